Background: an optimization exercise with open tools, aiming at small area and few clock cycles. Do not read the settings as production practice. Function was checked by simulation only, so behaviour that the tests miss may differ from the original. The runs stand in the order in which they began. Some may have run side by side, so a run need not build on the results above it, and the first need not be the original design. The series may have gaps, and a smaller design here may also do less where the tests do not look. Power is estimated from default activity; no workload was simulated.

==> flow/design.v <==
`default_nettype none
package rsag_pkg;
    localparam int MAX_SPAN    = 64;
    localparam int PIXEL_BYTES = 2;
    localparam int LEN_W = 7;
    localparam int PB_W  = $clog2(PIXEL_BYTES) + 2;
    localparam logic [LEN_W-1:0]       MAX_SPAN_V    = LEN_W'(MAX_SPAN);
    localparam logic signed [PB_W-1:0] PIXEL_BYTES_S = PB_W'(PIXEL_BYTES);
    typedef enum logic [2:0] {
        REG_ORIGIN_X      = 3'd0,
        REG_ORIGIN_Y      = 3'd1,
        REG_CLIP_LEFT     = 3'd2,
        REG_CLIP_RIGHT    = 3'd3,
        REG_CLIP_TOP      = 3'd4,
        REG_CLIP_BOTTOM   = 3'd5,
        REG_SOURCE_STRIDE = 3'd6,
        REG_DEST_STRIDE   = 3'd7
    } t_reg_idx;
    typedef struct packed {
        logic signed [15:0] origin_x;
        logic signed [15:0] origin_y;
        logic signed [15:0] clip_left;
        logic signed [15:0] clip_right;
        logic signed [15:0] clip_top;
        logic signed [15:0] clip_bottom;
        logic [15:0]        source_stride;
        logic [15:0]        dest_stride;
    } t_cfg;
    typedef struct packed {
        logic               valid;
        logic               last;
        logic [LEN_W-1:0]   idx;
        logic signed [16:0] x;
        logic signed [16:0] y;
        logic signed [15:0] src_x0;
        logic signed [15:0] src_y0;
        logic signed [31:0] step_x;
        logic signed [31:0] step_y;
    } t_pix;
endpackage
`default_nettype wire
`default_nettype none
module rsag_walker (
    input  wire logic                        i_clk,
    input  wire logic                        i_rst_n,
    input  wire rsag_pkg::t_cfg              i_cfg,
    input  wire logic                        i_start,
    output logic                             o_busy,
    input  wire logic signed [15:0]          i_row_offset,
    input  wire logic signed [15:0]          i_column_offset,
    input  wire logic signed [15:0]          i_src_start_x,
    input  wire logic signed [15:0]          i_src_start_y,
    input  wire logic signed [31:0]          i_step_x,
    input  wire logic signed [31:0]          i_step_y,
    input  wire logic [rsag_pkg::LEN_W-1:0]  i_span_length,
    output rsag_pkg::t_pix                   o_pix
);
    typedef enum logic [2:0] {
        ST_IDLE  = 3'b001,
        ST_BOUND = 3'b010,
        ST_RUN   = 3'b100
    } t_state;
    t_state             r_state, n_state;
    logic signed [16:0] r_y, r_x;
    logic [rsag_pkg::LEN_W-1:0]   r_len;
    logic signed [15:0] r_sx0, r_sy0;
    logic signed [31:0] r_stx, r_sty;
    logic [rsag_pkg::LEN_W-1:0]   r_i, r_end;
    logic signed [17:0] left_gap, room, first_c, hi_c, len_s;
    logic               row_ok, nonempty, last_c;
    always_comb begin
        left_gap = {{2{i_cfg.clip_left[15]}}, i_cfg.clip_left} - {r_x[16], r_x};
        room     = {{2{i_cfg.clip_right[15]}}, i_cfg.clip_right} - {r_x[16], r_x} + 18'sd1;
        len_s    = $signed({{(18-rsag_pkg::LEN_W){1'b0}}, r_len});
        first_c  = (left_gap > 18'sd0) ? left_gap : 18'sd0;
        hi_c     = (room < len_s) ? room : len_s;
        row_ok   = (r_y >= $signed({i_cfg.clip_top[15], i_cfg.clip_top}))
                && (r_y <= $signed({i_cfg.clip_bottom[15], i_cfg.clip_bottom}));
        nonempty = row_ok && (first_c < hi_c);
        last_c   = ((r_i + rsag_pkg::LEN_W'(1)) == r_end);
    end
    always_comb begin
        n_state = r_state;
        unique case (r_state)
            ST_IDLE: begin
                if (i_start) begin
                    n_state = ST_BOUND;
                end
            end
            ST_BOUND: begin
                n_state = nonempty ? ST_RUN : ST_IDLE;
            end
            ST_RUN: begin
                if (last_c) begin
                    n_state = ST_IDLE;
                end
            end
            default: n_state = ST_IDLE;
        endcase
    end
    always_ff @(posedge i_clk) begin
        if (!i_rst_n) begin
            r_state <= ST_IDLE;
        end else begin
            r_state <= n_state;
        end
    end
    always_ff @(posedge i_clk) begin
        if (r_state == ST_IDLE && i_start) begin
            r_y   <= {i_cfg.origin_y[15], i_cfg.origin_y} + {i_row_offset[15], i_row_offset};
            r_x   <= {i_cfg.origin_x[15], i_cfg.origin_x}
                   + {i_column_offset[15], i_column_offset};
            r_len <= (i_span_length > rsag_pkg::MAX_SPAN_V) ? rsag_pkg::MAX_SPAN_V : i_span_length;
            r_sx0 <= i_src_start_x;
            r_sy0 <= i_src_start_y;
            r_stx <= i_step_x;
            r_sty <= i_step_y;
        end
        if (r_state == ST_BOUND) begin
            r_i   <= first_c[rsag_pkg::LEN_W-1:0];
            r_end <= hi_c[rsag_pkg::LEN_W-1:0];
        end else if (r_state == ST_RUN) begin
            r_i <= r_i + rsag_pkg::LEN_W'(1);
        end
    end
    assign o_busy = (r_state != ST_IDLE);
    always_comb begin
        o_pix.valid  = (r_state == ST_RUN);
        o_pix.last   = last_c;
        o_pix.idx    = r_i;
        o_pix.x      = r_x;
        o_pix.y      = r_y;
        o_pix.src_x0 = r_sx0;
        o_pix.src_y0 = r_sy0;
        o_pix.step_x = r_stx;
        o_pix.step_y = r_sty;
    end
endmodule
`default_nettype wire
`default_nettype none
module rsag_pipe (
    input  wire logic               i_clk,
    input  wire logic               i_rst_n,
    input  wire logic [15:0]        i_source_stride,
    input  wire logic [15:0]        i_dest_stride,
    input  wire rsag_pkg::t_pix     i_pix,
    output logic                    o_valid,
    output logic signed [47:0]      o_source_offset,
    output logic signed [47:0]      o_dest_offset,
    output logic                    o_last_pixel
);
    logic               r_v1, r_l1;
    logic signed [39:0] r_px1, r_py1;
    logic signed [15:0] r_sx01, r_sy01;
    logic signed [16:0] r_y1;
    logic signed [17:0] r_dx1;
    logic               r_v2, r_l2;
    logic signed [24:0] r_sx2, r_sy2;
    logic signed [16:0] r_y2;
    logic signed [17:0] r_dx2;
    logic                       r_v3, r_l3;
    logic signed [41:0]         r_soy3;
    logic signed [24+rsag_pkg::PB_W:0]    r_sox3;
    logic signed [33:0]         r_doy3;
    logic signed [17+rsag_pkg::PB_W:0]    r_dox3;
    always_ff @(posedge i_clk) begin
        if (!i_rst_n) begin
            r_v1    <= 1'b0;
            r_v2    <= 1'b0;
            r_v3    <= 1'b0;
            o_valid <= 1'b0;
        end else begin
            r_v1    <= i_pix.valid;
            r_v2    <= r_v1;
            r_v3    <= r_v2;
            o_valid <= r_v3;
        end
    end
    always_ff @(posedge i_clk) begin
        r_l1   <= i_pix.last;
        r_px1  <= i_pix.step_x * $signed({1'b0, i_pix.idx});
        r_py1  <= i_pix.step_y * $signed({1'b0, i_pix.idx});
        r_sx01 <= i_pix.src_x0;
        r_sy01 <= i_pix.src_y0;
        r_y1   <= i_pix.y;
        r_dx1  <= {i_pix.x[16], i_pix.x} + $signed({{(18-rsag_pkg::LEN_W){1'b0}}, i_pix.idx});
        r_l2  <= r_l1;
        r_sx2 <= {{9{r_sx01[15]}}, r_sx01} + {r_px1[39], r_px1[39:16]};
        r_sy2 <= {{9{r_sy01[15]}}, r_sy01} + {r_py1[39], r_py1[39:16]};
        r_y2  <= r_y1;
        r_dx2 <= r_dx1;
        r_l3   <= r_l2;
        r_soy3 <= r_sy2 * $signed({1'b0, i_source_stride});
        r_sox3 <= r_sx2 * rsag_pkg::PIXEL_BYTES_S;
        r_doy3 <= r_y2 * $signed({1'b0, i_dest_stride});
        r_dox3 <= r_dx2 * rsag_pkg::PIXEL_BYTES_S;
        o_last_pixel    <= r_l3;
        o_source_offset <= 48'(r_soy3) + 48'(r_sox3);
        o_dest_offset   <= 48'(r_doy3) + 48'(r_dox3);
    end
endmodule
`default_nettype wire
`default_nettype none
module rotated_span_address_generator_core (
    input  wire logic                        i_clk,
    input  wire logic                        i_rst_n,
    input  wire logic                        i_start,
    output logic                             o_busy,
    input  wire logic                        i_cfg_we,
    input  wire logic [2:0]                  i_cfg_index,
    input  wire logic [15:0]                 i_cfg_data,
    input  wire logic signed [15:0]          i_row_offset,
    input  wire logic signed [15:0]          i_column_offset,
    input  wire logic signed [15:0]          i_src_start_x,
    input  wire logic signed [15:0]          i_src_start_y,
    input  wire logic signed [31:0]          i_step_x,
    input  wire logic signed [31:0]          i_step_y,
    input  wire logic [rsag_pkg::LEN_W-1:0]  i_span_length,
    output logic                             o_valid,
    output logic signed [47:0]               o_source_offset,
    output logic signed [47:0]               o_dest_offset,
    output logic                             o_last_pixel
);
    rsag_pkg::t_cfg r_cfg;
    rsag_pkg::t_pix pix;
    always_ff @(posedge i_clk) begin
        if (!i_rst_n) begin
            r_cfg.origin_x      <= 16'sh0000;
            r_cfg.origin_y      <= 16'sh0000;
            r_cfg.clip_left     <= 16'sh8000;
            r_cfg.clip_right    <= 16'sh7FFF;
            r_cfg.clip_top      <= 16'sh8000;
            r_cfg.clip_bottom   <= 16'sh7FFF;
            r_cfg.source_stride <= 16'h0000;
            r_cfg.dest_stride   <= 16'h0000;
        end else if (i_cfg_we) begin
            unique case (i_cfg_index)
                rsag_pkg::REG_ORIGIN_X:      r_cfg.origin_x      <= $signed(i_cfg_data);
                rsag_pkg::REG_ORIGIN_Y:      r_cfg.origin_y      <= $signed(i_cfg_data);
                rsag_pkg::REG_CLIP_LEFT:     r_cfg.clip_left     <= $signed(i_cfg_data);
                rsag_pkg::REG_CLIP_RIGHT:    r_cfg.clip_right    <= $signed(i_cfg_data);
                rsag_pkg::REG_CLIP_TOP:      r_cfg.clip_top      <= $signed(i_cfg_data);
                rsag_pkg::REG_CLIP_BOTTOM:   r_cfg.clip_bottom   <= $signed(i_cfg_data);
                rsag_pkg::REG_SOURCE_STRIDE: r_cfg.source_stride <= i_cfg_data;
                rsag_pkg::REG_DEST_STRIDE:   r_cfg.dest_stride   <= i_cfg_data;
                default:           r_cfg               <= r_cfg;
            endcase
        end
    end
    rsag_walker u_walker (
        .i_clk           (i_clk),
        .i_rst_n         (i_rst_n),
        .i_cfg           (r_cfg),
        .i_start         (i_start),
        .o_busy          (o_busy),
        .i_row_offset    (i_row_offset),
        .i_column_offset (i_column_offset),
        .i_src_start_x   (i_src_start_x),
        .i_src_start_y   (i_src_start_y),
        .i_step_x        (i_step_x),
        .i_step_y        (i_step_y),
        .i_span_length   (i_span_length),
        .o_pix           (pix)
    );
    rsag_pipe u_pipe (
        .i_clk           (i_clk),
        .i_rst_n         (i_rst_n),
        .i_source_stride (r_cfg.source_stride),
        .i_dest_stride   (r_cfg.dest_stride),
        .i_pix           (pix),
        .o_valid         (o_valid),
        .o_source_offset (o_source_offset),
        .o_dest_offset   (o_dest_offset),
        .o_last_pixel    (o_last_pixel)
    );
endmodule
`default_nettype wire
==> flow/run.sh <==
#!/bin/bash
# synth_recipe.tcl (not shown) runs the flow's synth.tcl, then flattens the netlist and writes it again
# the make line also repeats each setting of config.mk as NAME=value (left out here)
make -C /OpenROAD-flow-scripts/flow DESIGN_CONFIG=/design/flow/config.mk WORK_HOME=/design/flow/orfs CLKGATE_MAP_FILE= SYNTH_SCRIPT=/design/flow/synth_recipe.tcl finish
==> flow/config.mk <==
export PLATFORM = sky130hd
export DESIGN_NAME = rotated_span_address_generator_core
export DESIGN_NICKNAME = rotated_span_address_generator_core
export VERILOG_FILES = /design/flow/design.v
export SDC_FILE = /design/flow/constraint.sdc
export NUM_CORES = 4
export LEC_CHECK = 0
export CAP_MARGIN = 20
export CORE_MARGIN = 2
export CORE_UTILIZATION = 40
export SLEW_MARGIN = 20
==> flow/constraint.sdc <==
create_clock -name core_clock -period 7.0 [get_ports {i_clk}]
set_input_delay 1.4000 -clock core_clock [delete_from_list [all_inputs] [get_ports {i_clk}]]
set_output_delay 1.4000 -clock core_clock [all_outputs]
set_load 0.01 [all_outputs]
==> impl_metrics.tcl, run 1 <==
set metrics [dict create \
    ys_warn_count 3 \
    grt-ovfl-total 0 \
    place_hpwl_mm 141 \
    pwr_density_cell_nw_per_um2 250 \
    antenna_found_initial 11 \
    final_cell_area_um2 76000 \
    finalMaxSlewViolations 0 \
    gp_congestion 0.882 \
    status "timing/DRC/antenna clean" \
    layout_commonest_cell "inv_1" \
    wirelength_met1_mm 78.2 \
    setup_tns_ns 0 \
    dieArea_um2 172000 \
    post_drt_wl_per_cell_um 17.9 \
    cts_made_buffers 85 \
    tightestPinTransition_ns 1.08 \
    grt_first_pass_wirelength_mm 277 \
    critPathBufInv 5 \
    max_freq_mhz 152 \
    netlist_area_um2 67700 \
    path_cells "buf_4, nand2_1, fa_1, inv_1, fa_1, inv_1, fa_1, fa_1, inv_1, fa_1, fa_1, ha_1, a21o_1, nor3_1, o21ai_1, a311o_1, a21oi_2, buf_4, a2111o_1, a21oi_1, a2111o_1, a21oi_1, xnor2_1" \
    period_share_pct 94.2 \
    pin_count 257 \
    cts.clk_slew.worst_paths_ns 0.06 \
    synth_ff_type "dfxtp_1" \
    fill_cells 15988 \
    total_power_w 0.0190 \
    wl_mm 173 \
    met2_length_mm 80.9 \
    die_h_um 415 \
    htreeDepth 3 \
    fin_crit_ns 6.60 \
    clock_sinks 687 \
    final_cell_mix "inv_1, fa_1, nand2_1" \
    ys_async_sr_fraction_pct 0 \
    met3WireLength_mm 7.65 \
    ys_ff_latch 687 \
    crit_fanout 15 \
    coreArea_um2 168000 \
    cp_slowest_cell "fa_1" \
    rsz0062_at_grt "no" \
    vias 47551 \
    crit_path_start_kind "register" \
    synth.area.top_cells "fa_1, dfxtp_1, ha_1, inv_1, edfxtp_1" \
    placed_area_um2 72900 \
    first_global_vias 49923 \
    synth_cell_types 82 \
    die_w_um 415 \
    cts.path.max_buffers 3 \
    cts_tree "done" \
    skew_ns 0.0315 \
    initial_core_util_pct 40.4 \
    cp.arrival_ns 7.21 \
    setup_viol 0 \
    slowest_delay_ns 0.54 \
    hp-class "reg -> reg" \
    whs_ns 0.321 \
    syn_inst 7134 \
    maxCapViolations 0 \
    grt_max_degree 140 \
    antenna_left 0 \
    slew_headroom_pct 27.7 \
    worstSkewPairLatency_ns 0.71 \
    critical_path_class "reg -> reg" \
    grtUsageTotal_pct 20.2 \
    root_buffer "clkbuf_16" \
    fin_nets 9138 \
    fp-row-count 150 \
    drive_gt1_share_pct 4.32 \
    postCtsHoldBufs 0 \
    place_ws_ns 0.0434 \
    top_layer "met5" \
    synth_seq_area_share_pct 22.6 \
    synth_nets 8917 \
    hold_viol 0 \
    area_growth_pct 12.3 \
    cp_common_cell "fa_1" \
    place.port_buffers 256 \
    crit_family "adder cells" \
    synth_area_per_cell_um2 9.48 \
    power.leakage_nw 34.9 \
    ff2ff_setup_slack_ns 0.40 \
    synth_enable_flop_cells 151 \
    worstPathRequired_ns 7.61 \
    ir_drop_mv 0.218 \
    first_pass_iters 8 \
    drt_iter0_markers 2818 \
    cp-end-kind "register" \
    synth_top_area_share_pct 29.9 \
    synth_area_leader_cell "fa_1" \
    drc 0 \
    viasPerCell 4.94 \
    layout_setup_ws_ns 0.405 \
]
## cells by family after synthesis
family	count (synthesis)	synth area share (%)
AO/OA/AOI/OAI	857	8.49
adder cells (fa/ha/maj)	1625	41.2
flip-flops	687	22.6
buffers and inverters	1545	8.70
AND/OR/NAND/NOR	2129	15.2
other	1	0.00554
multiplexers	8	0.124
XOR/XNOR	282	3.65
## per-layer routing
layer | GRT usage (%) | vias up
met5 | 0 | -
met4 | 7.14 | 2
met3 | 2.30 | 217
met2 | 33.4 | 1070
met1 | 27.5 | 23527
li1 | - | 22735
## Yosys cell counts, types with 65 or more instances
| cell type | instances |
|---|---|
| inv_1 | 1308 |
| fa_1 | 1009 |
| nand2_1 | 934 |
| ha_1 | 616 |
| and2_1 | 597 |
| dfxtp_1 | 536 |
| a21oi_1 | 212 |
| nor2_1 | 211 |
| xnor2_1 | 208 |
| clkbuf_1 | 197 |
| edfxtp_1 | 151 |
| a21o_1 | 121 |
| o21ai_0 | 121 |
| a21boi_0 | 112 |
| nand3_1 | 87 |
| xor2_1 | 74 |
| nor3_1 | 69 |
| nor2b_1 | 65 |
## area by class of cell
class	instances	area, um2	share of cell area [%]
diodes	7	17.5	0.0231
clock buffers	109	2420	3.19
clock inverters	47	572	0.752
inverters	1308	4910	6.46
multi-input cells	4902	46600	61.3
flip-flops and latches	687	15300	20.1
well taps	2204	2760	3.63
repair buffers	371	3440	4.53
## registers in the layout, indices dropped and copies added (netlist names), 17 cells and up
name,count
r_cfg,128
u_pipe.o_dest_offset,35
u_pipe.o_source_offset,43
u_pipe.r_dox3,18
u_pipe.r_doy3,34
u_pipe.r_dx1,18
u_pipe.r_dx2,18
u_pipe.r_px1,24
u_pipe.r_py1,24
u_pipe.r_sox3,25
u_pipe.r_soy3,42
u_pipe.r_sx2,25
u_pipe.r_sy2,25
u_pipe.r_y1,17
u_pipe.r_y2,17
u_walker.r_stx,32
u_walker.r_sty,32
u_walker.r_x,17
u_walker.r_y,17
## stage by stage
step,utilization (%),cells
2_1_floorplan,-,7134
3_3_place_gp,43.5,9472
3_5_place_dp,43.5,9472
4_1_cts,45.3,9628
5_1_grt,45.3,9631
6_report,45.3,9635
## final timing paths
check / from / to / cells past startpoint
worst max-delay path: r_cfg[18]$_SDFFE_PN0P_ / u_pipe.r_soy3[41]$_DFF_P_ / 23
worst min-delay path: u_pipe.r_dx2[1]$_DFF_P_ / u_pipe.r_dox3[2]$_DFF_P_ / 0
worst max register to register: r_cfg[18]$_SDFFE_PN0P_ / u_pipe.r_soy3[41]$_DFF_P_ / 23
worst min register to register: u_pipe.r_dx2[1]$_DFF_P_ / u_pipe.r_dox3[2]$_DFF_P_ / 0
## where the power goes
| part | leakage, nW | switching (W) | internal (W) |
|---|---|---|---|
| registers | 5.90 | 0.000717 | 0.00504 |
| clock network | 1.47 | 0.00189 | 0.00281 |
| logic | 27.5 | 0.00474 | 0.00379 |
## timing repair
action / in CTS / in global routing
resized for setup: 1 / 20
cloned: 0 / 0
pin swaps: 0 / 1
setup buffers: 0 / 0
endpoints found under the setup margin: 1 / 8
Testbench counts, summed over its fixed seeds: cycles 134,831.
==> run 2, diff against run 1 <==
==> flow/design.v (replaced) <==
`default_nettype none
package rsag_pkg;
    localparam int MAX_SPAN = 64;
    localparam int LEN_W    = 7;
endpackage
`default_nettype wire
`default_nettype none
module rsag_walker (
    input  wire logic               i_clk,
    input  wire logic               i_rst_n,
    input  wire logic               i_load,
    input  wire logic               i_take,
    input  wire logic [15:0]        i_ss,
    input  wire logic [15:0]        i_ds,
    input  wire logic signed [16:0] i_y,
    input  wire logic signed [16:0] i_lo,
    input  wire logic [5:0]         i_f,
    input  wire logic [5:0]         i_nm1,
    input  wire logic signed [15:0] i_sx0,
    input  wire logic signed [15:0] i_sy0,
    input  wire logic signed [31:0] i_stx,
    input  wire logic signed [31:0] i_sty,
    output logic                    o_busy,
    output logic                    o_done,
    output logic [38:0]             o_src,
    output logic [33:0]             o_dst,
    output logic [33:0]             o_inc,
    output logic [15:0]             o_fx0,
    output logic [15:0]             o_fy0,
    output logic [15:0]             o_fx,
    output logic [15:0]             o_fy,
    output logic [5:0]              o_nm1
);
    localparam logic [2:0] ST_IDLE = 3'd0;
    localparam logic [2:0] ST_FY   = 3'd1;
    localparam logic [2:0] ST_FX   = 3'd2;
    localparam logic [2:0] ST_MUL  = 3'd3;
    localparam logic [2:0] ST_DONE = 3'd4;
    logic [2:0]  r_state;
    logic [3:0]  r_cnt;
    logic [41:0] r_p;       
    logic        r_pprev;
    logic [21:0] r_m;       
    logic [15:0] r_fx0, r_fy0, r_fx, r_fy;
    logic [5:0]  r_f, r_nm1;
    logic [34:0] r_k;       
    logic        r_kprev;
    logic [36:0] r_d;       
    logic        r_dprev;
    function automatic logic [2:0] booth(input logic b1, input logic b0, input logic prev);
        logic one, two;
        one = b0 ^ prev;
        two = (b1 & ~b0 & ~prev) | (~b1 & b0 & prev);
        booth = {b1, two, one};
    endfunction
    logic        lane_f;
    logic [2:0]  pd;
    logic [34:0] p_a, p_h, p_pp, p_t;
    logic [41:0] p_next;
    always_comb begin
        lane_f = (r_state == ST_FY) || (r_state == ST_FX);
        pd     = booth(r_p[1], r_p[0], r_pprev);
        if (r_state == ST_FY)
            p_a = {{3{r_k[15]}}, r_k[15:0], r_fy};
        else if (r_state == ST_FX)
            p_a = {{3{r_k[32]}}, r_k[32:17], r_fx};
        else
            p_a = {{13{r_m[21]}}, r_m};
        p_h   = lane_f ? {r_p[41], r_p[41:8]} : {{11{r_p[41]}}, r_p[41:18]};
        p_pp  = pd[1] ? {p_a[33:0], 1'b0} : (pd[0] ? p_a : 35'd0);
        p_t   = p_h + (pd[2] ? ~p_pp : p_pp) + {34'd0, pd[2]};
        if (lane_f)
            p_next = {p_t[34], p_t[34:2], p_t[1:0], r_p[7:2]};
        else
            p_next = {p_t[24], p_t[24:2], p_t[1:0], r_p[17:2]};
    end
    logic [2:0]  kd, dd;
    logic [19:0] k_t, d_t, k_pp, d_pp;
    always_comb begin
        kd   = booth(r_k[1], r_k[0], r_kprev);
        k_pp = kd[1] ? {2'b00, i_ss, 1'b0} : (kd[0] ? {3'b000, i_ss} : 20'd0);
        k_t  = {r_k[34], r_k[34:16]} + (kd[2] ? ~k_pp : k_pp) + {19'd0, kd[2]};
        dd   = booth(r_d[1], r_d[0], r_dprev);
        d_pp = dd[1] ? {2'b00, i_ds, 1'b0} : (dd[0] ? {3'b000, i_ds} : 20'd0);
        d_t  = {r_d[36], r_d[36:18]} + (dd[2] ? ~d_pp : d_pp) + {19'd0, dd[2]};
    end
    wire last_f   = (r_cnt == 4'd3);
    wire last_mul = (r_cnt == 4'd8);
    always_ff @(posedge i_clk) begin
        if (!i_rst_n) begin
            r_state <= ST_IDLE;
        end else if (i_load) begin
            r_state <= (i_f == 6'd0) ? ST_MUL : ST_FY;
        end else begin
            case (r_state)
                ST_FY:   if (last_f) r_state <= ST_FX;
                ST_FX:   if (last_f) r_state <= ST_MUL;
                ST_MUL:  if (last_mul) r_state <= ST_DONE;
                ST_DONE: if (i_take) r_state <= ST_IDLE;
                default: r_state <= ST_IDLE;
            endcase
        end
    end
    always_ff @(posedge i_clk) begin
        if (i_load) begin
            r_cnt   <= 4'd0;
            r_pprev <= 1'b0;
            r_kprev <= 1'b0;
            r_dprev <= 1'b0;
            r_k     <= {{2{i_stx[31]}}, i_stx[31:16], 1'b0, i_sty[31:16]};
            r_d     <= {i_lo[16], i_lo, 1'b0, i_y[16], i_y};
            r_fx    <= i_stx[15:0];
            r_fy    <= i_sty[15:0];
            r_f     <= i_f;
            r_nm1   <= i_nm1;
            if (i_f == 6'd0) begin
                r_p   <= {{7{i_sx0[15]}}, i_sx0, 1'b0, 2'b00, i_ss};
                r_m   <= {{6{i_sy0[15]}}, i_sy0};
                r_fx0 <= 16'd0;
                r_fy0 <= 16'd0;
            end else begin
                r_p   <= {{2{i_sy0[15]}}, i_sy0, 16'd0, 2'b00, i_f};
                r_fx0 <= i_sx0;
            end
        end else begin
            case (r_state)
                ST_FY: begin
                    r_cnt   <= last_f ? 4'd0 : r_cnt + 4'd1;
                    if (last_f) begin
                        r_m     <= p_next[37:16];
                        r_fy0   <= p_next[15:0];
                        r_p     <= {{2{r_fx0[15]}}, r_fx0, 16'd0, 2'b00, r_f};
                        r_pprev <= 1'b0;
                    end else begin
                        r_p     <= p_next;
                        r_pprev <= r_p[1];
                    end
                end
                ST_FX: begin
                    r_cnt   <= last_f ? 4'd0 : r_cnt + 4'd1;
                    if (last_f) begin
                        r_fx0   <= p_next[15:0];
                        r_p     <= {p_next[37], p_next[37:16], 1'b0, 2'b00, i_ss};
                        r_pprev <= 1'b0;
                    end else begin
                        r_p     <= p_next;
                        r_pprev <= r_p[1];
                    end
                end
                ST_MUL: begin
                    r_cnt   <= r_cnt + 4'd1;
                    r_p     <= p_next;
                    r_pprev <= r_p[1];
                    r_d     <= {d_t[19], d_t[19:2], d_t[1:0], r_d[17:2]};
                    r_dprev <= r_d[1];
                    if (!last_mul) begin
                        r_k     <= {k_t[19], k_t[19:2], k_t[1:0], r_k[15:2]};
                        r_kprev <= r_k[1];
                    end
                end
                default: ;
            endcase
        end
    end
    assign o_busy = (r_state != ST_IDLE);
    assign o_done = (r_state == ST_DONE);
    assign o_src  = r_p[38:0];
    assign o_dst  = r_d[33:0];
    assign o_inc  = r_k[33:0];
    assign o_fx0  = r_fx0;
    assign o_fy0  = r_fy0;
    assign o_fx   = r_fx;
    assign o_fy   = r_fy;
    assign o_nm1  = r_nm1;
endmodule
`default_nettype wire
`default_nettype none
module rsag_pipe (
    input  wire logic               i_clk,
    input  wire logic               i_rst_n,
    input  wire logic               i_load,
    input  wire logic [15:0]        i_ss,
    input  wire logic [38:0]        i_src,
    input  wire logic [33:0]        i_dst,
    input  wire logic [33:0]        i_inc,
    input  wire logic [15:0]        i_fx0,
    input  wire logic [15:0]        i_fy0,
    input  wire logic [15:0]        i_fx,
    input  wire logic [15:0]        i_fy,
    input  wire logic [5:0]         i_nm1,
    output logic                    o_free,
    output logic                    o_valid,
    output logic signed [47:0]      o_source_offset,
    output logic signed [47:0]      o_dest_offset,
    output logic                    o_last_pixel
);
    logic        r_valid;
    logic [5:0]  r_left;
    logic [38:0] r_src;
    logic [33:0] r_dst, r_inc;
    logic [15:0] r_fxa, r_fya, r_fx, r_fy;
    logic [16:0] fx_sum, fy_sum;
    logic [38:0] src_sum;
    always_comb begin
        fx_sum  = {1'b0, r_fxa} + {1'b0, r_fx};
        fy_sum  = {1'b0, r_fya} + {1'b0, r_fy};
        src_sum = r_src + {{5{r_inc[33]}}, r_inc}
                + {23'd0, fy_sum[16] ? i_ss : 16'd0}
                + {37'd0, fx_sum[16], 1'b0};
    end
    always_ff @(posedge i_clk) begin
        if (!i_rst_n) begin
            r_valid <= 1'b0;
        end else if (i_load) begin
            r_valid <= 1'b1;
        end else if (r_left == 6'd0) begin
            r_valid <= 1'b0;
        end
    end
    always_ff @(posedge i_clk) begin
        if (i_load) begin
            r_left <= i_nm1;
            r_src  <= i_src;
            r_dst  <= i_dst;
            r_inc  <= i_inc;
            r_fxa  <= i_fx0;
            r_fya  <= i_fy0;
            r_fx   <= i_fx;
            r_fy   <= i_fy;
        end else begin
            r_left <= r_left - 6'd1;
            r_src  <= src_sum;
            r_dst  <= {r_dst[33:1] + 33'd1, r_dst[0]};
            r_fxa  <= fx_sum[15:0];
            r_fya  <= fy_sum[15:0];
        end
    end
    assign o_free          = !r_valid || (r_left == 6'd0);
    assign o_valid         = r_valid;
    assign o_last_pixel    = (r_left == 6'd0);
    assign o_source_offset = {{9{r_src[38]}}, r_src};
    assign o_dest_offset   = {{14{r_dst[33]}}, r_dst};
endmodule
`default_nettype wire
`default_nettype none
module rotated_span_address_generator_core (
    input  wire logic                        i_clk,
    input  wire logic                        i_rst_n,
    input  wire logic                        i_start,
    output logic                             o_busy,
    input  wire logic                        i_cfg_we,
    input  wire logic [2:0]                  i_cfg_index,
    input  wire logic [15:0]                 i_cfg_data,
    input  wire logic signed [15:0]          i_row_offset,
    input  wire logic signed [15:0]          i_column_offset,
    input  wire logic signed [15:0]          i_src_start_x,
    input  wire logic signed [15:0]          i_src_start_y,
    input  wire logic signed [31:0]          i_step_x,
    input  wire logic signed [31:0]          i_step_y,
    input  wire logic [rsag_pkg::LEN_W-1:0]  i_span_length,
    output logic                             o_valid,
    output logic signed [47:0]               o_source_offset,
    output logic signed [47:0]               o_dest_offset,
    output logic                             o_last_pixel
);
    logic signed [15:0] r_origin_x, r_origin_y;
    logic signed [15:0] r_clip_left, r_clip_right, r_clip_top, r_clip_bottom;
    logic        [15:0] r_source_stride, r_dest_stride;
    always_ff @(posedge i_clk) begin
        if (!i_rst_n) begin
            r_origin_x      <= 16'sh0000;
            r_origin_y      <= 16'sh0000;
            r_clip_left     <= 16'sh8000;
            r_clip_right    <= 16'sh7FFF;
            r_clip_top      <= 16'sh8000;
            r_clip_bottom   <= 16'sh7FFF;
            r_source_stride <= 16'h0000;
            r_dest_stride   <= 16'h0000;
        end else if (i_cfg_we) begin
            case (i_cfg_index)
                3'd0: r_origin_x      <= i_cfg_data;
                3'd1: r_origin_y      <= i_cfg_data;
                3'd2: r_clip_left     <= i_cfg_data;
                3'd3: r_clip_right    <= i_cfg_data;
                3'd4: r_clip_top      <= i_cfg_data;
                3'd5: r_clip_bottom   <= i_cfg_data;
                3'd6: r_source_stride <= i_cfg_data;
                default: r_dest_stride <= i_cfg_data;
            endcase
        end
    end
    logic signed [16:0] y, x, lo;
    logic signed [17:0] xe, hi;
    logic        [6:0]  len;
    logic               row_ok, nonempty;
    logic        [5:0]  f, nm1;
    always_comb begin
        y        = 17'(i_row_offset) + 17'(r_origin_y);
        x        = 17'(i_column_offset) + 17'(r_origin_x);
        len      = i_span_length[6] ? 7'd64 : i_span_length;
        xe       = 18'(x) + $signed({11'd0, len}) - 18'sd1;
        lo       = (x < 17'(r_clip_left)) ? 17'(r_clip_left) : x;
        hi       = (xe > 18'(r_clip_right)) ? 18'(r_clip_right) : xe;
        row_ok   = (y >= 17'(r_clip_top)) && (y <= 17'(r_clip_bottom));
        nonempty = row_ok && (18'(lo) <= hi);
        f        = 6'(lo - x);
        nm1      = 6'(hi[16:0] - lo);
    end
    logic        accept;
    logic        done, pipe_free;
    logic        h_busy;
    assign accept = i_start && !o_busy && nonempty;
    logic [38:0] w_src;
    logic [33:0] w_dst, w_inc;
    logic [15:0] w_fx0, w_fy0, w_fx, w_fy;
    logic [5:0]  w_nm1;
    rsag_walker u_walker (
        .i_clk       (i_clk),
        .i_rst_n     (i_rst_n),
        .i_load      (accept),
        .i_take      (pipe_free),
        .i_ss        (r_source_stride),
        .i_ds        (r_dest_stride),
        .i_y         (y),
        .i_lo        (lo),
        .i_f         (f),
        .i_nm1       (nm1),
        .i_sx0       (i_src_start_x),
        .i_sy0       (i_src_start_y),
        .i_stx       (i_step_x),
        .i_sty       (i_step_y),
        .o_busy      (h_busy),
        .o_done      (done),
        .o_src       (w_src),
        .o_dst       (w_dst),
        .o_inc       (w_inc),
        .o_fx0       (w_fx0),
        .o_fy0       (w_fy0),
        .o_fx        (w_fx),
        .o_fy        (w_fy),
        .o_nm1       (w_nm1)
    );
    rsag_pipe u_pipe (
        .i_clk           (i_clk),
        .i_rst_n         (i_rst_n),
        .i_load          (done && pipe_free),
        .i_ss            (r_source_stride),
        .i_src           (w_src),
        .i_dst           (w_dst),
        .i_inc           (w_inc),
        .i_fx0           (w_fx0),
        .i_fy0           (w_fy0),
        .i_fx            (w_fx),
        .i_fy            (w_fy),
        .i_nm1           (w_nm1),
        .o_free          (pipe_free),
        .o_valid         (o_valid),
        .o_source_offset (o_source_offset),
        .o_dest_offset   (o_dest_offset),
        .o_last_pixel    (o_last_pixel)
    );
    assign o_busy = h_busy && !(done && pipe_free);
endmodule
`default_nettype wire
==> run 2 against run 1 <==
Fmax decreased by 22%. Global-route usage increased by 6.6 points. Largest power group unchanged. First-iteration DRC count increased by 11%. Now fails the layout checks on setup timing. Critical path depth is 24 higher. Highest routed layer is now met4. Count of clock-buffer cells in the layout shrank 26. Clock skew up 0.011 ns. Die area down 45%. Final cell count down 37%. Design area decreased by 38%.
==> impl_metrics.tcl, run 2 <==
set metrics [dict create \
    netlist_area_um2 36800 \
    cts_made_buffers 66 \
    synth_area_leader_cell "edfxtp_1" \
    coreArea_um2 91500 \
    antenna_found_initial 1 \
    vias 34370 \
    first_pass_iters 6 \
    ir_drop_mv 0.264 \
    pwr_density_cell_nw_per_um2 374 \
    synth_area_per_cell_um2 8.50 \
    min_path_cells 2 \
    wl_mm 132 \
    first_global_vias 31687 \
    grtUsageTotal_pct 26.9 \
    regMostFlops "u_walker.r_p" \
    period_share_pct 121 \
    reg2reg_to "u_walker.r_p[0]$_DFFE_PP_" \
    clock_sinks 525 \
    rsz0062_at_grt "yes" \
    fin_crit_ns 8.44 \
    initial_core_util_pct 40.3 \
    min_from "u_walker.r_nm1[3]$_DFFE_PP_" \
    cts.path.max_buffers 3 \
    dieArea_um2 94600 \
    synth_ff_type "edfxtp_1" \
    place_hpwl_mm 96.3 \
    synth_nets 4831 \
    die_w_um 308 \
    worstPathRequired_ns 7.38 \
    setup_viol 388 \
    cp_slowest_cell "or4_4" \
    area_growth_pct 27.6 \
    pin_count 257 \
    gp_congestion 0.991 \
    synth_seq_area_share_pct 36.0 \
    grt_max_degree 114 \
    crit_family "compound AO/OA/AOI/OAI gates" \
    grt-ovfl-total 0 \
    hp-class "reg -> reg" \
    root_buffer "clkbuf_16" \
    power.leakage_nw 19.0 \
    htreeDepth 3 \
    setup_tns_ns -498.04 \
    num_antenna_cells 0 \
    post_drt_wl_per_cell_um 21.8 \
    ff2ff_setup_slack_ns -0.94 \
    maxCapViolations 0 \
    cp.arrival_ns 8.82 \
    layout_setup_ws_ns -1.44 \
    synth_top_area_share_pct 22.3 \
    crit_path_start_kind "primary input" \
    critPathBufInv 14 \
    crit_fanout 7 \
    rr_startpoint "r_origin_x[0]$_SDFFE_PN0P_" \
    place.port_buffers 256 \
    status "failed layout checks" \
    drc 0 \
    synth_enable_flop_cells 274 \
    critical_path_class "in -> reg" \
    fin_util_pct 51.4 \
    synth.area.top_cells "edfxtp_1, dfxtp_1, ha_1, nand2_1, a21oi_1" \
    met2_usage_pct 42.2 \
    die_h_um 308 \
    cts.clk_slew.worst_paths_ns 0.06 \
    syn_inst 4335 \
    drive_gt1_share_pct 14.6 \
    fp-row-count 111 \
    ys_async_sr_fraction_pct 0 \
    skew_ns 0.0422 \
    ff2ff_path_depth 46 \
    min_to "u_pipe.r_left[3]$_DFF_P_" \
    cts_tree "done" \
    final_cell_mix "nand2_1, ha_1, a21oi_1" \
    grt_first_pass_wirelength_mm 194 \
    slowest_delay_ns 0.48 \
    ys_ff_latch 525 \
    largest_register_ffs 41 \
    layout_commonest_cell "nand2_1" \
    met3_usage_pct 5.01 \
    drt_iter0_markers 3127 \
    cp-end-kind "register" \
    viasPerCell 5.69 \
    worstSkewPairLatency_ns 0.65 \
    grt-busiest-layer "met2" \
    tightestPinTransition_ns 1.22 \
    gr-usage-met1_pct 36.8 \
    yosys-top-cells-count "nand2_1, a21oi_1, o21ai_0" \
    max_freq_mhz 118 \
    ys_warn_count 3 \
    slew_headroom_pct 18.6 \
    fin_nets 5297 \
    failed_checks "setup timing" \
    hold_viol 0 \
    finalMaxSlewViolations 0 \
    yosysMostFrequentCell "nand2_1" \
    antenna_left 0 \
    largestRegisters "u_walker.r_p x41, u_pipe.r_src x39, u_walker.r_d x36" \
    whs_ns 0.454 \
    synth_cell_types 88 \
]
-- run 2: changes by cell type in the layout (fill, tap and decap cells not counted), sizes merged, moves of 72 or more --
cell    change
a21oi     +110
o22ai      +72
dfxtp     -285
inv      -1125
and2      -564
o21ai     +204
fa        -982
xnor2     -107
buf       +265
ha        -305
edfxtp    +123
nand2     -165
-- run 2: worst max path at each step --
stage                        from                         endpoint  slack [ns]  cells after the start
2_1_floorplan  i_column_offset[0]  u_walker.r_fy0[0]$_SDFFCE_PP0P_       -1.79                     44
3_3_place_gp   i_column_offset[0]        u_walker.r_m[7]$_DFFE_PP_       -2.41                     44
3_5_place_dp   i_column_offset[0]       u_walker.r_p[12]$_DFFE_PP_       -2.48                     44
4_1_cts        i_column_offset[0]        u_walker.r_p[0]$_DFFE_PP_       -1.47                     47
5_1_grt        i_column_offset[0]       u_walker.r_p[40]$_DFFE_PP_       -1.86                     47
6_report       i_column_offset[0]        u_walker.r_p[0]$_DFFE_PP_       -1.44                     47
-- run 2: kinds of logic after synthesis --
logic type               after synthesis  share of synthesized area, %
AND/OR/NAND/NOR                     1425                          17.1
multiplexers                          65                          1.82
buffers and inverters                447                          4.93
AO/OA/AOI/OAI                       1274                          21.8
XOR/XNOR                             199                          4.75
flip-flops                           525                          36.0
adder cells (fa/ha/maj)              400                          13.7
-- run 2: report_power, final --
group	switching, W	internal (W)	total (W)	leakage [nW]
Combinational	0.00538	0.00419	0.00957	13.4
Clock	0.00147	0.00205	0.00352	1.06
Sequential	0.000513	0.00400	0.00451	4.56
-- run 2: cell type report --
cell class,instances,area [um2]
fillers,8388,44500
clock inverters,39,435
repair buffers,644,6460
flip-flops and latches,525,13300
clock buffers,83,1780
well taps,1186,1480
multi-input cells,3369,22800
inverters,195,763
-- run 2: routing by layer --
| metal | wire length, um | share of wire (%) |
|---|---|---|
| met1 | 56900 | 43 |
| met2 | 58900 | 45 |
| met3 | 10900 | 8.2 |
| met4 | 5060 | 3.8 |
| met5 | 0 | 0 |
-- run 2: stage by stage --
stage / cells / worst slack (ns) / total power, W / area, um2
final: 6041 / -1.44 / 0.0176 / 47000
after global routing: 6041 / -1.86 / 0.0186 / 47000
after CTS: 6024 / -1.47 / 0.0173 / 46600
after detailed placement: 5815 / -2.48 / 0.0132 / 42400
after global placement: 5815 / -2.41 / 0.0131 / 42400
after floorplan: 4335 / -1.79 / 0.0102 / 37200
-- run 2: tightest hold or removal path, delay by kind of cell, from the launching register on --
kind | cells | cell delay (ns)
flip-flops | 1 | 0.32
AND/OR/NAND/NOR | 1 | 0.04
AO/OA/AOI/OAI | 1 | 0.06
-- run 2: timing repair --
action	in CTS	in global routing
endpoints found under the setup margin	393	401
gates resized for setup	231	73
setup buffers	68	25
pin swaps	96	79
hold buffers	0	0
gates cloned	22	9
Testbench counts for the RTL of run 2, summed over its fixed seeds: cycles 126,487.
==> run 3, diff against run 2 <==
--- a/flow/design.v
+++ b/flow/design.v
@@ -10,4 +10,5 @@
     input  wire logic               i_rst_n,
     input  wire logic               i_load,
+    input  wire logic               i_accept,
     input  wire logic               i_take,
     input  wire logic [15:0]        i_ss,
@@ -16,5 +17,5 @@
     input  wire logic signed [16:0] i_lo,
     input  wire logic [5:0]         i_f,
-    input  wire logic [5:0]         i_nm1,
+    input  wire logic [5:0]         i_g,
     input  wire logic signed [15:0] i_sx0,
     input  wire logic signed [15:0] i_sy0,
@@ -37,11 +38,12 @@
     localparam logic [2:0] ST_MUL  = 3'd3;
     localparam logic [2:0] ST_DONE = 3'd4;
+    localparam logic [2:0] ST_FIN  = 3'd5;
     logic [2:0]  r_state;
     logic [3:0]  r_cnt;
-    logic [41:0] r_p;       
+    logic [51:0] r_p;       
     logic        r_pprev;
     logic [21:0] r_m;       
     logic [15:0] r_fx0, r_fy0, r_fx, r_fy;
-    logic [5:0]  r_f, r_nm1;
+    logic [5:0]  r_f, r_g;
     logic [34:0] r_k;       
     logic        r_kprev;
@@ -54,11 +56,9 @@
         booth = {b1, two, one};
     endfunction
-    logic        lane_f;
     logic [2:0]  pd;
-    logic [34:0] p_a, p_h, p_pp, p_t;
-    logic [41:0] p_next;
+    logic [34:0] p_a, p_pp, p_t;
+    logic [51:0] p_next;
     always_comb begin
-        lane_f = (r_state == ST_FY) || (r_state == ST_FX);
-        pd     = booth(r_p[1], r_p[0], r_pprev);
+        pd = booth(r_p[1], r_p[0], r_pprev);
         if (r_state == ST_FY)
             p_a = {{3{r_k[15]}}, r_k[15:0], r_fy};
@@ -67,11 +67,7 @@
         else
             p_a = {{13{r_m[21]}}, r_m};
-        p_h   = lane_f ? {r_p[41], r_p[41:8]} : {{11{r_p[41]}}, r_p[41:18]};
-        p_pp  = pd[1] ? {p_a[33:0], 1'b0} : (pd[0] ? p_a : 35'd0);
-        p_t   = p_h + (pd[2] ? ~p_pp : p_pp) + {34'd0, pd[2]};
-        if (lane_f)
-            p_next = {p_t[34], p_t[34:2], p_t[1:0], r_p[7:2]};
-        else
-            p_next = {p_t[24], p_t[24:2], p_t[1:0], r_p[17:2]};
+        p_pp   = pd[1] ? {p_a[33:0], 1'b0} : (pd[0] ? p_a : 35'd0);
+        p_t    = {r_p[51], r_p[51:18]} + (pd[2] ? ~p_pp : p_pp) + {34'd0, pd[2]};
+        p_next = {p_t[34], p_t[34:2], p_t[1:0], r_p[17:2]};
     end
     logic [2:0]  kd, dd;
@@ -91,7 +87,8 @@
             r_state <= ST_IDLE;
         end else if (i_load) begin
-            r_state <= (i_f == 6'd0) ? ST_MUL : ST_FY;
+            r_state <= !i_accept ? ST_IDLE : (i_f == 6'd0) ? ST_MUL : ST_FIN;
         end else begin
             case (r_state)
+                ST_FIN:  r_state <= ST_FY;
                 ST_FY:   if (last_f) r_state <= ST_FX;
                 ST_FX:   if (last_f) r_state <= ST_MUL;
@@ -113,22 +110,21 @@
             r_fy    <= i_sty[15:0];
             r_f     <= i_f;
-            r_nm1   <= i_nm1;
-            if (i_f == 6'd0) begin
-                r_p   <= {{7{i_sx0[15]}}, i_sx0, 1'b0, 2'b00, i_ss};
-                r_m   <= {{6{i_sy0[15]}}, i_sy0};
-                r_fx0 <= 16'd0;
-                r_fy0 <= 16'd0;
-            end else begin
-                r_p   <= {{2{i_sy0[15]}}, i_sy0, 16'd0, 2'b00, i_f};
-                r_fx0 <= i_sx0;
-            end
+            r_g     <= i_g;
+            r_p     <= {{17{i_sx0[15]}}, i_sx0, 1'b0, 2'b00, i_ss};
+            r_m     <= {{6{i_sy0[15]}}, i_sy0};
+            r_fx0   <= 16'd0;
+            r_fy0   <= 16'd0;
         end else begin
             case (r_state)
+                ST_FIN: begin
+                    r_p     <= {{2{r_m[15]}}, r_m[15:0], 16'd0, 12'd0, r_f};
+                    r_fx0   <= r_p[34:19];
+                end
                 ST_FY: begin
                     r_cnt   <= last_f ? 4'd0 : r_cnt + 4'd1;
                     if (last_f) begin
-                        r_m     <= p_next[37:16];
-                        r_fy0   <= p_next[15:0];
-                        r_p     <= {{2{r_fx0[15]}}, r_fx0, 16'd0, 2'b00, r_f};
+                        r_m     <= p_next[47:26];
+                        r_fy0   <= p_next[25:10];
+                        r_p     <= {{2{r_fx0[15]}}, r_fx0, 16'd0, 12'd0, r_f};
                         r_pprev <= 1'b0;
                     end else begin
@@ -140,6 +136,6 @@
                     r_cnt   <= last_f ? 4'd0 : r_cnt + 4'd1;
                     if (last_f) begin
-                        r_fx0   <= p_next[15:0];
-                        r_p     <= {p_next[37], p_next[37:16], 1'b0, 2'b00, i_ss};
+                        r_fx0   <= p_next[25:10];
+                        r_p     <= {{11{p_next[47]}}, p_next[47:26], 1'b0, 2'b00, i_ss};
                         r_pprev <= 1'b0;
                     end else begin
@@ -172,5 +168,5 @@
     assign o_fx   = r_fx;
     assign o_fy   = r_fy;
-    assign o_nm1  = r_nm1;
+    assign o_nm1  = r_g - r_f;
 endmodule
 `default_nettype wire
@@ -267,48 +263,47 @@
     logic signed [15:0] r_clip_left, r_clip_right, r_clip_top, r_clip_bottom;
     logic        [15:0] r_source_stride, r_dest_stride;
+    logic [15:0] d_zero, d_min, d_max;
+    logic [7:0]  we;
+    always_comb begin
+        d_zero = i_rst_n ? i_cfg_data : 16'h0000;
+        d_min  = i_rst_n ? i_cfg_data : 16'h8000;
+        d_max  = i_rst_n ? i_cfg_data : 16'h7FFF;
+        for (int k = 0; k < 8; k++)
+            we[k] = !i_rst_n || (i_cfg_we && (i_cfg_index == 3'(k)));
+    end
     always_ff @(posedge i_clk) begin
-        if (!i_rst_n) begin
-            r_origin_x      <= 16'sh0000;
-            r_origin_y      <= 16'sh0000;
-            r_clip_left     <= 16'sh8000;
-            r_clip_right    <= 16'sh7FFF;
-            r_clip_top      <= 16'sh8000;
-            r_clip_bottom   <= 16'sh7FFF;
-            r_source_stride <= 16'h0000;
-            r_dest_stride   <= 16'h0000;
-        end else if (i_cfg_we) begin
-            case (i_cfg_index)
-                3'd0: r_origin_x      <= i_cfg_data;
-                3'd1: r_origin_y      <= i_cfg_data;
-                3'd2: r_clip_left     <= i_cfg_data;
-                3'd3: r_clip_right    <= i_cfg_data;
-                3'd4: r_clip_top      <= i_cfg_data;
-                3'd5: r_clip_bottom   <= i_cfg_data;
-                3'd6: r_source_stride <= i_cfg_data;
-                default: r_dest_stride <= i_cfg_data;
-            endcase
-        end
+        if (we[0]) r_origin_x      <= d_zero;
+        if (we[1]) r_origin_y      <= d_zero;
+        if (we[2]) r_clip_left     <= d_min;
+        if (we[3]) r_clip_right    <= d_max;
+        if (we[4]) r_clip_top      <= d_min;
+        if (we[5]) r_clip_bottom   <= d_max;
+        if (we[6]) r_source_stride <= d_zero;
+        if (we[7]) r_dest_stride   <= d_zero;
     end
     logic signed [16:0] y, x, lo;
-    logic signed [17:0] xe, hi;
+    logic signed [17:0] dl, dr;
     logic        [6:0]  len;
-    logic               row_ok, nonempty;
-    logic        [5:0]  f, nm1;
+    logic        [5:0]  lm1, f, g;
+    logic               row_ok, nonempty, dl_pos;
     always_comb begin
         y        = 17'(i_row_offset) + 17'(r_origin_y);
         x        = 17'(i_column_offset) + 17'(r_origin_x);
         len      = i_span_length[6] ? 7'd64 : i_span_length;
-        xe       = 18'(x) + $signed({11'd0, len}) - 18'sd1;
-        lo       = (x < 17'(r_clip_left)) ? 17'(r_clip_left) : x;
-        hi       = (xe > 18'(r_clip_right)) ? 18'(r_clip_right) : xe;
+        lm1      = 6'(len - 7'd1);
+        dl       = 18'(r_clip_left) - 18'(x);
+        dr       = 18'(r_clip_right) - 18'(x);
+        dl_pos   = !dl[17] && (dl != 18'sd0);
+        f        = dl_pos ? dl[5:0] : 6'd0;
+        g        = (dr[16:6] != 11'd0 || lm1 <= dr[5:0]) ? lm1 : dr[5:0];
+        lo       = dl_pos ? 17'(r_clip_left) : x;
         row_ok   = (y >= 17'(r_clip_top)) && (y <= 17'(r_clip_bottom));
-        nonempty = row_ok && (18'(lo) <= hi);
-        f        = 6'(lo - x);
-        nm1      = 6'(hi[16:0] - lo);
+        nonempty = row_ok && (len != 7'd0) && !dr[17]
+                && !(dl_pos && dl[16:6] != 11'd0) && (f <= g);
     end
     logic        accept;
     logic        done, pipe_free;
     logic        h_busy;
-    assign accept = i_start && !o_busy && nonempty;
+    assign accept = i_start && nonempty;
     logic [38:0] w_src;
     logic [33:0] w_dst, w_inc;
@@ -318,5 +313,6 @@
         .i_clk       (i_clk),
         .i_rst_n     (i_rst_n),
-        .i_load      (accept),
+        .i_load      (!o_busy),
+        .i_accept    (accept),
         .i_take      (pipe_free),
         .i_ss        (r_source_stride),
@@ -325,5 +321,5 @@
         .i_lo        (lo),
         .i_f         (f),
-        .i_nm1       (nm1),
+        .i_g         (g),
         .i_sx0       (i_src_start_x),
         .i_sy0       (i_src_start_y),
--- a/flow/config.mk
+++ b/flow/config.mk
@@ -6,4 +6,5 @@
 export NUM_CORES = 4
 export LEC_CHECK = 0
+export ABC_AREA = 1
 export CAP_MARGIN = 20
 export CORE_MARGIN = 2
==> run 3 against run 2 <==
Final cell count shrank 7.3%. Critical endpoint is now u_walker.r_state[0]$_SDFFE_PN0P_. Clock skew is 0.014 ns lower. Synthesized cell count down 4.8%. Routed wire length fell by 7.2%. First-iteration DRC count fell by 13%. Setup slack better by 1.9 ns. Via count is 13% lower. Global-route usage grew 0.066 points. Sequential share of layout area increased by 7.2 points. The run now finishes clean. Fmax rose by 29%. Design area shrank 13%. Critical path depth shrank 14.
==> impl_metrics.tcl, run 3 <==
set metrics [dict create \
    status "timing/DRC/antenna clean" \
    synth_nets 4578 \
    post_drt_wl_per_cell_um 21.8 \
    antenna_left 0 \
    netlist_area_um2 34600 \
    grt-ovfl-total 0 \
    synth_area_per_cell_um2 8.39 \
    whs_ns 0.457 \
    crit_path_start_kind "primary input" \
    dieArea_um2 89000 \
    crit_family "compound AO/OA/AOI/OAI gates" \
    syn_inst 4129 \
    tightestPinTransition_ns 1.12 \
    min_from "u_walker.r_fy0[14]$_SDFFE_PN0P_" \
    synthMuxAreaShare_pct 0.0289 \
    max_freq_mhz 153 \
    worstPathRequired_ns 7.55 \
    period_share_pct 93.5 \
    ys_ff_latch 535 \
    ys_warn_count 3 \
    setup_viol 0 \
    drive_gt1_share_pct 8.42 \
    hold_viol 0 \
    final_cell_mix "nand2_1, inv_1, edfxtp_1" \
    synthXorXnorAreaFrac_pct 5.42 \
    fin_crit_ns 6.54 \
    viasPerCell 5.37 \
    gp_congestion 0.964 \
    synth_ff_type "edfxtp_1" \
    layoutNonFillerInstCount 5600 \
    postCtsHoldBufs 0 \
    synth-simple-area-share_pct 19.0 \
    worstSkewPairLatency_ns 0.64 \
    ys_async_sr_fraction_pct 0 \
    drc 0 \
    yosys-top-cells-count "nand2_1, inv_1, edfxtp_1" \
    synth_area_leader_cell "edfxtp_1" \
    die_w_um 298 \
    cts_made_buffers 66 \
    crit_fanout 6 \
    die_h_um 298 \
    rr_startpoint "u_pipe.r_fy[0]$_DFFE_PP_" \
    layout_commonest_cell "nand2_1" \
    slowest_delay_ns 0.46 \
    first_pass_iters 6 \
    synth_comb_area_leader "simple AND/OR/NAND/NOR gates" \
    drt_iter0_markers 2723 \
    synth_top_area_share_pct 32.7 \
    synthAdderAreaFrac_pct 11.1 \
    vias 30049 \
    cts.path.max_buffers 3 \
    synth.area.top_cells "edfxtp_1, nand2_1, ha_1, dfxtp_1, inv_1" \
    coreArea_um2 85500 \
    cp_common_cell "a21oi_1" \
    skew_ns 0.0279 \
    pin_count 257 \
    synth_cell_types 74 \
    grt_max_degree 99 \
    maxCapViolations 0 \
    critPathBufInv 7 \
    largestRegisters "u_walker.r_p x51, u_pipe.r_src x39, u_walker.r_d x36" \
    num_antenna_cells 0 \
    fin_nets 4852 \
    finalMaxSlewViolations 0 \
    rsz0062_at_grt "no" \
    cts_tree "done" \
    cp-end-kind "register" \
    cts.clk_slew.worst_paths_ns 0.06 \
    yosysMostFrequentCell "nand2_1" \
    hp-class "reg -> reg" \
    clock_sinks 535 \
    fp-row-count 107 \
    antenna_found_initial 10 \
    cts_resized 0 \
    grt_first_pass_wirelength_mm 181 \
    synth-compound-area-share_pct 15.1 \
    largest_register_ffs 51 \
    synth_enable_flop_cells 377 \
    first_global_vias 28865 \
    regMostFlops "u_walker.r_p" \
    place_hpwl_mm 95.6 \
    crit_start "i_column_offset[0]" \
    post-cts-setup-buffer-count 0 \
    place.port_buffers 256 \
    htreeDepth 3 \
    initial_core_util_pct 40.5 \
    cp.arrival_ns 7.09 \
    cp_slowest_cell "clkdlybuf4s50_1" \
    synth_seq_area_share_pct 41.8 \
    wl_mm 122 \
    grtUsageTotal_pct 26.9 \
    root_buffer "clkbuf_16" \
    slew_headroom_pct 25.1 \
    critical_path_class "in -> reg" \
    dpl.cell_count 5479 \
    area_growth_pct 18.0 \
]
run 3: layout make-up:
| class | count | area [um2] |
|---|---|---|
| Clock buffer | 86 | 1790 |
| Timing Repair Buffer | 339 | 3190 |
| Multi-Input combinational cell | 2925 | 17600 |
| Tap cell | 1144 | 1430 |
| Sequential cell | 535 | 14500 |
| Fill cell | 8362 | 44700 |
| Inverter | 536 | 2030 |
| Clock inverter | 35 | 373 |
run 3: path summary, 6_finish.rpt:
path | endpoint | slack [ns] | cells past startpoint
hold / removal | u_pipe.r_fya[14]$_DFF_P_ | 0.46 | 2
hold reg to reg | u_pipe.r_fya[14]$_DFF_P_ | 0.46 | 2
setup reg to reg | u_pipe.r_src[30]$_DFF_P_ | 0.59 | 41
setup / recovery | u_walker.r_state[0]$_SDFFE_PN0P_ | 0.46 | 33
run 3: logic make-up (layout without fill, tap and decap cells):
group / count (synthesis) / after routing
AND/OR/NAND/NOR: 1498 / 1498
AO/OA/AOI/OAI: 924 / 924
multiplexers: 1 / 1
XOR/XNOR: 211 / 211
flip-flops: 535 / 535
buffers and inverters: 669 / 996
adder cells (fa/ha/maj): 291 / 291
run 3: layer usage:
layer	part of all wire [%]	wire (um)	vias up	GRT usage, %
met5	0.017	21	-	0
met2	47	57000	1124	44.6
li1	-	-	14609	-
met1	43	52800	14125	36.3
met4	3.1	3830	4	8.30
met3	7.1	8680	187	3.89
run 3: per-stage QoR:
stage | util (%) | cell area [um2] | setup TNS, ns | setup WS [ns]
2_1_floorplan | - | 34600 | 0 | 0.928
3_3_place_gp | 45.2 | 38700 | -0.194 | -0.0789
3_5_place_dp | 45.2 | 38700 | -0.612 | -0.235
4_1_cts | 47.8 | 40900 | 0 | 0.0863
5_1_grt | 47.8 | 40900 | 0 | 0.000708
6_report | 47.8 | 40900 | 0 | 0.457
run 3: tightest hold or removal path: stages, from the launching register on:
cell and delay [ns]:
dfxtp_1 0.29, inv_1 0.06, o21ai_0 0.07
Testbench counts for the RTL of run 3, summed over its fixed seeds: cycles 126,883.
Power of run 3 is not shown: the default activity estimate is doubtful for this run.
==> run 4, diff against run 3 <==
--- a/flow/config.mk
+++ b/flow/config.mk
@@ -6,5 +6,4 @@
 export NUM_CORES = 4
 export LEC_CHECK = 0
-export ABC_AREA = 1
 export CAP_MARGIN = 20
 export CORE_MARGIN = 2
==> run 4 against run 3 <==
Clock skew about the same. Count of clock-buffer cells in the layout fell by 2. Fmax shrank 2.6%. Final cell count decreased by 3.2%. First-iteration DRC count shrank 8.2%. Setup slack lost 0.17 ns. Still clean on timing, DRC and antenna. Non-clock buffer count grew 204. Largest cell class unchanged. Highest routed layer unchanged. Flip-flop and latch count did not move. Synthesized cell count fell by 7.7%.
==> impl_metrics.tcl, run 4 <==
set metrics [dict create \
    worstSkewPairLatency_ns 0.65 \
    largest_register_ffs 51 \
    fin_crit_ns 6.72 \
    gp_congestion 0.945 \
    cp_slowest_cell "or4_1" \
    antenna_left 0 \
    antenna_found_initial 3 \
    synth.area.top_cells "edfxtp_1, ha_1, dfxtp_1, nand2_1, o21ai_0" \
    htreeDepth 2 \
    regMostFlops "u_walker.r_p" \
    fin_nets 4661 \
    synth_enable_flop_cells 377 \
    ys_async_sr_fraction_pct 0 \
    ys_ff_latch 535 \
    finalMaxSlewViolations 0 \
    num_antenna_cells 0 \
    first_pass_iters 6 \
    dpl.cell_count 5273 \
    drive_gt1_share_pct 12.7 \
    hp-class "reg -> reg" \
    slowest_delay_ns 0.54 \
    area_growth_pct 23.1 \
    grt-ovfl-total 0 \
    cts.path.max_buffers 3 \
    critical_path_class "in -> reg" \
    yosysMostFrequentCell "nand2_1" \
    cts.clk_slew.worst_paths_ns 0.06 \
    cp-end-kind "register" \
    skew_ns 0.0280 \
    synthXorXnorAreaFrac_pct 5.02 \
    max_freq_mhz 149 \
    synth_cell_types 92 \
    cp_common_cell "buf_4" \
    clock_sinks 535 \
    synthMuxAreaShare_pct 1.83 \
    vias 30238 \
    slew_headroom_pct 31.1 \
    yosys-top-cells-count "nand2_1, edfxtp_1, o21ai_0" \
    status "timing/DRC/antenna clean" \
    critPathBufInv 6 \
    grt_max_degree 150 \
    synth_nets 4259 \
    cp.arrival_ns 7.29 \
    synth_seq_area_share_pct 41.1 \
    period_share_pct 95.9 \
    dieArea_um2 90500 \
    synth-simple-area-share_pct 14.6 \
    synth_ff_type "edfxtp_1" \
    postCtsHoldBufs 0 \
    initial_core_util_pct 40.5 \
    min_path_cells 2 \
    setup_viol 0 \
    synth_top_area_share_pct 32.1 \
    crit_fanout 3 \
    crit_family "compound AO/OA/AOI/OAI gates" \
    root_buffer "clkbuf_16" \
    post_drt_wl_per_cell_um 21.6 \
    largestRegisters "u_walker.r_p x51, u_pipe.r_src x39, u_walker.r_d x36" \
    die_w_um 301 \
    layout_commonest_cell "nand2_1" \
    synthAdderAreaFrac_pct 13.1 \
    final_cell_mix "nand2_1, edfxtp_1, o21ai_0" \
    crit_path_start_kind "primary input" \
    cts_tree "done" \
    ys_warn_count 3 \
    cts_made_buffers 61 \
    coreArea_um2 87000 \
    cp_num_cells 34 \
    synth_area_per_cell_um2 9.25 \
    synth-compound-area-share_pct 20.2 \
    die_h_um 301 \
    drt_iter0_markers 2501 \
    synth_area_leader_cell "edfxtp_1" \
    synth_comb_area_leader "compound AO/OA/AOI/OAI gates" \
    whs_ns 0.437 \
    place.port_buffers 256 \
    place_hpwl_mm 87.9 \
    hold_viol 0 \
    pin_count 257 \
    viasPerCell 5.58 \
    first_global_vias 28461 \
    netlist_area_um2 35200 \
    fill_cells 8221 \
    drc 0 \
    tightestPinTransition_ns 1.03 \
    grtUsageTotal_pct 25.1 \
    layoutNonFillerInstCount 5419 \
    rsz0062_at_grt "yes" \
    fp-row-count 108 \
    wl_mm 117 \
    syn_inst 3810 \
    ff2ff_path_depth 37 \
    maxCapViolations 0 \
    grt_first_pass_wirelength_mm 173 \
    worstPathRequired_ns 7.58 \
]
[run 4: cell types whose count changed after synthesis, sizes merged, moves of 40 or more]
cell / delta
mux2i: +52
xor2: -75
maj3: +75
nand2b: +89
nor2b: +68
nand3: -109
xnor2: +68
nand2: -430
inv: -370
or2: -42
a21o: +66
a22o: +40
clkbuf: +61
[run 4: cell type report]
cell class / count / area (um2) / share of cell area (%)
clock buffers: 84 / 1770 / 4.07
well taps: 1155 / 1450 / 3.33
clock inverters: 31 / 334 / 0.770
repair buffers: 543 / 4760 / 11.0
inverters: 158 / 601 / 1.38
flip-flops and latches: 535 / 14500 / 33.4
multi-input cells: 2913 / 20000 / 46.1
[run 4: path summary, 6_finish.rpt]
path,startpoint,endpoint,slack (ns)
max,i_column_offset[10],u_walker.r_state[1]$_SDFFE_PN0P_,0.28
min,u_walker.r_fy0[12]$_SDFFE_PN0P_,u_pipe.r_fya[12]$_DFF_P_,0.44
max reg2reg,u_pipe.r_fy[0]$_DFFE_PP_,u_pipe.r_src[30]$_DFF_P_,0.41
min reg2reg,u_walker.r_fy0[12]$_SDFFE_PN0P_,u_pipe.r_fya[12]$_DFF_P_,0.44
[run 4: cells by family (layout without fill, tap and decap cells)]
| group | Yosys count | after routing |
|---|---|---|
| AOI/OAI and AO/OA | 1154 | 1154 |
| and+or+nand+nor | 1128 | 1128 |
| DFF | 535 | 535 |
| adders and majority gates | 366 | 366 |
| buffers and inverters | 362 | 816 |
| xor gates and xnor gates | 202 | 202 |
| muxes | 63 | 63 |
[run 4: what timing repair did]
action                                  CTS  global route
setup buffers                            13            18
pin swaps                                39            90
endpoints found under the setup margin   17            22
gates resized for setup                  39           108
[run 4: worst min-delay path: cells and delay by family (launching register included)]
kind	cells	cell delay, ns
AND/OR/NAND/NOR	2	0.09
flip-flops	1	0.31
[run 4: routing by layer]
layer / up-vias / global-route usage [%] / wire, um
li1: 14611 / - / -
met1: 14429 / 33.1 / 50100
met2: 1022 / 42.8 / 56300
met3: 174 / 3.22 / 7040
met4: 2 / 8.11 / 3840
met5: - / 0 / 13
[run 4: metrics by stage]
step	utilization (%)	setup slack, ns	setup TNS [ns]	instance area, um2
2_1_floorplan	-	0.00449	0	35300
3_3_place_gp	46.4	-0.689	-5.93	40400
3_5_place_dp	46.5	-0.772	-7.67	40400
4_1_cts	49.1	0.00667	0	42700
5_1_grt	49.8	-0.0329	-0.0577	43400
6_report	49.8	0.285	0	43400
Power of run 4 is not shown: the default activity estimate is doubtful for this run.
==> run 5, diff against run 4 <==
--- a/flow/config.mk
+++ b/flow/config.mk
@@ -6,6 +6,9 @@
 export NUM_CORES = 4
 export LEC_CHECK = 0
+export ABC_AREA = 1
 export CAP_MARGIN = 20
 export CORE_MARGIN = 2
-export CORE_UTILIZATION = 40
+export CORE_UTILIZATION = 60
+export CTS_BUF_LIST = sky130_fd_sc_hd__clkbuf_8
+export CTS_CLUSTER_SIZE = 25
 export SLEW_MARGIN = 20
==> run 5 against run 4 <==
Routed wire length down 2.4%. Setup slack better by 0.28 ns. Utilization up 20 points. Design area down 7.8%. Via count up 1.6%. Die area down 34%. Still clean. Synthesized cell count up 8.4%. Flip-flop and latch count unchanged. Register-to-register slack better by 0.16 ns. Worst hold slack better by 0.0055 ns. Global-route usage up 13 points. Critical endpoint is now u_pipe.r_src[30]$_DFF_P_.
==> impl_metrics.tcl, run 5 <==
set metrics [dict create \
    fin_util_pct 69.7 \
    fill_cells 4704 \
    crit_start "u_pipe.r_fy[0]$_DFFE_PP_" \
    synth_comb_area_leader "simple AND/OR/NAND/NOR gates" \
    initial_core_util_pct 60.4 \
    clock_sinks 535 \
    hp-class "reg -> reg" \
    cp_slowest_cell "fa_1" \
    synth_cell_types 74 \
    critPathBufInv 8 \
    yosys-top-cells-count "nand2_1, inv_1, edfxtp_1" \
    skew_ns 0.0492 \
    cp_num_cells 41 \
    worstPathRequired_ns 7.56 \
    place_hpwl_mm 88.4 \
    crit_family "compound AO/OA/AOI/OAI gates" \
    synth_enable_flop_cells 377 \
    synth.area.top_cells "edfxtp_1, nand2_1, ha_1, dfxtp_1, inv_1" \
    ys_async_sr_fraction_pct 0 \
    worstSkewPairLatency_ns 0.72 \
    cp.arrival_ns 6.99 \
    final_cell_mix "nand2_1, inv_1, edfxtp_1" \
    dieArea_um2 59700 \
    cts_made_buffers 92 \
    first_global_vias 29796 \
    max_freq_mhz 155 \
    setup_viol 0 \
    fin_crit_ns 6.43 \
    period_share_pct 91.9 \
    synthXorXnorAreaFrac_pct 5.42 \
    htreeDepth 3 \
    drc 0 \
    drive_gt1_share_pct 8.52 \
    crit_path_start_kind "register" \
    yosysMostFrequentCell "nand2_1" \
    ff2ff_path_depth 41 \
    dpl.cell_count 5074 \
    critical_path_class "reg -> reg" \
    synth_seq_area_share_pct 41.8 \
    layoutNonFillerInstCount 5248 \
    hold_viol 0 \
    reg2reg_to "u_pipe.r_src[30]$_DFF_P_" \
    antenna_found_initial 5 \
    ys_warn_count 3 \
    wl_mm 114 \
    cts.path.max_buffers 3 \
    synthMuxAreaShare_pct 0.0289 \
    rr_startpoint "u_pipe.r_fy[0]$_DFFE_PP_" \
    synth-compound-area-share_pct 15.1 \
    synth_ff_type "edfxtp_1" \
    gp_congestion 1.01 \
    netlist_area_um2 34600 \
    fin_nets 4852 \
    vias 30729 \
    cp-end-kind "register" \
    endpoint "u_pipe.r_src[30]$_DFF_P_" \
    synth-simple-area-share_pct 19.0 \
    maxCapViolations 0 \
    synthAdderAreaFrac_pct 11.1 \
    grt_max_degree 123 \
    synth_nets 4578 \
    coreArea_um2 57400 \
    slowest_delay_ns 0.51 \
    ff2ff_setup_slack_ns 0.57 \
    grtUsageTotal_pct 38.0 \
    root_buffer "clkbuf_8" \
    largestRegisters "u_walker.r_p x51, u_pipe.r_src x39, u_walker.r_d x36" \
    viasPerCell 5.86 \
    grt-ovfl-total 0 \
    place.port_buffers 256 \
    cts_tree "done" \
    finalMaxSlewViolations 0 \
    tightestPinTransition_ns 1.13 \
    synth_area_leader_cell "edfxtp_1" \
    area_growth_pct 15.5 \
    slew_headroom_pct 24.0 \
    first_pass_iters 6 \
    cp_common_cell "inv_1" \
    crit_fanout 3 \
    post_drt_wl_per_cell_um 21.8 \
    grt_first_pass_wirelength_mm 171 \
    largest_register_ffs 51 \
    drt_iter0_markers 3280 \
    synth_area_per_cell_um2 8.39 \
    pin_count 257 \
    cts.clk_slew.worst_paths_ns 0.06 \
    post-cts-setup-buffer-count 0 \
    status "timing/DRC/antenna clean" \
    regMostFlops "u_walker.r_p" \
    ys_ff_latch 535 \
    layout_commonest_cell "nand2_1" \
    rsz0062_at_grt "no" \
    syn_inst 4129 \
    antenna_left 0 \
    die_w_um 244 \
    synth_top_area_share_pct 32.7 \
    fp-row-count 88 \
    die_h_um 244 \
]
run 5: worst min-delay path by stage:
stage	slack (ns)	cells past startpoint	end	from
floorplan	0.42	2	u_pipe.r_fya[0]$_DFF_P_	u_walker.r_fy0[0]$_SDFFE_PN0P_
global route	0.45	0	u_pipe.r_fy[12]$_DFFE_PP_	u_walker.r_fy[12]$_DFFE_PN_
finish	0.44	0	u_pipe.r_inc[10]$_DFFE_PP_	u_walker.r_k[10]$_DFFE_PP_
CTS	0.44	0	u_pipe.r_fy[12]$_DFFE_PP_	u_walker.r_fy[12]$_DFFE_PN_
detailed placement	0.43	0	u_pipe.r_fy[15]$_DFFE_PP_	u_walker.r_fy[15]$_DFFE_PN_
global placement	0.43	0	u_pipe.r_inc[12]$_DFFE_PP_	u_walker.r_k[12]$_DFFE_PP_
run 5: cell type report:
| cell class | count | area (um2) | area share [%] |
|---|---|---|---|
| sequential | 535 | 14500 | 36.2 |
| timing repair buffer | 313 | 3000 | 7.51 |
| clock inverter | 57 | 344 | 0.860 |
| clock buffer | 116 | 1600 | 3.99 |
| tap | 765 | 957 | 2.39 |
| inverter | 536 | 2030 | 5.07 |
| antenna | 1 | 2.50 | 0.00626 |
| multi-input combinational | 2925 | 17600 | 44.0 |
run 5: through the flow:
| step | hold WS (ns) | TNS (ns) | instance area [um2] | setup WS [ns] |
|---|---|---|---|---|
| CTS | 0.439 | 0 | 40000 | 0.155 |
| floorplan | 0.420 | 0 | 34600 | 0.928 |
| global placement | 0.432 | 0 | 38000 | 0.0679 |
| global route | 0.450 | 0 | 40000 | 0.0201 |
| finish | 0.443 | 0 | 40000 | 0.568 |
| detailed placement | 0.433 | -0.0154 | 38000 | -0.0154 |
run 5: logic make-up after synthesis:
kind of cell    Yosys count
compound gates          924
xor+xnor                211
fa+ha+maj               291
buf+inv                 669
flops                   535
mux                       1
simple gates           1498
run 5: repair_timing:
action | 4_1_cts | 5_1_grt
setup endpoints to repair | 0 | 12
hold buffers | 0 | 0
resized for setup | 0 | 9
run 5: worst reg2reg max path: cells and delay by family (launching register included):
kind / cells / cell delay [ns]
compound gates: 17 / 2.61
fa+ha+maj: 5 / 1.54
buf+inv: 8 / 0.65
flops: 1 / 0.36
simple gates: 11 / 1.14
run 5: metal layers:
metal  global-route usage (%)  up-vias  routed length, um
li1                         -    14639                  -
met1                     45.3    14183              43200
met2                     62.7     1513              52800
met3                     6.57      392               9180
met4                     26.1        2               9180
met5                        0        -                 13
Power of run 5 is not shown: the default activity estimate is doubtful for this run.
==> run 6, diff against run 5 <==
--- a/flow/config.mk
+++ b/flow/config.mk
@@ -9,6 +9,5 @@
 export CAP_MARGIN = 20
 export CORE_MARGIN = 2
-export CORE_UTILIZATION = 60
-export CTS_BUF_LIST = sky130_fd_sc_hd__clkbuf_8
-export CTS_CLUSTER_SIZE = 25
+export CORE_UTILIZATION = 55
+export CTS_BUF_LIST = sky130_fd_sc_hd__clkbuf_4 sky130_fd_sc_hd__clkbuf_8
 export SLEW_MARGIN = 20
==> run 6 against run 5 <==
Final cell count is 1.7% higher. Design area increased by 0.83%. Global-route usage decreased by 2.3 points. Worst hold slack got worse by 0.024 ns. Clock skew fell by 0.0038 ns. Register-to-register slack about the same. Synthesized cell count unchanged. Setup slack better by 0.0063 ns. Utilization down 5.3 points. Sequential share of layout area shrank 0.30 points. Critical path type unchanged. Largest cell class unchanged.
==> impl_metrics.tcl, run 6 <==
set metrics [dict create \
    htreeDepth 3 \
    drt_iter0_markers 3057 \
    hold_viol 0 \
    worstPathRequired_ns 7.58 \
    antenna_left 0 \
    fp-row-count 92 \
    fin_nets 4856 \
    ff2ff_setup_slack_ns 0.57 \
    final_cell_mix "nand2_1, inv_1, edfxtp_1" \
    die_w_um 255 \
    synth_area_per_cell_um2 8.39 \
    grtUsageTotal_pct 35.7 \
    rsz0062_at_grt "no" \
    wl_mm 117 \
    cts.clk_slew.worst_paths_ns 0.07 \
    largestRegisters "u_walker.r_p x51, u_pipe.r_src x39, u_walker.r_d x36" \
    synth_enable_flop_cells 377 \
    ys_async_sr_fraction_pct 0 \
    clock_sinks 535 \
    largest_register_ffs 51 \
    fin_crit_ns 6.43 \
    reg2reg_to "u_pipe.r_src[30]$_DFF_P_" \
    layoutNonFillerInstCount 5338 \
    first_pass_iters 6 \
    cp-end-kind "register" \
    regMostFlops "u_walker.r_p" \
    cts_made_buffers 95 \
    worstSkewPairLatency_ns 0.74 \
    initial_core_util_pct 55.3 \
    vias 30454 \
    place_ws_ns -0.136 \
    grt-ovfl-total 0 \
    finalMaxSlewViolations 0 \
    layout_setup_ws_ns 0.574 \
    postCtsHoldBufs 0 \
    synth_seq_area_share_pct 41.8 \
    skew_ns 0.0455 \
    gp_congestion 1.00 \
    place.port_buffers 256 \
    fill_cells 5568 \
    cp.arrival_ns 7.01 \
    crit_fanout 3 \
    cp_slowest_cell "fa_1" \
    crit_family "compound AO/OA/AOI/OAI gates" \
    cp_common_cell "inv_1" \
    ys_ff_latch 535 \
    die_h_um 255 \
    yosysMostFrequentCell "nand2_1" \
    dieArea_um2 65000 \
    layout_commonest_cell "nand2_1" \
    critical_path_class "reg -> reg" \
    tightestPinTransition_ns 1.05 \
    synth.area.top_cells "edfxtp_1, nand2_1, ha_1, dfxtp_1, inv_1" \
    drive_gt1_share_pct 9.38 \
    synth_cell_types 74 \
    period_share_pct 91.8 \
    min_from "u_walker.r_fy[15]$_DFFE_PN_" \
    slowest_delay_ns 0.51 \
    cts_tree "done" \
    viasPerCell 5.71 \
    pin_count 257 \
    synth_top_area_share_pct 32.7 \
    synth_ff_type "edfxtp_1" \
    coreArea_um2 62600 \
    crit_path_start_kind "register" \
    synth_nets 4578 \
    rr_startpoint "u_pipe.r_fy[0]$_DFFE_PP_" \
    status "timing/DRC/antenna clean" \
    min_path_cells 0 \
    post_drt_wl_per_cell_um 21.9 \
    maxCapViolations 0 \
    min_to "u_pipe.r_fy[15]$_DFFE_PP_" \
    fin_util_pct 64.4 \
    yosys-top-cells-count "nand2_1, inv_1, edfxtp_1" \
    grt_first_pass_wirelength_mm 172 \
    ff2ff_path_depth 42 \
    area_growth_pct 16.4 \
    ys_warn_count 3 \
    synth_area_leader_cell "edfxtp_1" \
    netlist_area_um2 34600 \
    setup_viol 0 \
    grt_max_degree 107 \
    max_freq_mhz 156 \
    syn_inst 4129 \
    first_global_vias 28943 \
    root_buffer "clkbuf_8" \
    antenna_found_initial 8 \
    slew_headroom_pct 29.8 \
    whs_ns 0.419 \
    dpl.cell_count 5156 \
    hp-class "reg -> reg" \
    place_hpwl_mm 90.4 \
    critPathBufInv 9 \
    cts.path.max_buffers 3 \
    drc 0 \
]
==> run 6: cell counts after synthesis <==
No cell type changed its count.
==> run 6: final cells by class <==
class | instances | area (um2) | area share, %
Inverter | 536 | 2030 | 5.03
Clock buffer | 149 | 1810 | 4.48
Antenna cell | 3 | 7.51 | 0.0186
Multi-Input combinational cell | 2925 | 17600 | 43.6
Tap cell | 846 | 1060 | 2.62
Clock inverter | 30 | 349 | 0.865
Sequential cell | 535 | 14500 | 35.9
Timing Repair Buffer | 314 | 3010 | 7.46
==> run 6: cell families (layout without fill, tap and decap cells) <==
family                     Yosys count  after routing  share of synthesized area (%)
adders and majority gates          291            291                           11.1
and+or+nand+nor                   1498           1498                           19.0
xor gates and xnor gates           211            211                           5.42
AOI/OAI and AO/OA                  924            924                           15.1
muxes                                1              1                         0.0289
buffers and inverters              669           1029                           7.58
DFF                                535            535                           41.8
other                                0              3                              0
==> run 6: how the worst max path moves through the flow <==
stage	startpoint	endpoint	cells after the start
5_1_grt	u_pipe.r_fx[0]$_DFFE_PP_	u_pipe.r_src[30]$_DFF_P_	35
3_5_place_dp	i_column_offset[0]	u_walker.r_state[1]$_SDFFE_PN0P_	36
4_1_cts	u_pipe.r_fy[0]$_DFFE_PP_	u_pipe.r_src[30]$_DFF_P_	42
6_report	u_pipe.r_fy[0]$_DFFE_PP_	u_pipe.r_src[30]$_DFF_P_	42
3_3_place_gp	i_column_offset[0]	u_walker.r_state[1]$_SDFFE_PN0P_	35
2_1_floorplan	i_column_offset[0]	u_walker.r_state[1]$_SDFFE_PN0P_	31
==> run 6: timing repair <==
| item | 4_1_cts | 5_1_grt |
|---|---|---|
| setup buffers | 0 | 0 |
| gates resized for setup | 0 | 10 |
| endpoints found under the setup margin | 0 | 12 |
==> run 6: worst reg2reg max path: cells and delay by family, from the launching register on <==
kind / cells / cell delay, ns
compound gates: 17 / 2.60
fa+ha+maj: 5 / 1.48
simple gates: 11 / 1.11
buf+inv: 9 / 0.74
flops: 1 / 0.36
==> run 6: routing by layer <==
layer / wire [um] / track usage (%)
met2: 56100 / 61.3
met1: 44900 / 43.1
met3: 8520 / 5.12
met5: 32 / 0
met4: 7500 / 19.6
==> run 6: per-stage QoR <==
stage / instance area [um2] / setup TNS [ns]
finish: 40300 / 0
global route: 40300 / 0
CTS: 40300 / 0
detailed placement: 38100 / -0.283
global placement: 38100 / -0.00382
floorplan: 34600 / 0
Power of run 6 is not shown: the default activity estimate is doubtful for this run.
==> run 7, diff against run 6 <==
--- a/flow/config.mk
+++ b/flow/config.mk
@@ -9,5 +9,7 @@
 export CAP_MARGIN = 20
 export CORE_MARGIN = 2
-export CORE_UTILIZATION = 55
-export CTS_BUF_LIST = sky130_fd_sc_hd__clkbuf_4 sky130_fd_sc_hd__clkbuf_8
+export CORE_UTILIZATION = 65
+export CTS_BUF_LIST = sky130_fd_sc_hd__clkbuf_16
+export CTS_CLUSTER_DIAMETER = 100
+export CTS_CLUSTER_SIZE = 30
 export SLEW_MARGIN = 20
==> run 7 against run 6 <==
Synthesized area unchanged. Via count is 0.72% higher. Still clean on timing, DRC and antenna. Utilization grew 9.5 points. Critical endpoint unchanged.
==> impl_metrics.tcl, run 7 <==
set metrics [dict create \
    synth_area_per_cell_um2 8.39 \
    largest_register_ffs 51 \
    largestRegisters "u_walker.r_p x51, u_pipe.r_src x39, u_walker.r_d x36" \
    cts_made_buffers 25 \
    crit_start "u_pipe.r_fy[0]$_DFFE_PP_" \
    synth_cell_types 74 \
    min_to "u_pipe.r_inc[15]$_DFFE_PP_" \
    worstPathRequired_ns 7.46 \
    vias 30674 \
    grt_max_degree 124 \
    setup_viol 0 \
    hp-class "reg -> reg" \
    cts.clk_slew.worst_paths_ns 0.11 \
    clock_sinks 535 \
    first_global_vias 29090 \
    ff2ff_setup_slack_ns 0.56 \
    slowest_delay_ns 0.47 \
    min_from "u_walker.r_k[15]$_DFFE_PP_" \
    post_drt_wl_per_cell_um 21.8 \
    place_hpwl_mm 85.6 \
    netlist_area_um2 34600 \
    drt_iter0_markers 3479 \
    fin_util_pct 73.9 \
    fill_cells 4090 \
    hold_viol 0 \
    cts_tree "done" \
    grt_first_pass_wirelength_mm 165 \
    viasPerCell 6.07 \
    drc 0 \
    gp_congestion 1.01 \
    cp.arrival_ns 6.90 \
    crit_path_start_kind "register" \
    max_freq_mhz 155 \
    layout_setup_ws_ns 0.560 \
    ys_warn_count 3 \
    syn_inst 4129 \
    fin_nets 4795 \
    dieArea_um2 55200 \
    area_growth_pct 12.3 \
    first_pass_iters 7 \
    synth_top_area_share_pct 32.7 \
    rsz0062_at_grt "yes" \
    skew_ns 0.0321 \
    grtUsageTotal_pct 38.6 \
    cp_common_cell "inv_1" \
    cts.path.max_buffers 3 \
    worstSkewPairLatency_ns 0.61 \
    postCtsHoldBufs 0 \
    status "timing/DRC/antenna clean" \
    final_cell_mix "nand2_1, inv_1, edfxtp_1" \
    fp-row-count 84 \
    initial_core_util_pct 65.8 \
    wl_mm 110 \
    grt-ovfl-total 0 \
    antenna_left 0 \
    root_buffer "clkbuf_16" \
    place_ws_ns -0.126 \
    ys_ff_latch 535 \
    tightestPinTransition_ns 1.14 \
    htreeDepth 1 \
    synth_area_leader_cell "edfxtp_1" \
    final_cell_area_um2 38900 \
    cp-end-kind "register" \
    min_path_cells 0 \
    antenna_found_initial 3 \
    die_h_um 235 \
    pin_count 257 \
    maxCapViolations 0 \
    cp_slowest_cell "fa_1" \
    placed_area_um2 38000 \
    drive_gt1_share_pct 6.78 \
    rr_startpoint "u_pipe.r_fy[0]$_DFFE_PP_" \
    critical_path_class "reg -> reg" \
    synth_seq_area_share_pct 41.8 \
    setup_tns_ns 0 \
    crit_fanout 3 \
    yosys-top-cells-count "nand2_1, inv_1, edfxtp_1" \
    layout_commonest_cell "nand2_1" \
    reg2reg_to "u_pipe.r_src[30]$_DFF_P_" \
    ff2ff_path_depth 39 \
    die_w_um 235 \
    coreArea_um2 52700 \
    finalMaxSlewViolations 0 \
    regMostFlops "u_walker.r_p" \
    synth_ff_type "edfxtp_1" \
    ys_async_sr_fraction_pct 0 \
    slew_headroom_pct 23.7 \
    synth_enable_flop_cells 377 \
    synth.area.top_cells "edfxtp_1, nand2_1, ha_1, dfxtp_1, inv_1" \
    period_share_pct 92.0 \
    synth_nets 4578 \
    yosysMostFrequentCell "nand2_1" \
    place.port_buffers 256 \
    fin_crit_ns 6.44 \
]
[run 7: kinds of logic (layout without fill, tap and decap cells)]
kind of cell             after synthesis  in the layout  synth area share (%)
adder cells (fa/ha/maj)              291            291                  11.1
AO/OA/AOI/OAI                        924            924                  15.1
flip-flops                           535            535                  41.8
AND/OR/NAND/NOR                     1498           1498                  19.0
other                                  0              2                     0
buffers and inverters                669            904                  7.58
XOR/XNOR                             211            211                  5.42
multiplexers                           1              1                0.0289
[run 7: layout make-up]
type / instances / area (um2) / area share, %
multi-input combinational: 2925 / 17600 / 45.3
sequential: 535 / 14500 / 37.2
timing repair buffer: 323 / 3080 / 7.91
inverter: 536 / 2030 / 5.21
tap: 688 / 861 / 2.21
clock buffer: 26 / 651 / 1.67
clock inverter: 19 / 196 / 0.505
antenna: 2 / 5.00 / 0.0129
[run 7: metal layers]
layer | vias up | wire length (um) | global-route usage (%)
met5 | - | 13 | 0
met3 | 354 | 10400 | 5.55
li1 | 14479 | - | -
met4 | 2 | 7740 | 22.2
met1 | 14179 | 40700 | 47.9
met2 | 1660 | 51200 | 64.5
[run 7: critical path: cells and delay by family (launching register included)]
family,cells,cell delay (ns)
compound gates,17,2.64
flops,1,0.35
buf+inv,6,0.41
fa+ha+maj,5,1.67
simple gates,11,1.20
[run 7: worst max-delay path by stage]
stage	endpoint	cells after the start
2_1_floorplan	u_walker.r_state[1]$_SDFFE_PN0P_	31
3_5_place_dp	u_walker.r_state[1]$_SDFFE_PN0P_	35
6_report	u_pipe.r_src[30]$_DFF_P_	39
4_1_cts	u_pipe.r_src[30]$_DFF_P_	39
3_3_place_gp	u_walker.r_state[1]$_SDFFE_PN0P_	35
5_1_grt	u_pipe.r_src[30]$_DFF_P_	39
[run 7: through the flow]
step | cells | hold slack, ns
floorplan | 4129 | 0.420
global placement | 5006 | 0.432
detailed placement | 5006 | 0.434
CTS | 5051 | 0.462
global route | 5052 | 0.474
finish | 5054 | 0.464
[run 7: timing repair]
action                                  CTS  global route
endpoints found under the setup margin    0            14
setup buffers                             0             1
resized for setup                         0            19
Power of run 7 is not shown: the default activity estimate is doubtful for this run.
==> run 8, diff against run 7 <==
--- a/flow/config.mk
+++ b/flow/config.mk
@@ -11,5 +11,5 @@
 export CORE_UTILIZATION = 65
 export CTS_BUF_LIST = sky130_fd_sc_hd__clkbuf_16
-export CTS_CLUSTER_DIAMETER = 100
-export CTS_CLUSTER_SIZE = 30
+export CTS_CLUSTER_DIAMETER = 80
+export CTS_CLUSTER_SIZE = 20
 export SLEW_MARGIN = 20
==> run 8 against run 7 <==
Final cell count is 0.44% higher. Worst hold slack lost 0.0089 ns. Clock skew rose by 0.0029 ns. Highest routed layer unchanged. Global-route usage increased by 0.20 points. Setup slack worse by 0.0082 ns. Fmax decreased by 0.13%. Count of clock-buffer cells in the layout is 13 higher. Via count grew 0.31%. Routed wire length hardly changed.
==> impl_metrics.tcl, run 8 <==
set metrics [dict create \
    status "timing/DRC/antenna clean" \
    postCtsHoldBufs 0 \
    antenna_left 0 \
    place_hpwl_mm 85.6 \
    vias 30770 \
    antenna_found_initial 4 \
    yosysMostFrequentCell "nand2_1" \
    coreArea_um2 52700 \
    fin_crit_ns 6.45 \
    cts.path.max_buffers 3 \
    grt-ovfl-total 0 \
    crit_fanout 3 \
    hold_viol 0 \
    die_h_um 235 \
    area_growth_pct 13.3 \
    synth_seq_area_share_pct 41.8 \
    critical_path_class "reg -> reg" \
    syn_inst 4129 \
    cp-end-kind "register" \
    synth_area_per_cell_um2 8.39 \
    skew_ns 0.0350 \
    synth_area_leader_cell "edfxtp_1" \
    setup_viol 0 \
    placed_area_um2 38000 \
    dieArea_um2 55200 \
    slowest_delay_ns 0.47 \
    die_w_um 235 \
    synth_cell_types 74 \
    synth.area.top_cells "edfxtp_1, nand2_1, ha_1, dfxtp_1, inv_1" \
    htreeDepth 2 \
    worstPathRequired_ns 7.43 \
    synth_nets 4578 \
    synth_enable_flop_cells 377 \
    max_freq_mhz 155 \
    largest_register_ffs 51 \
    fin_nets 4807 \
    multi_input_area_um2 17600 \
    grt_max_degree 124 \
    yosys-top-cells-count "nand2_1, inv_1, edfxtp_1" \
    first_global_vias 29357 \
    gp_congestion 1.01 \
    slew_headroom_pct 23.8 \
    ys_ff_latch 535 \
    ys_async_sr_fraction_pct 0 \
    ys_warn_count 3 \
    fill_cells 4033 \
    first_pass_iters 8 \
    cts_tree "done" \
    cp_slowest_cell "fa_1" \
    cp_common_cell "inv_1" \
    seqCellArea_um2 14500 \
    place.port_buffers 256 \
    root_buffer "clkbuf_16" \
    final_cell_area_um2 39200 \
    viasPerCell 6.06 \
    regMostFlops "u_walker.r_p" \
    finalMaxSlewViolations 0 \
    worstSkewPairLatency_ns 0.61 \
    layout_commonest_cell "nand2_1" \
    cp.arrival_ns 6.88 \
    hp-class "reg -> reg" \
    whs_ns 0.455 \
    grt_first_pass_wirelength_mm 165 \
    clock_sinks 535 \
    fp-row-count 84 \
    drt_iter0_markers 3368 \
    wl_mm 110 \
    grtUsageTotal_pct 38.8 \
    final_cell_mix "nand2_1, inv_1, edfxtp_1" \
    synth_ff_type "edfxtp_1" \
    drc 0 \
    drive_gt1_share_pct 7.11 \
    crit_path_start_kind "register" \
    cts_made_buffers 37 \
    period_share_pct 92.1 \
    cts.clk_slew.worst_paths_ns 0.09 \
    tightestPinTransition_ns 1.14 \
    largestRegisters "u_walker.r_p x51, u_pipe.r_src x39, u_walker.r_d x36" \
    pin_count 257 \
    post_drt_wl_per_cell_um 21.7 \
    maxCapViolations 0 \
    rsz0062_at_grt "yes" \
    synth_top_area_share_pct 32.7 \
    netlist_area_um2 34600 \
    initial_core_util_pct 65.8 \
]
[run 8: layout make-up]
class	count	share of cell area (%)
multi-input cells	2925	44.9
flip-flops and latches	535	36.9
repair buffers	323	7.84
inverters	536	5.16
clock buffers	39	2.49
well taps	688	2.19
clock inverters	28	0.491
diodes	2	0.0128
[run 8: critical path: cells and delay by family (launching register included)]
| family | cells | cell delay [ns] |
|---|---|---|
| DFF | 1 | 0.33 |
| buffers and inverters | 6 | 0.41 |
| AOI/OAI and AO/OA | 17 | 2.64 |
| adders and majority gates | 5 | 1.66 |
| and+or+nand+nor | 11 | 1.24 |
[run 8: final timing paths]
path / slack, ns / to / cells after the start / start
hold / removal: 0.45 / u_pipe.r_inc[6]$_DFFE_PP_ / 0 / u_walker.r_k[6]$_DFFE_PP_
setup / recovery: 0.55 / u_pipe.r_src[30]$_DFF_P_ / 39 / u_pipe.r_fy[0]$_DFFE_PP_
hold reg to reg: 0.45 / u_pipe.r_inc[6]$_DFFE_PP_ / 0 / u_walker.r_k[6]$_DFFE_PP_
setup reg to reg: 0.55 / u_pipe.r_src[30]$_DFF_P_ / 39 / u_pipe.r_fy[0]$_DFFE_PP_
[run 8: kinds of logic (layout without fill, tap and decap cells)]
| logic type | after synthesis | in the layout | share of synthesized area [%] |
|---|---|---|---|
| other | 0 | 2 | 0 |
| XOR/XNOR | 211 | 211 | 5.42 |
| flip-flops | 535 | 535 | 41.8 |
| AO/OA/AOI/OAI | 924 | 924 | 15.1 |
| AND/OR/NAND/NOR | 1498 | 1498 | 19.0 |
| adder cells (fa/ha/maj) | 291 | 291 | 11.1 |
| multiplexers | 1 | 1 | 0.0289 |
| buffers and inverters | 669 | 926 | 7.58 |
[run 8: timing repair]
item / 4_1_cts / 5_1_grt
endpoints found under the setup margin: 0 / 14
gates resized for setup: 0 / 21
setup buffers: 0 / 1
[run 8: metal layers]
layer  up-vias  routed length, um  GRT usage, %
li1      14512                  -             -
met1     14179              40500          47.5
met4         4               8510          25.1
met5         -                 27             0
met2      1664              50200          63.5
met3       411              10800          6.70
[run 8: metrics by stage]
step | utilization, % | std cells | setup TNS [ns] | setup WS, ns
2_1_floorplan | - | 4129 | 0 | 0.928
3_3_place_gp | 72.2 | 5006 | -0.0144 | -0.0144
3_5_place_dp | 72.2 | 5006 | -0.271 | -0.126
4_1_cts | 74.4 | 5073 | 0 | 0.102
5_1_grt | 74.5 | 5074 | -0.0503 | -0.0503
6_report | 74.5 | 5076 | 0 | 0.552
Power of run 8 is not shown: the default activity estimate is doubtful for this run.
==> run 9, diff against run 8 <==
--- a/flow/config.mk
+++ b/flow/config.mk
@@ -11,5 +11,5 @@
 export CORE_UTILIZATION = 65
 export CTS_BUF_LIST = sky130_fd_sc_hd__clkbuf_16
-export CTS_CLUSTER_DIAMETER = 80
-export CTS_CLUSTER_SIZE = 20
+export CTS_CLUSTER_DIAMETER = 60
+export CTS_CLUSTER_SIZE = 30
 export SLEW_MARGIN = 20
==> run 9 against run 8 <==
First-iteration DRC count is 0.92% lower. Utilization is 0.76 points higher. Register-to-register slack hardly changed. Critical path depth is 5 lower.
==> impl_metrics.tcl, run 9 <==
set metrics [dict create \
    synth_top_area_share_pct 32.7 \
    area_growth_pct 14.5 \
    place_ws_ns -0.126 \
    worstSkewPairLatency_ns 0.62 \
    vias 30846 \
    postCtsHoldBufs 0 \
    synthXorXnorAreaFrac_pct 5.42 \
    cp_common_cell "a21oi_1" \
    syn_inst 4129 \
    layout_setup_ws_ns 0.442 \
    regMostFlops "u_walker.r_p" \
    place_hpwl_mm 85.6 \
    synth-compound-area-share_pct 15.1 \
    yosysMostFrequentCell "nand2_1" \
    initial_core_util_pct 65.8 \
    ys_ff_latch 535 \
    grt_first_pass_wirelength_mm 167 \
    min_to "u_pipe.r_inc[15]$_DFFE_PP_" \
    worstPathRequired_ns 7.52 \
    max_freq_mhz 152 \
    coreArea_um2 52700 \
    post_drt_wl_per_cell_um 21.8 \
    fill_cells 3944 \
    crit_path_start_kind "primary input" \
    hp-class "reg -> reg" \
    drt_iter0_markers 3337 \
    ff2ff_setup_slack_ns 0.54 \
    synth_nets 4578 \
    layout_commonest_cell "nand2_1" \
    cts_made_buffers 43 \
    synth_cell_types 74 \
    first_global_vias 29580 \
    ff2ff_path_depth 35 \
    setup_tns_ns 0 \
    cp.arrival_ns 7.08 \
    die_h_um 235 \
    synth_area_per_cell_um2 8.39 \
    synth_comb_area_leader "simple AND/OR/NAND/NOR gates" \
    status "timing/DRC/antenna clean" \
    grt-ovfl-total 0 \
    critical_path_class "in -> reg" \
    fp-row-count 84 \
    antenna_left 0 \
    finalMaxSlewViolations 0 \
    wl_mm 111 \
    skew_ns 0.0377 \
    synthAdderAreaFrac_pct 11.1 \
    final_cell_mix "nand2_1, inv_1, edfxtp_1" \
    synth-simple-area-share_pct 19.0 \
    period_share_pct 93.7 \
    largestRegisters "u_walker.r_p x51, u_pipe.r_src x39, u_walker.r_d x36" \
    synth.area.top_cells "edfxtp_1, nand2_1, ha_1, dfxtp_1, inv_1" \
    synth_seq_area_share_pct 41.8 \
    reg2reg_to "u_pipe.r_src[30]$_DFF_P_" \
    synth_area_leader_cell "edfxtp_1" \
    setup_viol 0 \
    drive_gt1_share_pct 7.66 \
    yosys-top-cells-count "nand2_1, inv_1, edfxtp_1" \
    grtUsageTotal_pct 39.2 \
    fin_crit_ns 6.56 \
    rr_startpoint "u_pipe.r_fx[0]$_DFFE_PP_" \
    cp-end-kind "register" \
    crit_fanout 6 \
    synthMuxAreaShare_pct 0.0289 \
    maxCapViolations 0 \
    cts_tree "done" \
    antenna_found_initial 3 \
    pin_count 257 \
    root_buffer "clkbuf_16" \
    die_w_um 235 \
    dieArea_um2 55200 \
    synth_enable_flop_cells 377 \
    cp_slowest_cell "clkdlybuf4s50_1" \
    cts.path.max_buffers 3 \
    min_from "u_walker.r_k[15]$_DFFE_PP_" \
    largest_register_ffs 51 \
    gp_congestion 1.01 \
    synth_ff_type "edfxtp_1" \
    min_path_cells 0 \
    fin_nets 4814 \
    ys_async_sr_fraction_pct 0 \
    cts.clk_slew.worst_paths_ns 0.08 \
    first_pass_iters 8 \
    netlist_area_um2 34600 \
    slowest_delay_ns 0.47 \
    drc 0 \
    slew_headroom_pct 24.9 \
    viasPerCell 6.06 \
    clock_sinks 535 \
    place.port_buffers 256 \
    ys_warn_count 3 \
    hold_viol 0 \
    grt_max_degree 124 \
    tightestPinTransition_ns 1.12 \
    htreeDepth 2 \
]
==> run 9: layout make-up <==
type,count,area (um2),area share [%]
well taps,688,861,2.17
repair buffers,324,3100,7.81
multi-input cells,2925,17600,44.4
diodes,2,5.00,0.0126
clock inverters,34,458,1.16
inverters,536,2030,5.11
clock buffers,44,1100,2.78
flip-flops and latches,535,14500,36.5
==> run 9: cell families after synthesis <==
group           after synthesis
compound gates              924
buf+inv                     669
xor+xnor                    211
flops                       535
simple gates               1498
mux                           1
fa+ha+maj                   291
==> run 9: how the worst max path moves through the flow <==
stage                                         from                                to  slack, ns
after global routing      u_pipe.r_fy[0]$_DFFE_PP_          u_pipe.r_src[30]$_DFF_P_      -0.04
final                           i_column_offset[0]  u_walker.r_state[2]$_SDFFE_PN0P_       0.44
after global placement          i_column_offset[0]  u_walker.r_state[1]$_SDFFE_PN0P_      -0.01
after detailed placement        i_column_offset[0]  u_walker.r_state[1]$_SDFFE_PN0P_      -0.13
after floorplan                 i_column_offset[0]  u_walker.r_state[1]$_SDFFE_PN0P_       0.93
after CTS                 u_pipe.r_fy[0]$_DFFE_PP_          u_pipe.r_src[30]$_DFF_P_       0.07
==> run 9: through the flow <==
stage / cells / cell area (um2) / hold slack [ns] / utilization (%)
after floorplan: 4129 / 34600 / 0.420 / -
after global placement: 5006 / 38000 / 0.432 / 72.2
after detailed placement: 5006 / 38000 / 0.434 / 72.2
after CTS: 5084 / 39600 / 0.453 / 75.1
after global routing: 5086 / 39600 / 0.465 / 75.3
final: 5088 / 39600 / 0.451 / 75.3
==> run 9: routing by layer <==
metal / share of wire (%) / wire [um] / track usage [%] / vias to the layer above
li1: - / - / - / 14535
met1: 37 / 40900 / 47.6 / 14259
met2: 46 / 51000 / 64.3 / 1676
met3: 9.6 / 10600 / 6.61 / 374
met4: 7.6 / 8390 / 26.0 / 2
met5: 0.012 / 13 / 0 / -
==> run 9: worst max-delay path, delay by kind of cell <==
kind | cells | cell delay, ns
buf+inv | 7 | 0.95
xor+xnor | 1 | 0.21
fa+ha+maj | 5 | 1.52
compound gates | 13 | 1.77
simple gates | 8 | 1.20
==> run 9: timing repair <==
action                                 4_1_cts  5_1_grt
setup endpoints to repair                    0       13
endpoints found under the hold margin        0        0
gates resized for setup                      0       19
setup buffers                                0        1
Power of run 9 is not shown: the default activity estimate is doubtful for this run.
==> run 10, diff against run 9 <==
--- a/flow/design.v
+++ b/flow/design.v
@@ -73,4 +73,5 @@
     logic [2:0]  kd, dd;
     logic [19:0] k_t, d_t, k_pp, d_pp;
+    logic [36:0] d_next;
     always_comb begin
         kd   = booth(r_k[1], r_k[0], r_kprev);
@@ -80,7 +81,8 @@
         d_pp = dd[1] ? {2'b00, i_ds, 1'b0} : (dd[0] ? {3'b000, i_ds} : 20'd0);
         d_t  = {r_d[36], r_d[36:18]} + (dd[2] ? ~d_pp : d_pp) + {19'd0, dd[2]};
+        d_next = {d_t[19], d_t[19:2], d_t[1:0], r_d[17:2]};
     end
     wire last_f   = (r_cnt == 4'd3);
-    wire last_mul = (r_cnt == 4'd8);
+    wire last_mul = (r_cnt == 4'd7);
     always_ff @(posedge i_clk) begin
         if (!i_rst_n) begin
@@ -148,10 +150,8 @@
                     r_p     <= p_next;
                     r_pprev <= r_p[1];
-                    r_d     <= {d_t[19], d_t[19:2], d_t[1:0], r_d[17:2]};
+                    r_d     <= d_next;
                     r_dprev <= r_d[1];
-                    if (!last_mul) begin
-                        r_k     <= {k_t[19], k_t[19:2], k_t[1:0], r_k[15:2]};
-                        r_kprev <= r_k[1];
-                    end
+                    r_k     <= {k_t[19], k_t[19:2], k_t[1:0], r_k[15:2]};
+                    r_kprev <= r_k[1];
                 end
                 default: ;
@@ -161,6 +161,6 @@
     assign o_busy = (r_state != ST_IDLE);
     assign o_done = (r_state == ST_DONE);
-    assign o_src  = r_p[38:0];
-    assign o_dst  = r_d[33:0];
+    assign o_src  = p_next[38:0];
+    assign o_dst  = d_next[33:0];
     assign o_inc  = r_k[33:0];
     assign o_fx0  = r_fx0;
@@ -198,4 +198,10 @@
     logic [16:0] fx_sum, fy_sum;
     logic [38:0] src_sum;
+    logic [32:0] dcar;    
+    always_comb begin
+        dcar[0] = 1'b1;
+        for (int k = 1; k < 33; k++)
+            dcar[k] = dcar[k-1] & r_dst[k];
+    end
     always_comb begin
         fx_sum  = {1'b0, r_fxa} + {1'b0, r_fx};
@@ -227,5 +233,5 @@
             r_left <= r_left - 6'd1;
             r_src  <= src_sum;
-            r_dst  <= {r_dst[33:1] + 33'd1, r_dst[0]};
+            r_dst  <= {r_dst[33:1] ^ dcar, r_dst[0]};
             r_fxa  <= fx_sum[15:0];
             r_fya  <= fy_sum[15:0];
--- a/flow/config.mk
+++ b/flow/config.mk
@@ -11,5 +11,5 @@
 export CORE_UTILIZATION = 65
 export CTS_BUF_LIST = sky130_fd_sc_hd__clkbuf_16
-export CTS_CLUSTER_DIAMETER = 60
-export CTS_CLUSTER_SIZE = 30
+export CTS_CLUSTER_DIAMETER = 80
+export CTS_CLUSTER_SIZE = 20
 export SLEW_MARGIN = 20
==> run 10 against run 9 <==
Utilization is 1.2 points lower. Fmax is 0.75% lower. Routed wire length is 3.0% lower. Count of clock-buffer cells in the layout is 7 lower.
==> impl_metrics.tcl, run 10 <==
set metrics [dict create \
    die_w_um 234 \
    synth_area_per_cell_um2 8.48 \
    worstSkewPairLatency_ns 0.59 \
    tightestPinTransition_ns 1.09 \
    max_freq_mhz 151 \
    yosys-top-cells-count "nand2_1, inv_1, edfxtp_1" \
    period_share_pct 94.4 \
    crit_family "adder cells" \
    synth_top_area_share_pct 32.9 \
    cp.arrival_ns 7.04 \
    cp-end-kind "register" \
    fin_nets 4744 \
    synth_seq_area_share_pct 42.1 \
    synthAdderAreaFrac_pct 12.2 \
    synth_cell_types 71 \
    setup_viol 0 \
    worstPathRequired_ns 7.43 \
    synth_area_leader_cell "edfxtp_1" \
    drc 0 \
    htreeDepth 2 \
    fin_crit_ns 6.61 \
    clock_sinks 535 \
    largest_register_ffs 51 \
    crit_fanout 3 \
    netlist_area_um2 34400 \
    synth_enable_flop_cells 377 \
    synth_ff_type "edfxtp_1" \
    final_cell_mix "nand2_1, inv_1, edfxtp_1" \
    grtUsageTotal_pct 39.1 \
    place_hpwl_mm 81.9 \
    cts.path.max_buffers 3 \
    pin_count 257 \
    cp_slowest_cell "dfxtp_1" \
    yosysMostFrequentCell "nand2_1" \
    ys_ff_latch 535 \
    finalMaxSlewViolations 0 \
    fp-row-count 84 \
    skew_ns 0.0271 \
    regMostFlops "u_walker.r_p" \
    final_cell_area_um2 38800 \
    viasPerCell 6.06 \
    critPathBufInv 0 \
    synthMuxAreaShare_pct 0.0291 \
    maxCapViolations 0 \
    first_global_vias 28899 \
    crit_path_start_kind "register" \
    cts_tree "done" \
    whs_ns 0.459 \
    syn_inst 4054 \
    placed_area_um2 37700 \
    grt_first_pass_wirelength_mm 161 \
    critical_path_class "reg -> reg" \
    cts.clk_slew.worst_paths_ns 0.08 \
    layout_commonest_cell "nand2_1" \
    first_pass_iters 8 \
    vias 30174 \
    gp_congestion 1.01 \
    synth_nets 4532 \
    ys_warn_count 3 \
    postCtsHoldBufs 0 \
    wl_mm 108 \
    layoutNonFillerInstCount 4982 \
    dpl.cell_count 4916 \
    setup_tns_ns 0 \
    synthXorXnorAreaFrac_pct 4.91 \
    slowest_delay_ns 0.33 \
    hold_viol 0 \
    die_h_um 234 \
    status "timing/DRC/antenna clean" \
    synth_comb_area_leader "simple AND/OR/NAND/NOR gates" \
    cts_resized 0 \
    largestRegisters "u_walker.r_p x51, u_pipe.r_src x39, u_walker.r_d x36" \
    antenna_left 0 \
    initial_core_util_pct 65.5 \
    dieArea_um2 54700 \
    hp-class "reg -> reg" \
    grt-ovfl-total 0 \
    ys_async_sr_fraction_pct 0 \
    antenna_found_initial 1 \
    area_growth_pct 13.0 \
    cts_made_buffers 36 \
    slew_headroom_pct 27.2 \
    drt_iter0_markers 3317 \
    post-cts-setup-buffer-count 0 \
    drive_gt1_share_pct 6.15 \
    synth-simple-area-share_pct 17.7 \
    synth.area.top_cells "edfxtp_1, ha_1, nand2_1, dfxtp_1, o21ai_0" \
    root_buffer "clkbuf_16" \
    grt_max_degree 164 \
    synth-compound-area-share_pct 15.8 \
    cp_common_cell "ha_1" \
    place.port_buffers 256 \
    coreArea_um2 52400 \
    post_drt_wl_per_cell_um 21.6 \
]
==> run 10: cell count changes after synthesis, moves of 8 or more <==
cell,delta
ha_1,+29
a22o_1,+9
nand4_1,-10
xor2_1,-16
o21ai_1,+11
o21ai_0,+14
a22oi_1,+8
inv_1,-44
nor2_1,+20
nand2_1,-44
==> run 10: per-stage QoR <==
stage / utilization [%] / setup WS [ns]
floorplan: - / 0.894
global placement: 71.8 / 0.0246
detailed placement: 71.8 / -0.177
CTS: 74.0 / 0.275
global route: 74.1 / -0.0193
finish: 74.1 / 0.392
==> run 10: path summary, 6_finish.rpt <==
path / from / to / slack (ns) / cells past startpoint
worst max-delay path: u_pipe.r_dst[1]$_DFF_P_ / u_pipe.r_dst[32]$_DFF_P_ / 0.39 / 33
worst min-delay path: u_walker.r_k[8]$_DFFE_PP_ / u_pipe.r_inc[8]$_DFFE_PP_ / 0.46 / 0
worst max register to register: u_pipe.r_dst[1]$_DFF_P_ / u_pipe.r_dst[32]$_DFF_P_ / 0.39 / 33
worst min register to register: u_walker.r_k[8]$_DFFE_PP_ / u_pipe.r_inc[8]$_DFFE_PP_ / 0.46 / 0
==> run 10: cells by family (layout without fill, tap and decap cells) <==
group | Yosys count | count (layout)
AOI/OAI and AO/OA | 960 | 960
xor gates and xnor gates | 191 | 191
adders and majority gates | 320 | 320
buffers and inverters | 624 | 862
DFF | 535 | 535
muxes | 1 | 1
other | 0 | 2
and+or+nand+nor | 1423 | 1423
==> run 10: layout make-up <==
class / count / area (um2)
antenna: 2 / 5.00
clock buffer: 37 / 926
clock inverter: 27 / 215
fill: 3913 / 13600
inverter: 489 / 1840
multi-input combinational: 2895 / 17500
sequential: 535 / 14500
tap: 688 / 861
timing repair buffer: 309 / 2990
==> run 10: layer usage <==
| layer | wire (um) | up-vias | global-route usage [%] | part of all wire, % |
|---|---|---|---|---|
| met5 | 0 | - | 0 | 0 |
| met4 | 8210 | 0 | 25.6 | 7.6 |
| met3 | 10200 | 403 | 6.74 | 9.5 |
| met2 | 49700 | 1585 | 65.2 | 46 |
| met1 | 39500 | 13883 | 46.7 | 37 |
| li1 | - | 14303 | - | - |
==> run 10: worst register-to-register path: cells and delay by family (launching register included) <==
kind,cells,cell delay [ns]
AOI/OAI and AO/OA,1,0.09
adders and majority gates,31,5.99
DFF,1,0.33
and+or+nand+nor,1,0.06
Testbench counts for the RTL of run 10, summed over its fixed seeds: cycles 125,535.
Power of run 10 is left out: the tool's default activity adds up to more than one toggle a clock period on the data nets, which glitch-free logic cannot reach.
==> run 11, diff against run 10 <==
--- a/flow/config.mk
+++ b/flow/config.mk
@@ -13,3 +13,5 @@
 export CTS_CLUSTER_DIAMETER = 80
 export CTS_CLUSTER_SIZE = 20
+export GPL_ROUTABILITY_DRIVEN = 0
+export GPL_TIMING_DRIVEN = 0
 export SLEW_MARGIN = 20
==> run 11 against run 10 <==
Via count grew 4.3%. Clock skew grew 0.0026 ns. Routed wire length grew 8.3%. First-iteration DRC count grew 25%. Largest cell class unchanged. Global-route usage grew 3.2 points. Count of clock-buffer cells in the layout grew 3. Critical path depth grew 2. Fmax shrank 0.66%. Register-to-register slack is essentially flat. Final cell count grew 2.2%.
==> impl_metrics.tcl, run 11 <==
set metrics [dict create \
    slowest_delay_ns 0.52 \
    synth.area.top_cells "edfxtp_1, ha_1, nand2_1, dfxtp_1, o21ai_0" \
    maxCapViolations 0 \
    die_h_um 234 \
    synth_cell_types 71 \
    cp_common_cell "inv_1" \
    ys_async_sr_fraction_pct 0 \
    cts_tree "done" \
    cts.path.max_buffers 3 \
    setup_viol 0 \
    tightestPinTransition_ns 1.25 \
    htreeDepth 2 \
    cts.clk_slew.worst_paths_ns 0.09 \
    hp-class "reg -> reg" \
    status "timing/DRC/antenna clean" \
    skew_ns 0.0297 \
    viasPerCell 6.18 \
    worstSkewPairLatency_ns 0.60 \
    finalMaxSlewViolations 0 \
    grt-ovfl-total 0 \
    crit_path_start_kind "primary input" \
    max_freq_mhz 150 \
    slew_headroom_pct 16.7 \
    pin_count 257 \
    area_growth_pct 14.9 \
    gr-usage-met1_pct 50.5 \
    layout_commonest_cell "nand2_1" \
    largest_register_ffs 51 \
    grt_max_degree 53 \
    antenna_found_initial 4 \
    cp-end-kind "register" \
    clock_sinks 535 \
    fp-row-count 84 \
    cts_made_buffers 37 \
    drive_gt1_share_pct 6.55 \
    period_share_pct 95.0 \
    drt_iter0_markers 4134 \
    final_cell_mix "nand2_1, inv_1, edfxtp_1" \
    syn_inst 4054 \
    met2_usage_pct 65.7 \
    cp_slowest_cell "clkdlybuf4s50_1" \
    ys_warn_count 3 \
    place.port_buffers 255 \
    dieArea_um2 54700 \
    postCtsHoldBufs 0 \
    post_drt_wl_per_cell_um 22.9 \
    antenna_left 0 \
    drc 0 \
    rsz0062_at_grt "no" \
    root_buffer "clkbuf_16" \
    grt_first_pass_wirelength_mm 171 \
    yosys-top-cells-count "nand2_1, inv_1, edfxtp_1" \
    synth_area_leader_cell "edfxtp_1" \
    met3_usage_pct 10.9 \
    regMostFlops "u_walker.r_p" \
    largestRegisters "u_walker.r_p x51, u_pipe.r_src x39, u_walker.r_d x36" \
    synth_nets 4532 \
    die_w_um 234 \
    vias 31480 \
    crit_family "compound AO/OA/AOI/OAI gates" \
    synth_enable_flop_cells 377 \
    place_hpwl_mm 89.9 \
    worstPathRequired_ns 7.53 \
    wl_mm 117 \
    initial_core_util_pct 65.5 \
    fin_nets 4848 \
    synth_seq_area_share_pct 42.1 \
    synth_ff_type "edfxtp_1" \
    first_pass_iters 14 \
    crit_fanout 15 \
    fin_util_pct 75.3 \
    whs_ns 0.448 \
    synth_top_area_share_pct 32.9 \
    fin_crit_ns 6.65 \
    cp.arrival_ns 7.18 \
    first_global_vias 29495 \
    critPathBufInv 8 \
    hold_viol 0 \
    yosysMostFrequentCell "nand2_1" \
    critical_path_class "in -> reg" \
    synth_area_per_cell_um2 8.48 \
    netlist_area_um2 34400 \
    coreArea_um2 52400 \
    ys_ff_latch 535 \
    grt-busiest-layer "met2" \
    grtUsageTotal_pct 42.3 \
    fill_cells 3952 \
]
## run 11: what timing repair did
item	in CTS	in global routing
cloned	0	0
setup endpoints to repair	5	12
pin swaps	1	15
setup buffers	1	9
resized for setup	12	25
## run 11: logic make-up after synthesis
kind of cell | Yosys count | synth area share [%]
buf+inv | 624 | 7.13
simple gates | 1423 | 17.7
flops | 535 | 42.1
xor+xnor | 191 | 4.91
fa+ha+maj | 320 | 12.2
mux | 1 | 0.0291
compound gates | 960 | 15.8
## run 11: routing by layer
layer  share of wire, %  wire length, um
met5              0.020               23
met4                9.2            10700
met3                 12            14600
met2                 43            50700
met1                 35            40600
## run 11: worst reg2reg max path: cells and delay by family, from the launching register on
| family | cells | cell delay (ns) |
|---|---|---|
| compound gates | 13 | 2.41 |
| simple gates | 16 | 1.71 |
| fa+ha+maj | 4 | 1.50 |
| buf+inv | 5 | 0.42 |
| flops | 1 | 0.37 |
## run 11: metrics by stage
stage               setup slack (ns)  setup TNS (ns)  instance area (um2)  cells
detailed placement             -1.15           -3.37                38100   5010
global placement               -1.07           -2.99                37800   4997
finish                         0.349               0                39500   5090
CTS                          -0.0404         -0.0404                39300   5079
global route                  0.0102               0                39500   5087
floorplan                      0.894               0                34400   4054
## run 11: area by class of cell
cell class	instances	area [um2]	area share, %
plain buffers	134	611	1.55
repair buffers	278	2850	7.22
clock inverters	28	179	0.453
multi-input cells	2895	17600	44.7
well taps	688	861	2.18
flip-flops and latches	535	14500	36.7
diodes	3	7.51	0.0190
clock buffers	40	1000	2.54
inverters	489	1840	4.65
## run 11: path summary, 6_finish.rpt
check | from | to | slack (ns) | cells past startpoint
worst max-delay path | i_column_offset[1] | u_walker.r_state[1]$_SDFFE_PN0P_ | 0.35 | 35
worst min-delay path | u_walker.r_fx[12]$_DFFE_PN_ | u_pipe.r_fx[12]$_DFFE_PP_ | 0.45 | 0
worst min register to register | u_walker.r_fx[12]$_DFFE_PN_ | u_pipe.r_fx[12]$_DFFE_PP_ | 0.45 | 0
worst max register to register | u_pipe.r_fy[3]$_DFFE_PP_ | u_pipe.r_src[30]$_DFF_P_ | 0.39 | 38
Power of run 11 is left out for the same reason.
==> run 12, diff against run 11 <==
--- a/flow/config.mk
+++ b/flow/config.mk
@@ -9,9 +9,8 @@
 export CAP_MARGIN = 20
 export CORE_MARGIN = 2
-export CORE_UTILIZATION = 65
+export CORE_UTILIZATION = 60
 export CTS_BUF_LIST = sky130_fd_sc_hd__clkbuf_16
 export CTS_CLUSTER_DIAMETER = 80
 export CTS_CLUSTER_SIZE = 20
-export GPL_ROUTABILITY_DRIVEN = 0
-export GPL_TIMING_DRIVEN = 0
+export PLACE_DENSITY = 0.75
 export SLEW_MARGIN = 20
==> run 12 against run 11 <==
Utilization down 6.4 points. Still clean. Register-to-register slack gained 0.09 ns. Routed wire length shrank 7.6%. Via count is 4.9% lower. Count of clock-buffer cells in the layout is 3 lower. Critical endpoint unchanged. Design area fell by 1.4%. Global-route usage shrank 6.6 points. Synthesized cell count stayed put. Clock skew increased by 0.0056 ns. First-iteration DRC count decreased by 23%. Critical path depth rose by 2.
==> impl_metrics.tcl, run 12 <==
set metrics [dict create \
    finalMaxSlewViolations 0 \
    synth_top_area_share_pct 32.9 \
    die_w_um 243 \
    fin_nets 4744 \
    cp_slowest_cell "clkdlybuf4s50_1" \
    antenna_found_initial 2 \
    pin_count 257 \
    drc 0 \
    cts_resized 0 \
    yosysMostFrequentCell "nand2_1" \
    die_h_um 243 \
    slowest_delay_ns 0.53 \
    cts.path.max_buffers 3 \
    ys_async_sr_fraction_pct 0 \
    layout_commonest_cell "nand2_1" \
    synth_cell_types 71 \
    first_global_vias 28488 \
    cts.clk_slew.worst_paths_ns 0.09 \
    period_share_pct 93.6 \
    coreArea_um2 56500 \
    antenna_left 0 \
    ff2ff_setup_slack_ns 0.48 \
    viasPerCell 5.93 \
    final_cell_mix "nand2_1, inv_1, edfxtp_1" \
    wl_mm 108 \
    dieArea_um2 59200 \
    place.port_buffers 256 \
    drt_iter0_markers 3193 \
    crit_family "adder cells" \
    gp_congestion 0.976 \
    fp-row-count 87 \
    syn_inst 4054 \
    regMostFlops "u_walker.r_p" \
    synth_ff_type "edfxtp_1" \
    critPathBufInv 9 \
    grt-ovfl-total 0 \
    hp-class "reg -> reg" \
    drive_gt1_share_pct 6.24 \
    layout_setup_ws_ns 0.446 \
    slew_headroom_pct 20.6 \
    first_pass_iters 6 \
    synth_seq_area_share_pct 42.1 \
    synth_enable_flop_cells 377 \
    status "timing/DRC/antenna clean" \
    initial_core_util_pct 60.8 \
    place_hpwl_mm 83.1 \
    cts_tree "done" \
    synth_area_per_cell_um2 8.48 \
    setup_tns_ns 0 \
    ys_warn_count 3 \
    synth_area_leader_cell "edfxtp_1" \
    largest_register_ffs 51 \
    synth_nets 4532 \
    cts_made_buffers 37 \
    grt_max_degree 163 \
    hold_viol 0 \
    crit_fanout 6 \
    yosys-top-cells-count "nand2_1, inv_1, edfxtp_1" \
    synth.area.top_cells "edfxtp_1, ha_1, nand2_1, dfxtp_1, o21ai_0" \
    largestRegisters "u_walker.r_p x51, u_pipe.r_src x39, u_walker.r_d x36" \
    grt_first_pass_wirelength_mm 162 \
    root_buffer "clkbuf_16" \
    critical_path_class "in -> reg" \
    clock_sinks 535 \
    worstPathRequired_ns 7.50 \
    htreeDepth 2 \
    tightestPinTransition_ns 1.19 \
    cp.arrival_ns 7.05 \
    skew_ns 0.0353 \
    fill_cells 4635 \
    vias 29926 \
    post_drt_wl_per_cell_um 21.3 \
    cp-end-kind "register" \
    postCtsHoldBufs 0 \
    post-cts-setup-buffer-count 0 \
    crit_path_start_kind "primary input" \
    fin_util_pct 68.9 \
    max_freq_mhz 153 \
    grtUsageTotal_pct 35.6 \
    rsz0062_at_grt "no" \
    ys_ff_latch 535 \
    maxCapViolations 0 \
    setup_viol 0 \
    area_growth_pct 13.3 \
    worstSkewPairLatency_ns 0.59 \
    netlist_area_um2 34400 \
    fin_crit_ns 6.55 \
    place_ws_ns -0.134 \
]
-- run 12: cell counts after synthesis --
No cell type changed its count.
-- run 12: cells by family after synthesis --
family | after synthesis | synth area share (%)
buffers and inverters | 624 | 7.13
xor gates and xnor gates | 191 | 4.91
and+or+nand+nor | 1423 | 17.7
DFF | 535 | 42.1
adders and majority gates | 320 | 12.2
AOI/OAI and AO/OA | 960 | 15.8
muxes | 1 | 0.0291
-- run 12: area by class of cell --
type,count,area [um2],share of cell area [%]
multi-input cells,2895,17500,45.0
flip-flops and latches,535,14500,37.2
repair buffers,308,2970,7.62
inverters,489,1840,4.72
well taps,756,946,2.43
clock buffers,37,926,2.38
clock inverters,28,239,0.614
diodes,1,2.50,0.00643
-- run 12: worst reg2reg max path: cells and delay by family, from the launching register on --
kind | cells | cell delay, ns
adder cells (fa/ha/maj) | 31 | 5.93
flip-flops | 1 | 0.33
AO/OA/AOI/OAI | 1 | 0.08
AND/OR/NAND/NOR | 1 | 0.06
-- run 12: final timing paths --
check / start / endpoint / depth (start not counted)
max: i_column_offset[0] / u_walker.r_state[1]$_SDFFE_PN0P_ / 37
min: u_walker.r_fx[12]$_DFFE_PN_ / u_pipe.r_fx[12]$_DFFE_PP_ / 0
max reg2reg: u_pipe.r_dst[1]$_DFF_P_ / u_pipe.r_dst[32]$_DFF_P_ / 33
min reg2reg: u_walker.r_fx[12]$_DFFE_PN_ / u_pipe.r_fx[12]$_DFFE_PP_ / 0
-- run 12: layer usage --
metal / part of all wire [%] / GRT usage [%] / vias to the layer above
li1: - / - / 14310
met1: 38 / 44.8 / 13898
met2: 47 / 60.4 / 1443
met3: 9.1 / 5.30 / 275
met4: 5.5 / 17.0 / 0
met5: 0 / 0 / -
-- run 12: stage by stage --
step / instances / hold slack [ns] / instance area, um2
2_1_floorplan: 4054 / 0.421 / 34400
3_3_place_gp: 4983 / 0.436 / 37700
3_5_place_dp: 4983 / 0.437 / 37700
4_1_cts: 5048 / 0.445 / 38900
5_1_grt: 5048 / 0.456 / 38900
6_report: 5049 / 0.427 / 38900
Power of run 12 is left out for the same reason.
==> run 13, diff against run 12 <==
--- a/flow/config.mk
+++ b/flow/config.mk
@@ -9,8 +9,7 @@
 export CAP_MARGIN = 20
 export CORE_MARGIN = 2
-export CORE_UTILIZATION = 60
+export CORE_UTILIZATION = 65
 export CTS_BUF_LIST = sky130_fd_sc_hd__clkbuf_16
-export CTS_CLUSTER_DIAMETER = 80
-export CTS_CLUSTER_SIZE = 20
-export PLACE_DENSITY = 0.75
+export CTS_CLUSTER_DIAMETER = 90
+export CTS_CLUSTER_SIZE = 25
 export SLEW_MARGIN = 20
==> run 13 against run 12 <==
Count of clock-buffer cells in the layout is 8 lower. Utilization is 4.7 points higher. Sequential share of layout area is 0.29 points higher. Still clean. Fmax is 0.38% lower. Design area is 0.77% lower.
==> impl_metrics.tcl, run 13 <==
set metrics [dict create \
    fin_nets 4737 \
    slowest_delay_ns 0.35 \
    syn_inst 4054 \
    drt_iter0_markers 3324 \
    cts_tree "done" \
    grt-ovfl-total 0 \
    largest_register_ffs 51 \
    grt_first_pass_wirelength_mm 160 \
    fp-row-count 84 \
    postCtsHoldBufs 0 \
    tightestPinTransition_ns 1.10 \
    place.port_buffers 256 \
    cts.clk_slew.worst_paths_ns 0.10 \
    synth_nets 4532 \
    crit_family "adder cells" \
    setup_viol 0 \
    coreArea_um2 52400 \
    vias 30176 \
    hp-class "reg -> reg" \
    largestRegisters "u_walker.r_p x51, u_pipe.r_src x39, u_walker.r_d x36" \
    crit_path_start_kind "register" \
    layout_commonest_cell "nand2_1" \
    synth_ff_type "edfxtp_1" \
    dieArea_um2 54700 \
    regMostFlops "u_walker.r_p" \
    maxCapViolations 0 \
    first_pass_iters 9 \
    crit_fanout 3 \
    yosysMostFrequentCell "nand2_1" \
    synth_area_per_cell_um2 8.48 \
    synth_area_leader_cell "edfxtp_1" \
    critPathBufInv 0 \
    slew_headroom_pct 26.3 \
    die_w_um 234 \
    antenna_left 0 \
    worstPathRequired_ns 7.47 \
    place_hpwl_mm 81.9 \
    skew_ns 0.0248 \
    cp_num_cells 33 \
    fill_cells 3968 \
    reg2reg_to "u_pipe.r_dst[32]$_DFF_P_" \
    netlist_area_um2 34400 \
    post_drt_wl_per_cell_um 21.6 \
    grt_max_degree 164 \
    drive_gt1_share_pct 5.96 \
    htreeDepth 1 \
    status "timing/DRC/antenna clean" \
    cts.path.max_buffers 3 \
    rr_startpoint "u_pipe.r_dst[1]$_DFF_P_" \
    layout_setup_ws_ns 0.421 \
    die_h_um 234 \
    cp-end-kind "register" \
    yosys-top-cells-count "nand2_1, inv_1, edfxtp_1" \
    place_ws_ns -0.177 \
    clock_sinks 535 \
    synth_enable_flop_cells 377 \
    initial_core_util_pct 65.5 \
    root_buffer "clkbuf_16" \
    ff2ff_setup_slack_ns 0.42 \
    ys_async_sr_fraction_pct 0 \
    synth.area.top_cells "edfxtp_1, ha_1, nand2_1, dfxtp_1, o21ai_0" \
    ff2ff_path_depth 33 \
    gp_congestion 1.01 \
    ys_warn_count 3 \
    drc 0 \
    critical_path_class "reg -> reg" \
    synth_cell_types 71 \
    hold_viol 0 \
    finalMaxSlewViolations 0 \
    pin_count 257 \
    antenna_found_initial 1 \
    fin_crit_ns 6.58 \
    ys_ff_latch 535 \
    synth_seq_area_share_pct 42.1 \
    first_global_vias 28815 \
    endpoint "u_pipe.r_dst[32]$_DFF_P_" \
    cp_common_cell "ha_1" \
    area_growth_pct 12.4 \
    wl_mm 107 \
    synth_top_area_share_pct 32.9 \
    cts_made_buffers 29 \
    cp.arrival_ns 7.05 \
    num_antenna_cells 0 \
    worstSkewPairLatency_ns 0.63 \
    final_cell_mix "nand2_1, inv_1, edfxtp_1" \
    cp_slowest_cell "dfxtp_1" \
    viasPerCell 6.07 \
    period_share_pct 94.0 \
    crit_start "u_pipe.r_dst[1]$_DFF_P_" \
    grtUsageTotal_pct 38.7 \
    max_freq_mhz 152 \
]
[run 13: cell counts after synthesis]
Identical to the previous run, type by type.
[run 13: layout make-up]
type / count / area [um2] / area share [%]
flip-flops and latches: 535 / 14500 / 37.5
repair buffers: 309 / 2990 / 7.73
inverters: 489 / 1840 / 4.76
well taps: 688 / 861 / 2.23
clock inverters: 24 / 214 / 0.554
multi-input cells: 2895 / 17500 / 45.4
clock buffers: 29 / 726 / 1.88
[run 13: timing repair]
item,in CTS,in global routing
setup buffers,0,0
endpoints found under the setup margin,0,9
resized for setup,0,8
[run 13: how the worst min path moves through the flow]
| stage | endpoint | from | slack (ns) | depth (start not counted) |
|---|---|---|---|---|
| after CTS | u_pipe.r_inc[8]$_DFFE_PP_ | u_walker.r_k[8]$_DFFE_PP_ | 0.46 | 0 |
| after global routing | u_pipe.r_inc[13]$_DFFE_PP_ | u_walker.r_k[13]$_DFFE_PP_ | 0.47 | 0 |
| after detailed placement | u_pipe.r_inc[8]$_DFFE_PP_ | u_walker.r_k[8]$_DFFE_PP_ | 0.43 | 0 |
| after floorplan | u_pipe.r_fy[10]$_DFFE_PP_ | u_walker.r_fy[10]$_DFFE_PN_ | 0.42 | 0 |
| after global placement | u_pipe.r_fx[2]$_DFFE_PP_ | u_walker.r_fx[2]$_DFFE_PN_ | 0.44 | 0 |
| final | u_pipe.r_fx[3]$_DFFE_PP_ | u_walker.r_fx[3]$_DFFE_PN_ | 0.46 | 0 |
[run 13: cell families (layout without fill, tap and decap cells)]
group	count (synthesis)	in the layout	synth area share, %
simple gates	1423	1423	17.7
xor+xnor	191	191	4.91
buf+inv	624	851	7.13
mux	1	1	0.0291
flops	535	535	42.1
compound gates	960	960	15.8
fa+ha+maj	320	320	12.2
[run 13: worst reg2reg max path, delay by kind of cell, from the launching register on]
kind                       cells  cell delay [ns]
adders and majority gates     31             5.94
DFF                            1             0.35
AOI/OAI and AO/OA              1             0.09
and+or+nand+nor                1             0.06
[run 13: per-layer routing]
layer,share of wire (%),global-route usage [%]
met1,37,46.9
met5,0,0
met4,7.3,23.8
met2,47,65.1
met3,8.9,6.01
[run 13: metrics by stage]
step	util (%)	hold slack [ns]	instance area (um2)	std cells	setup TNS (ns)
2_1_floorplan	-	0.421	34400	4054	0
3_3_place_gp	71.8	0.435	37700	4916	0
3_5_place_dp	71.8	0.435	37700	4916	-0.337
4_1_cts	73.6	0.459	38600	4969	0
5_1_grt	73.7	0.472	38600	4969	-0.0242
6_report	73.7	0.462	38600	4969	0
Power of run 13 is left out for the same reason.

-- re-timing with driven ports --
Ports are ideal in the flow. The routed layouts listed here were re-timed in OpenROAD. Step 1: set_driving_cell puts a clkbuf_16 on i_clk and a buf_2 on each other input, an assumption about the parent block. Step 2 times the ports against the registers' clock, not the clock port: input delays grow and output delays shrink by t, the midpoint of the rising clock arrivals with the driver on. Three values: ideal, step 1, step 2; two values: the first two.
| run | t, ns | setup WS [ns] | hold WS [ns] | worst slew at a driven data input, ns |
|---|---|---|---|---|
| run 1 | 0.773 | 0.405 / 0.405 / 0.405 | 0.321 / 0.321 / 0.321 | 0.18 |
| run 2 | 0.691 | -1.440 / -1.412 / -2.103 | 0.454 / 0.454 / 0.454 | 0.05 |
| run 3 | 0.691 | 0.457 / 0.499 / -0.192 | 0.457 / 0.457 / 0.457 | 0.08 |
| run 4 | 0.709 | 0.285 / 0.304 / -0.405 | 0.437 / 0.437 / 0.437 | 0.09 |
| run 5 | 0.759 | 0.568 / 0.568 / -0.041 | 0.443 / 0.443 / 0.443 | 0.09 |
| run 6 | 0.778 | 0.574 / 0.574 / -0.092 | 0.419 / 0.419 / 0.419 | 0.09 |
| run 7 | 0.658 | 0.560 / 0.560 / -0.035 | 0.464 / 0.464 / 0.464 | 0.09 |
| run 8 | 0.649 | 0.552 / 0.552 / -0.029 | 0.455 / 0.455 / 0.455 | 0.09 |
| run 9 | 0.657 | 0.442 / 0.478 / -0.179 | 0.451 / 0.451 / 0.451 | 0.09 |
| run 10 | 0.635 | 0.392 / 0.392 / -0.205 | 0.459 / 0.459 / 0.459 | 0.05 |
| run 11 | 0.651 | 0.349 / 0.386 / -0.265 | 0.448 / 0.448 / 0.448 | 0.04 |
| run 12 | 0.637 | 0.446 / 0.481 / -0.151 | 0.427 / 0.427 / 0.427 | 0.06 |
| run 13 | 0.674 | 0.421 / 0.421 / -0.182 | 0.462 / 0.462 / 0.462 | 0.05 |
With both steps, setup timing fails in 11 of these runs, where it was met with ideal ports. The setup slack of run 4, which loses most, moves by +0.019 ns with the drivers and by -0.690 ns with both steps.
